Background: an optimization exercise with open tools, aiming at small area. Do not read the settings as production practice. Function was checked by simulation only, so behaviour that the tests miss may differ from the original. The runs stand in the order in which they began. Some may have run side by side, so a run need not build on the results above it, and the first need not be the original design. Some runs may be left out. An edit can pass the tests and still lose a function that they never use. Power figures rest on the tool's default switching activity, not on a simulated workload. No driver is modelled on the clock port, so clocking that relies on it looks cheaper here than on a real chip.

### flow/config.mk
export PLATFORM = sky130hd
export DESIGN_NAME = maxpool_2x2_16_channel
export DESIGN_NICKNAME = maxpool_2x2_16_channel
export VERILOG_FILES = /design/flow/design.v
export SDC_FILE = /design/flow/constraint.sdc
export NUM_CORES = 4
export LEC_CHECK = 0
export CAP_MARGIN = 20
export CORE_MARGIN = 2
export CORE_UTILIZATION = 45
export PLACE_DENSITY = 0.62
export SLEW_MARGIN = 20
### flow/constraint.sdc
create_clock -name core_clock -period 8.0 [get_ports {clk}]
set_input_delay 1.6000 -clock core_clock [delete_from_list [all_inputs] [get_ports {clk}]]
set_output_delay 1.6000 -clock core_clock [all_outputs]
set_load 0.01 [all_outputs]
### flow/run.sh
#!/bin/bash
# synth_recipe.tcl (not shown) runs the flow's synth.tcl, then flattens the netlist and writes it again
# the make line also repeats each setting of config.mk as NAME=value (left out here)
make -C /OpenROAD-flow-scripts/flow DESIGN_CONFIG=/design/flow/config.mk WORK_HOME=/design/flow/orfs CLKGATE_MAP_FILE= SYNTH_SCRIPT=/design/flow/synth_recipe.tcl finish
### flow/design.v
module maxpool_2x2_16_channel #(
  parameter int unsigned IMG_Width  = 16,
  parameter int unsigned IMG_Height = 16,
  parameter int unsigned Datawidth  = 32
) (
  input  logic                     clk,
  input  logic                     rst,
  input  logic                     valid_in,
  input  logic [Datawidth-1:0]     In_0,
  input  logic [Datawidth-1:0]     In_1,
  input  logic [Datawidth-1:0]     In_2,
  input  logic [Datawidth-1:0]     In_3,
  input  logic [Datawidth-1:0]     In_4,
  input  logic [Datawidth-1:0]     In_5,
  input  logic [Datawidth-1:0]     In_6,
  input  logic [Datawidth-1:0]     In_7,
  input  logic [Datawidth-1:0]     In_8,
  input  logic [Datawidth-1:0]     In_9,
  input  logic [Datawidth-1:0]     In_10,
  input  logic [Datawidth-1:0]     In_11,
  input  logic [Datawidth-1:0]     In_12,
  input  logic [Datawidth-1:0]     In_13,
  input  logic [Datawidth-1:0]     In_14,
  input  logic [Datawidth-1:0]     In_15,
  output logic                     valid_out,
  output logic [Datawidth-1:0]     Out_0,
  output logic [Datawidth-1:0]     Out_1,
  output logic [Datawidth-1:0]     Out_2,
  output logic [Datawidth-1:0]     Out_3,
  output logic [Datawidth-1:0]     Out_4,
  output logic [Datawidth-1:0]     Out_5,
  output logic [Datawidth-1:0]     Out_6,
  output logic [Datawidth-1:0]     Out_7,
  output logic [Datawidth-1:0]     Out_8,
  output logic [Datawidth-1:0]     Out_9,
  output logic [Datawidth-1:0]     Out_10,
  output logic [Datawidth-1:0]     Out_11,
  output logic [Datawidth-1:0]     Out_12,
  output logic [Datawidth-1:0]     Out_13,
  output logic [Datawidth-1:0]     Out_14,
  output logic [Datawidth-1:0]     Out_15
);
  localparam int unsigned NCH     = 16;
  localparam int unsigned WP      = IMG_Width / 2;
  localparam int unsigned CW      = $clog2(IMG_Width);
  localparam int unsigned RW      = $clog2(IMG_Height);
  localparam int unsigned LBW     = (WP > 1) ? $clog2(WP) : 1;
  localparam bit          COL_ODD = (IMG_Width % 2) == 1;
  localparam bit          ROW_ODD = (IMG_Height % 2) == 1;
  localparam int unsigned VW      = NCH * Datawidth;
  logic [VW-1:0]  in_s;
  logic [VW-1:0]  h_q, h_d;
  logic [VW-1:0]  out_q, out_d;
  logic [VW-1:0]  hmax_c;
  logic [VW-1:0]  pool_c;
  logic [VW-1:0]  lb_rd_c;
  logic [VW-1:0]  linebuf_q [WP];
  logic [CW-1:0]  col_q, col_d;
  logic [RW-1:0]  row_q, row_d;
  logic           valid_q, valid_d;
  logic           lb_we_c;
  logic [LBW-1:0] lb_idx_c;
  logic           in_region_c;
  assign in_s = {In_15, In_14, In_13, In_12, In_11, In_10, In_9, In_8, In_7, In_6, In_5, In_4, In_3, In_2, In_1, In_0};
  assign in_region_c = (!COL_ODD || (col_q != CW'(IMG_Width - 1))) &&
                       (!ROW_ODD || (row_q != RW'(IMG_Height - 1)));
  assign lb_idx_c    = LBW'(col_q >> 1);
  assign lb_rd_c     = linebuf_q[lb_idx_c];
  for (genvar ch = 0; ch < NCH; ch++) begin : g_cmp
    wire signed [Datawidth-1:0] in_v = in_s[ch*Datawidth +: Datawidth];
    wire signed [Datawidth-1:0] h_v  = h_q[ch*Datawidth +: Datawidth];
    wire signed [Datawidth-1:0] hm_v = hmax_c[ch*Datawidth +: Datawidth];
    wire signed [Datawidth-1:0] lb_v = lb_rd_c[ch*Datawidth +: Datawidth];
    assign hmax_c[ch*Datawidth +: Datawidth] = (in_v > h_v) ? in_v : h_v;
    assign pool_c[ch*Datawidth +: Datawidth] = (lb_v > hm_v) ? lb_v : hm_v;
  end
  always_comb begin
    col_d   = col_q;
    row_d   = row_q;
    h_d     = h_q;
    out_d   = out_q;
    valid_d = 1'b0;
    lb_we_c = 1'b0;
    if (valid_in) begin
      if (col_q == CW'(IMG_Width - 1)) begin
        col_d = '0;
        row_d = (row_q == RW'(IMG_Height - 1)) ? '0 : row_q + RW'(1);
      end else begin
        col_d = col_q + CW'(1);
      end
      if (in_region_c) begin
        if (!col_q[0]) begin
          h_d = in_s;
        end else if (!row_q[0]) begin
          lb_we_c = 1'b1;
        end else begin
          valid_d = 1'b1;
          out_d   = pool_c;
        end
      end
    end
  end
  always_ff @(posedge clk or negedge rst) begin
    if (!rst) begin
      col_q   <= '0;
      row_q   <= '0;
      valid_q <= 1'b0;
      h_q     <= '0;
      out_q   <= '0;
    end else begin
      col_q   <= col_d;
      row_q   <= row_d;
      valid_q <= valid_d;
      h_q     <= h_d;
      out_q   <= out_d;
    end
  end
  always_ff @(posedge clk) begin
    if (lb_we_c) begin
      linebuf_q[lb_idx_c] <= hmax_c;
    end
  end
  assign valid_out = valid_q;
  assign Out_0 = out_q[0*Datawidth +: Datawidth];
  assign Out_1 = out_q[1*Datawidth +: Datawidth];
  assign Out_2 = out_q[2*Datawidth +: Datawidth];
  assign Out_3 = out_q[3*Datawidth +: Datawidth];
  assign Out_4 = out_q[4*Datawidth +: Datawidth];
  assign Out_5 = out_q[5*Datawidth +: Datawidth];
  assign Out_6 = out_q[6*Datawidth +: Datawidth];
  assign Out_7 = out_q[7*Datawidth +: Datawidth];
  assign Out_8 = out_q[8*Datawidth +: Datawidth];
  assign Out_9 = out_q[9*Datawidth +: Datawidth];
  assign Out_10 = out_q[10*Datawidth +: Datawidth];
  assign Out_11 = out_q[11*Datawidth +: Datawidth];
  assign Out_12 = out_q[12*Datawidth +: Datawidth];
  assign Out_13 = out_q[13*Datawidth +: Datawidth];
  assign Out_14 = out_q[14*Datawidth +: Datawidth];
  assign Out_15 = out_q[15*Datawidth +: Datawidth];
endmodule
==> impl_metrics.ini, run 1 <==
[timing]
layout_min_cycle_time_ns = 6.85
skew_ns = 0.0790
rsz0062_at_grt = no
fmax_mhz = 146
worstMarginPinSlew_ns = 1.14
finalSetupViolCount = 0
hold_viol = 0
slew_headroom_pct = 23.7
drv_slew = 0
fin_tns_setup_ns = 0
fin_crit_sh_pct = 85.6

[drt]
routed-via-count = 166000
drt-wirelength-per-cell_um = 26.6
drtIter0Drc = 15300
viasPerCell = 6.15
routed_wl_mm = 720
drc = 0
drtPass1Iterations = 6
drtAntennaViolNets = 0

[worst_hold_path]
worst_hold_path_type = reg -> reg
worstHoldPathCells = 2

[clock_tree]
h-tree-depth = 6
cts_tree = done
worst_skew_pair.late_latency_ns = 1.06
cts_buffers = 558
cts.sinks = 5129
clk_pin_slew_ns = 0.06
cts_root_buf = clkbuf_16
post-cts-setup-buffers = 0
clockBufferDepth = 4
cts_hold_buf = 0
cts_resized = 0

[global_routing]
antenna_found_initial = 71
grtUsageTotal_pct = 26.1
grt_pass1_wl_mm = 1070
grt.overflow.total = 0
grt_pass1_vias = 161000
grt_start_max_net_pins = 170

[yosys]
ys_ff_latch = 5129
postSynth.asyncResetShare_pct = 20.1
synth_area_leaders = edfxtp_1 52%, dfrtp_1 11%, a22oi_1 7.1%
synthDistinctLibCells = 81
synth.most_common_cell = edfxtp_1
synth-edff-count = 4096
synth_commonest_cells = 4096 x edfxtp_1, 2246 x a22oi_1, 1527 x nand2_1, 1152 x clkbuf_1, 1045 x inv_1
yosysTopAreaCellShare_pct = 51.8
ys_warn_count = 1
synth_seq_area_share_pct = 62.7
synth_top_area_cell = edfxtp_1
syn_avg_cell_area_um2 = 12.7
ys.flop_type = edfxtp_1
mappedNetlistArea_um2 = 238000
syn-instance-count = 18800

[floorplan]
design.die.area_um2 = 534000
start_util_pct = 45.2
coreArea_um2 = 525000
rows = 266
pin_count = 1028
die_h_um = 731
die_w_um = 731

[setup_path]
critPathMaxFanout = 129
crit_buf_inv = 4
crit_arrival_ns = 7.73
cp_top_family = simple AND/OR/NAND/NOR gates
critPathMaxStageDelay_ns = 0.73
end_kind = register
crit_chain = clkdlybuf4s50_1, ha_4, buf_4, a21boi_0, a211oi_4, and2_2, a41oi_1, nand4_1, inv_1, ha_1, nand4_1, nor4_1, nor2_1, a41oi_1, or4b_2, o21ai_4, buf_4, mux2i_1, o21ai_0
critical_path_class = in -> reg
r2r_cells = 19
cp.required_ns = 8.88
worstSetupStartpointType = input pin
crit_path_top_delay_cell = buf_4
path_depth = 19

[place]
gp_congestion = 0.883
io_buffers = 1027
hpwlAfterDp_mm = 453

[power]
p_leak_nw = 98.0
peakVddDrop_mv = 0.462
power_per_cell_area_nw_per_um2 = 397

[cells_and_area]
fill_cells = 44000
fin_nets = 21100
area_growth_pct = 16.4
layout-drive-gt1-share_pct = 9.28
utilization_pct = 52.6

[run]
maxCapViolCount = 0

[run_status]
outcome = no timing/DRC/antenna violations
==> power breakdown <==
group / leakage [nW] / switching (mW) / internal, mW / total [mW]
Sequential: 50.1 / 2.51 / 35.5 / 38.0
Combinational: 39.1 / 29.2 / 16.7 / 45.9
Clock: 8.88 / 11.0 / 14.8 / 25.8
==> area by class of cell <==
cell class | instances | area (um2) | area share (%)
antenna | 42 | 105 | 0.0380
clock buffer | 754 | 15200 | 5.48
clock inverter | 275 | 3190 | 1.15
inverter | 1045 | 3930 | 1.42
multi-input combinational | 11200 | 80200 | 29.0
sequential | 5129 | 149000 | 53.8
tap | 6968 | 8720 | 3.15
timing repair buffer | 1645 | 16400 | 5.92
==> path summary, 6_finish.rpt <==
check                                       startpoint                     end  slack (ns)
worst min-delay path            out_q[471]$_DFFE_PN0P_  out_q[471]$_DFFE_PN0P_        0.48
worst min register to register  out_q[471]$_DFFE_PN0P_  out_q[471]$_DFFE_PN0P_        0.48
worst max register to register     h_q[31]$_DFFE_PN0P_    out_q[0]$_DFFE_PN0P_        1.79
max in group asynchronous                          rst    h_q[154]$_DFFE_PN0P_        5.49
min in group asynchronous                          rst    h_q[230]$_DFFE_PN0P_        0.56
worst max-delay path                         In_12[31]  out_q[400]$_DFFE_PN0P_        1.15
==> layout by cell type, fill, tap and decap left out, drive strengths merged, types with 397 or more instances in the layout <==
cell type      instances
dfrtp               1033
clkdlybuf4s50       1026
nand3b               413
inv                 1081
o21ai                975
nand2               1527
nand4                754
ha                  1026
a22oi               2246
edfxtp              4096
a21oi                609
clkbuf               754
buf                  619
nand2b               397
==> sequential cells by signal, indices dropped and copies added, names as in the netlist <==
| signal | flops |
|---|---|
| linebuf_q | 4096 |
| h_q | 512 |
| out_q | 512 |
| col_q | 4 |
| row_q | 4 |
| valid_q | 1 |
==> stage by stage <==
stage	hold slack (ns)	cell area [um2]	cells	setup WS, ns	power (mW)
global route	0.509	276000	27100	0.796	116
finish	0.485	276000	27100	1.15	110
floorplan	0.451	238000	18800	-10.92	66.3
global placement	0.467	258000	26000	0.315	83.2
detailed placement	0.472	258000	26000	0.236	84.1
CTS	0.488	276000	27000	1.37	110
==> routing by layer <==
layer	track usage [%]	routed length, um	up-vias
li1	-	-	74900
met1	36.5	309000	84300
met2	42.4	339000	6111
met3	3.87	51600	1024
met4	7.62	20900	14
met5	0	88	-
==> kinds of logic (layout without fill, tap and decap cells) <==
group           after synthesis  after routing  share of synthesized area [%]
buf+inv                    2401           3719                           3.87
simple gates               4493           4493                           10.5
other cells                   0             42                              0
mux                         310            310                           1.34
compound gates             5388           5388                           16.2
flops                      5129           5129                           62.7
xor+xnor                      3              3                         0.0111
fa+ha+maj                  1026           1026                           5.40
==> tightest hold or removal path, delay by kind of cell (launching register included) <==
family | cells | cell delay, ns
flops | 1 | 0.34
compound gates | 1 | 0.06
simple gates | 1 | 0.05
==> run 2, diff against run 1 <==
==> flow/design.v (replaced) <==
module maxpool_2x2_16_channel #(
  parameter int unsigned IMG_Width  = 16,
  parameter int unsigned IMG_Height = 16,
  parameter int unsigned Datawidth  = 32
) (
  input  logic                     clk,
  input  logic                     rst,
  input  logic                     valid_in,
  input  logic [Datawidth-1:0]     In_0,
  input  logic [Datawidth-1:0]     In_1,
  input  logic [Datawidth-1:0]     In_2,
  input  logic [Datawidth-1:0]     In_3,
  input  logic [Datawidth-1:0]     In_4,
  input  logic [Datawidth-1:0]     In_5,
  input  logic [Datawidth-1:0]     In_6,
  input  logic [Datawidth-1:0]     In_7,
  input  logic [Datawidth-1:0]     In_8,
  input  logic [Datawidth-1:0]     In_9,
  input  logic [Datawidth-1:0]     In_10,
  input  logic [Datawidth-1:0]     In_11,
  input  logic [Datawidth-1:0]     In_12,
  input  logic [Datawidth-1:0]     In_13,
  input  logic [Datawidth-1:0]     In_14,
  input  logic [Datawidth-1:0]     In_15,
  output logic                     valid_out,
  output logic [Datawidth-1:0]     Out_0,
  output logic [Datawidth-1:0]     Out_1,
  output logic [Datawidth-1:0]     Out_2,
  output logic [Datawidth-1:0]     Out_3,
  output logic [Datawidth-1:0]     Out_4,
  output logic [Datawidth-1:0]     Out_5,
  output logic [Datawidth-1:0]     Out_6,
  output logic [Datawidth-1:0]     Out_7,
  output logic [Datawidth-1:0]     Out_8,
  output logic [Datawidth-1:0]     Out_9,
  output logic [Datawidth-1:0]     Out_10,
  output logic [Datawidth-1:0]     Out_11,
  output logic [Datawidth-1:0]     Out_12,
  output logic [Datawidth-1:0]     Out_13,
  output logic [Datawidth-1:0]     Out_14,
  output logic [Datawidth-1:0]     Out_15
);
  localparam int unsigned NCH = 16;
  localparam int unsigned WP  = IMG_Width / 2;
  localparam int unsigned CW  = $clog2(IMG_Width);
  localparam int unsigned VW  = NCH * Datawidth;
  logic [VW-1:0]  in_s;
  logic [VW-1:0]  acc_q;
  logic [VW-1:0]  lb_q [WP-1];
  logic [NCH-1:0] gt_lb_c, gt_acc_c, pick_c;
  logic [CW-1:0]  col_q;
  logic           row_q;      
  logic           valid_q;
  logic           even_c, shift_c;
  assign in_s = {In_15, In_14, In_13, In_12, In_11, In_10, In_9, In_8, In_7, In_6, In_5, In_4, In_3, In_2, In_1, In_0};
  assign even_c  = !col_q[0];
  assign shift_c = valid_in && even_c;
  for (genvar ch = 0; ch < NCH; ch++) begin : g_ch
    wire signed [Datawidth-1:0] in_v  = in_s[ch*Datawidth +: Datawidth];
    wire signed [Datawidth-1:0] lb_v  = lb_q[0][ch*Datawidth +: Datawidth];
    wire signed [Datawidth-1:0] acc_v = acc_q[ch*Datawidth +: Datawidth];
    assign gt_lb_c[ch]  = in_v > lb_v;
    assign gt_acc_c[ch] = in_v > acc_v;
    assign pick_c[ch] = even_c ? (!row_q || gt_lb_c[ch]) : gt_acc_c[ch];
    always_ff @(posedge clk) begin
      if (valid_in && (even_c || pick_c[ch])) begin
        acc_q[ch*Datawidth +: Datawidth] <= pick_c[ch] ? in_v : lb_v;
      end
    end
  end
  always_ff @(posedge clk) begin
    if (shift_c) begin
      for (int i = 0; i < WP - 2; i++) lb_q[i] <= lb_q[i+1];
      lb_q[WP-2] <= acc_q;
    end
  end
  always_ff @(posedge clk or negedge rst) begin
    if (!rst) begin
      col_q   <= '0;
      row_q   <= 1'b0;
      valid_q <= 1'b0;
    end else begin
      valid_q <= valid_in && row_q && col_q[0];
      if (valid_in) begin
        col_q <= col_q + CW'(1);
        if (col_q == CW'(IMG_Width - 1)) row_q <= !row_q;
      end
    end
  end
  assign valid_out = valid_q;
  assign Out_0 = acc_q[0*Datawidth +: Datawidth];
  assign Out_1 = acc_q[1*Datawidth +: Datawidth];
  assign Out_2 = acc_q[2*Datawidth +: Datawidth];
  assign Out_3 = acc_q[3*Datawidth +: Datawidth];
  assign Out_4 = acc_q[4*Datawidth +: Datawidth];
  assign Out_5 = acc_q[5*Datawidth +: Datawidth];
  assign Out_6 = acc_q[6*Datawidth +: Datawidth];
  assign Out_7 = acc_q[7*Datawidth +: Datawidth];
  assign Out_8 = acc_q[8*Datawidth +: Datawidth];
  assign Out_9 = acc_q[9*Datawidth +: Datawidth];
  assign Out_10 = acc_q[10*Datawidth +: Datawidth];
  assign Out_11 = acc_q[11*Datawidth +: Datawidth];
  assign Out_12 = acc_q[12*Datawidth +: Datawidth];
  assign Out_13 = acc_q[13*Datawidth +: Datawidth];
  assign Out_14 = acc_q[14*Datawidth +: Datawidth];
  assign Out_15 = acc_q[15*Datawidth +: Datawidth];
endmodule
==> impl_metrics.ini, run 2 <==
[yosys]
synth-edff-count = 4096
ys_ff_latch = 4102
synth.most_common_cell = edfxtp_1
synth_commonest_cells = 4096 x edfxtp_1, 1026 x inv_1, 1025 x ha_1, 385 x mux2_1, 382 x a21oi_1
mappedNetlistArea_um2 = 156000
ys.flop_type = edfxtp_1
ys_warn_count = 2
postSynth.asyncResetShare_pct = 0.146
yosysTopAreaCellShare_pct = 78.9
syn_avg_cell_area_um2 = 18.6
synth_top_area_cell = edfxtp_1
synth_seq_area_share_pct = 79.0
synthDistinctLibCells = 83
synth_area_leaders = edfxtp_1 79%, ha_1 8.2%, mux2_1 2.8%
syn-instance-count = 8402

[timing]
finalSetupViolCount = 0
layout_min_cycle_time_ns = 4.88
worstMarginPinSlew_ns = 1.05
drv_slew = 0
fmax_mhz = 205
fin_crit_sh_pct = 61.0
skew_ns = 0.0669
hold_viol = 0
rsz0062_at_grt = no
fin_tns_setup_ns = 0
slew_headroom_pct = 29.6

[clock_tree]
cts_root_buf = clkbuf_16
cts_tree = done
worst_skew_pair.late_latency_ns = 0.97
h-tree-depth = 5
cts_buffers = 411
clk_pin_slew_ns = 0.06
clockBufferDepth = 4
cts_resized = 0
cts.sinks = 4102
cts_hold_buf = 0
post-cts-setup-buffers = 0

[setup_path]
crit_chain = clkdlybuf4s50_1, ha_1, a21o_1, a221o_1, a221oi_2, o21ai_1, a2111oi_2, mux2_2, a211oi_4, buf_4, mux2_1
worstSetupEndpoint = acc_q[191]$_DFFE_PP_
crit_path_top_delay_cell = buf_4
worstSetupStartpoint = In_5[9]
worstSetupStartpointType = input pin
r2r_cells = 11
end_kind = register
r2r_start = acc_q[169]$_DFFE_PP_
cp.required_ns = 8.67
critPathMaxFanout = 26
ff2ff_setup_slack_ns = 3.79
critical_path_class = in -> reg
r2r-end = acc_q[191]$_DFFE_PP_
crit_arrival_ns = 5.55
critPathMaxStageDelay_ns = 0.53

[power]
p_leak_nw = 68.9
power_per_cell_area_nw_per_um2 = 349
power_mw = 65.3
peakVddDrop_mv = 0.204

[cells_and_area]
area_growth_pct = 19.9
mostFrequentLayoutCell = edfxtp_1
top_register = lb_q
final_cell_mix = 4096 x edfxtp_1, 1026 x clkdlybuf4s50_1, 1025 x inv_1, 1025 x ha_1, 414 x clkbuf_16
fill_cells = 26800
reg_top3 = lb_q x3584, acc_q x512, col_q x4
largest_reg_flops = 3584
layout-drive-gt1-share_pct = 8.84
fin_nets = 11400

[drt]
viasPerCell = 5.16
routed-via-count = 76700
drtAntennaViolNets = 0
drt-wirelength-per-cell_um = 23.0
drtIter0Drc = 6382
drc = 0
drtPass1Iterations = 7
routed_wl_mm = 343

[run_status]
outcome = no timing/DRC/antenna violations

[global_routing]
grt_start_max_net_pins = 159
grt_pass1_vias = 76600
grtUsageTotal_pct = 19.0
antenna_found_initial = 124
grt_pass1_wl_mm = 494
grt.overflow.total = 0

[floorplan]
pin_count = 1028
design.die.area_um2 = 351000
coreArea_um2 = 346000
start_util_pct = 45.1
rows = 216
die_w_um = 593
die_h_um = 593

[worst_hold_path]
worst_hold_path_type = reg -> reg

[place]
io_buffers = 1027
hpwlAfterDp_mm = 244
gp_congestion = 0.910

[run]
maxCapViolCount = 0
run 2: logic make-up after synthesis:
group | Yosys count | synth area share (%)
muxes | 528 | 3.88
buffers and inverters | 1087 | 2.71
AOI/OAI and AO/OA | 835 | 3.43
xor gates and xnor gates | 6 | 0.0337
and+or+nand+nor | 819 | 2.76
adders and majority gates | 1025 | 8.22
DFF | 4102 | 79.0
run 2: power by group:
part | leakage (nW) | switching (mW) | total, mW | internal [mW]
logic | 23.6 | 7.31 | 12.2 | 4.89
registers | 38.6 | 2.66 | 33.7 | 31.1
clock network | 6.62 | 8.17 | 19.4 | 11.2
run 2: worst min-delay path by stage:
stage	start	to	slack [ns]	cells past startpoint
global placement	lb_q[4][241]$_DFFE_PP_	lb_q[3][241]$_DFFE_PP_	0.40	0
CTS	lb_q[6][406]$_DFFE_PP_	lb_q[5][406]$_DFFE_PP_	0.38	0
detailed placement	lb_q[1][105]$_DFFE_PP_	lb_q[0][105]$_DFFE_PP_	0.40	0
finish	lb_q[3][207]$_DFFE_PP_	lb_q[2][207]$_DFFE_PP_	0.38	0
floorplan	lb_q[1][0]$_DFFE_PP_	lb_q[0][0]$_DFFE_PP_	0.40	0
global route	lb_q[6][406]$_DFFE_PP_	lb_q[5][406]$_DFFE_PP_	0.38	0
run 2: critical path: cells and delay by family:
| family | cells | cell delay, ns |
|---|---|---|
| buffers and inverters | 2 | 1.01 |
| adder cells (fa/ha/maj) | 1 | 0.35 |
| multiplexers | 2 | 0.78 |
| AO/OA/AOI/OAI | 6 | 1.82 |
run 2: per-layer routing:
layer,global-route usage [%],up-vias,share of wire (%)
met4,8.76,80,4.6
met1,25.9,38500,43
met5,0,-,0.15
li1,-,35400,-
met2,28.4,2069,44
met3,5.49,677,7.6
run 2: per-stage QoR:
step	cells	setup WS, ns	hold WS, ns	utilization, %	instance area (um2)
final	14900	3.12	0.380	54.1	187000
after global routing	14900	2.97	0.379	54.1	187000
after CTS	14800	3.13	0.376	54.0	187000
after detailed placement	14100	2.11	0.405	50.1	173000
after global placement	14100	1.73	0.400	50.1	173000
after floorplan	8402	-46.92	0.400	-	156000
run 2: area by class of cell:
| cell class | instances | area (um2) | share of cell area (%) |
|---|---|---|---|
| Sequential cell | 4102 | 123000 | 65.9 |
| Multi-Input combinational cell | 3213 | 28700 | 15.4 |
| Timing Repair Buffer | 1143 | 11600 | 6.21 |
| Clock buffer | 476 | 10600 | 5.67 |
| Tap cell | 4578 | 5730 | 3.06 |
| Inverter | 1027 | 3870 | 2.07 |
| Clock inverter | 281 | 3180 | 1.70 |
| Antenna cell | 45 | 113 | 0.0602 |
==> run 3, diff against run 2 <==
--- a/flow/design.v
+++ b/flow/design.v
@@ -52,6 +52,12 @@
   logic           row_q;      
   logic           valid_q;
   logic           even_c, shift_c;
+  function automatic logic gt_f(input logic [Datawidth-1:0] a, input logic [Datawidth-1:0] b);
+    logic c;
+    c = 1'b0;
+    for (int i = 0; i < Datawidth - 1; i++) c = (a[i] & ~b[i]) | (c & (a[i] | ~b[i]));
+    gt_f = (~a[Datawidth-1] & b[Datawidth-1]) | (c & (~a[Datawidth-1] | b[Datawidth-1]));
+  endfunction
   assign in_s = {In_15, In_14, In_13, In_12, In_11, In_10, In_9, In_8, In_7, In_6, In_5, In_4, In_3, In_2, In_1, In_0};
   assign even_c  = !col_q[0];
   assign shift_c = valid_in && even_c;
@@ -59,8 +65,8 @@
     wire signed [Datawidth-1:0] in_v  = in_s[ch*Datawidth +: Datawidth];
     wire signed [Datawidth-1:0] lb_v  = lb_q[0][ch*Datawidth +: Datawidth];
     wire signed [Datawidth-1:0] acc_v = acc_q[ch*Datawidth +: Datawidth];
-    assign gt_lb_c[ch]  = in_v > lb_v;
-    assign gt_acc_c[ch] = in_v > acc_v;
+    assign gt_lb_c[ch]  = gt_f(in_v, lb_v);
+    assign gt_acc_c[ch] = gt_f(in_v, acc_v);
     assign pick_c[ch] = even_c ? (!row_q || gt_lb_c[ch]) : gt_acc_c[ch];
     always_ff @(posedge clk) begin
       if (valid_in && (even_c || pick_c[ch])) begin
--- a/flow/config.mk
+++ b/flow/config.mk
@@ -7,6 +7,8 @@
 export LEC_CHECK = 0
 export CAP_MARGIN = 20
 export CORE_MARGIN = 2
-export CORE_UTILIZATION = 45
-export PLACE_DENSITY = 0.62
+export CORE_UTILIZATION = 70
+export CTS_CLUSTER_DIAMETER = 150
+export CTS_CLUSTER_SIZE = 30
+export PLACE_DENSITY = 0.8
 export SLEW_MARGIN = 20
==> impl_metrics.ini, run 3 <==
[cells_and_area]
utilization_pct = 79.8
reg_top3 = lb_q x3584, acc_q x512, col_q x4
top_register = lb_q
final_cell_mix = 4096 x edfxtp_1, 1026 x clkdlybuf4s50_1, 768 x inv_1, 337 x maj3_1, 261 x mux2_2
seqCellArea_um2 = 123000
fin_nets = 9261
stdcell_count = 11600
mostFrequentLayoutCell = edfxtp_1
area_growth_pct = 13.0
fill_cells = 10300
multi_input_area_um2 = 20300
largest_reg_flops = 3584
layout-drive-gt1-share_pct = 7.12

[drt]
routed-via-count = 71600
drtAntennaViolNets = 0
routed_wl_mm = 311
drtPass1Iterations = 9
drc = 0
viasPerCell = 6.17
drt-wirelength-per-cell_um = 26.7
drtIter0Drc = 9323

[global_routing]
grt_start_max_net_pins = 213
grtUsageTotal_pct = 28.7
grt_pass1_wl_mm = 441
grt.overflow.total = 0
grt_pass1_vias = 69200
antenna_found_initial = 105

[setup_path]
critPathMaxFanout = 18
crit_buf_inv = 3
crit_arrival_ns = 6.00
critical_path_class = in -> reg
critPathMaxStageDelay_ns = 0.86
end_kind = register
cp_top_family = adder cells
crit_chain = clkdlybuf4s50_1, inv_1, maj3_2, maj3_2, maj3_2, maj3_2, maj3_2, a221oi_2, o31ai_1, a221oi_4, buf_4, mux2_1
crit_path_top_delay_cell = a221oi_4
cpMostUsedCell = maj3_2
cp.required_ns = 8.60
worstSetupStartpointType = input pin

[clock_tree]
cts_buffers = 154
post-cts-setup-buffers = 0
h-tree-depth = 4
cts_resized = 0
clockBufferDepth = 3
cts_tree = done
cts_hold_buf = 0
cts_root_buf = clkbuf_16
worst_skew_pair.late_latency_ns = 0.87
clk_pin_slew_ns = 0.11
cts.sinks = 4102

[yosys]
ys_warn_count = 2
synth_commonest_cells = 4096 x edfxtp_1, 770 x inv_1, 337 x maj3_1, 261 x mux2_2, 199 x nand2b_1
synthDistinctLibCells = 86
syn_avg_cell_area_um2 = 19.4
synth_mux_area_share_pct = 3.50
synth-simple-area-share_pct = 2.83
synth-edff-count = 4096
synth_seq_area_share_pct = 84.1
syn-instance-count = 7534
synthAdderAreaFrac_pct = 2.46
ys_ff_latch = 4102
synth_xor_area_share_pct = 0.0239
ys.flop_type = edfxtp_1
postSynth.asyncResetShare_pct = 0.146
synth_comb_area_leader = compound AO/OA/AOI/OAI gates
mappedNetlistArea_um2 = 146000
synth.most_common_cell = edfxtp_1
yosysTopAreaCellShare_pct = 84.0
synth_area_leaders = edfxtp_1 84%, maj3_1 2.3%, mux2_2 2.0%
synth_compound_area_share_pct = 4.91
synth_top_area_cell = edfxtp_1

[timing]
finalSetupViolCount = 0
fin_tns_setup_ns = 0
layout_min_cycle_time_ns = 5.40
drv_slew = 0
setup_ws_ns = 2.60
worstMarginPinSlew_ns = 1.12
slew_headroom_pct = 25.6
hold_viol = 0
rsz0062_at_grt = no
holdWs_ns = 0.407
fmax_mhz = 185
fin_crit_sh_pct = 67.5
skew_ns = 0.0325

[power]
power_per_cell_area_nw_per_um2 = 326
peakVddDrop_mv = 0.288
p_leak_nw = 55.8

[floorplan]
die_h_um = 461
rows = 167
coreArea_um2 = 207000
die_w_um = 461
start_util_pct = 70.6
design.die.area_um2 = 213000
pin_count = 1028

[worst_hold_path]
worst_hold_path_type = reg -> reg

[run_status]
outcome = no timing/DRC/antenna violations

[place]
post-place-cells = 11400
gp_congestion = 0.931
hpwlAfterDp_mm = 216
io_buffers = 1027
dp_slack_ns = 1.76

[run]
maxCapViolCount = 0
## run 3: changes by cell type in the layout (fill, tap and decap cells not counted), moves of 112 or more
cell | previous run | this run
clkbuf_16 | 414 | 160
maj3_1 | 0 | 337
nor2b_1 | 34 | 172
a21oi_1 | 381 | 111
nand4_1 | 225 | 7
mux2_2 | 101 | 261
ha_1 | 1025 | 1
nand2b_1 | 16 | 199
mux2_1 | 385 | 52
a21o_1 | 118 | 6
inv_1 | 1025 | 768
mux2i_1 | 12 | 160
o22ai_1 | 1 | 133
## run 3: final cells by class
cell class / count / area share (%)
Multi-Input combinational cell: 2598 / 12.3
Inverter: 770 / 1.75
Clock inverter: 9 / 0.0522
Sequential cell: 4102 / 74.4
Antenna cell: 55 / 0.0831
Tap cell: 2788 / 2.11
Timing Repair Buffer: 1119 / 6.91
Clock buffer: 167 / 2.43
## run 3: cells by family (layout without fill, tap and decap cells)
logic type      count (synthesis)  in the layout
mux                           473            473
simple gates                  783            783
fa+ha+maj                     357            357
flops                        4102           4102
other cells                     0             55
buf+inv                       834           2065
compound gates                981            981
xor+xnor                        4              4
## run 3: where the power goes
group	internal, mW	switching, mW
Combinational	4.33	6.17
Sequential	31.0	2.96
Clock	3.64	5.78
## run 3: layer usage
layer / track usage, % / vias up / part of all wire (%)
met5: 0 / - / 0.13
li1: - / 31500 / -
met4: 14.4 / 66 / 5.1
met3: 6.72 / 691 / 9.9
met2: 43.6 / 3499 / 46
met1: 39.8 / 35800 / 39
## run 3: path summary, 6_finish.rpt
path	startpoint	to	slack (ns)	cells past startpoint
worst max-delay path	In_1[1]	acc_q[43]$_DFFE_PP_	2.60	12
worst min-delay path	lb_q[3][448]$_DFFE_PP_	lb_q[2][448]$_DFFE_PP_	0.41	0
worst max register to register	acc_q[32]$_DFFE_PP_	acc_q[43]$_DFFE_PP_	3.27	11
worst min register to register	lb_q[3][448]$_DFFE_PP_	lb_q[2][448]$_DFFE_PP_	0.41	0
max in group asynchronous	rst	col_q[0]$_DFFE_PN0P_	6.48	1
min in group asynchronous	rst	valid_q$_DFF_PN0_	1.11	1
## run 3: metrics by stage
step,power (mW),cell area (um2)
after floorplan,36.1,146000
after global placement,44.1,161000
after detailed placement,44.7,161000
after CTS,54.1,165000
after global routing,55.8,166000
final,53.9,166000
==> run 4, diff against run 3 <==
==> flow/flow/run.sh (new file) <==
#!/bin/bash
# Standard ORFS layout (standard.sh, unchanged synthesis) with two placement/CTS options:
# port buffers use the smallest buffer cell, and CTS inserts no dummy loads.
set -o pipefail
cp standard.sh standard_sh_copy.log
export BUFFER_PORTS_ARGS="-buffer_cell sky130_fd_sc_hd__buf_1"
export CTS_ARGS="-sink_clustering_enable -repair_clock_nets -dont_use_dummy_load -sink_clustering_size 30 -sink_clustering_max_diameter 150"
bash standard.sh > standard.log 2>&1
==> flow/standard.sh (new file) <==
#!/bin/bash
# synth_recipe.tcl (not shown) runs the flow's synth.tcl, then flattens the netlist and writes it again
# the make line also repeats each setting of config.mk as NAME=value (left out here)
make -C /OpenROAD-flow-scripts/flow DESIGN_CONFIG=/design/flow/config.mk WORK_HOME=/design/flow/orfs CLKGATE_MAP_FILE= SYNTH_SCRIPT=/design/flow/synth_recipe.tcl "${@:-finish}"
removed: flow/run.sh
==> impl_metrics.ini, run 4 <==
[run_status]
outcome = no timing/DRC/antenna violations

[setup_path]
crit_path_top_delay_cell = nand2_1
cpMostUsedCell = maj3_1
end_kind = register
r2r_cells = 11
r2r_start = acc_q[448]$_DFFE_PP_
worstSetupEndpoint = acc_q[487]$_DFFE_PP_
critical_path_class = in -> reg
path_depth = 12
crit_arrival_ns = 5.34
ff2ff_setup_slack_ns = 3.63
worstSetupStartpoint = In_15[0]
critPathMaxFanout = 17
cp.required_ns = 8.58
critPathMaxStageDelay_ns = 0.62
worstSetupStartpointType = input pin
cp_top_family = adder cells
crit_chain = buf_1, nor2b_1, maj3_1, maj3_1, maj3_1, a211o_1, a31oi_1, o31a_1, a31oi_1, nand2_1, buf_4, mux2_2
crit_buf_inv = 2
r2r-end = acc_q[464]$_DFFE_PP_

[clock_tree]
h-tree-depth = 4
clk_pin_slew_ns = 0.11
clockBufferDepth = 3
cts_tree = done
cts.sinks = 4102
worst_skew_pair.late_latency_ns = 0.83
cts_resized = 0
cts_hold_buf = 0
cts_buffers = 154
post-cts-setup-buffers = 0
cts_root_buf = clkbuf_16

[yosys]
synth.most_common_cell = edfxtp_1
syn-instance-count = 7534
synth_commonest_cells = 4096 x edfxtp_1, 770 x inv_1, 337 x maj3_1, 261 x mux2_2, 199 x nand2b_1
postSynth.asyncResetShare_pct = 0.146
synth_mux_area_share_pct = 3.50
synth-edff-count = 4096
yosysTopAreaCellShare_pct = 84.0
synth_comb_area_leader = compound AO/OA/AOI/OAI gates
ys_ff_latch = 4102
synth_top_area_cell = edfxtp_1
synthAdderAreaFrac_pct = 2.46
synth-simple-area-share_pct = 2.83
synth_area_leaders = edfxtp_1 84%, maj3_1 2.3%, mux2_2 2.0%
ys.flop_type = edfxtp_1
synth_seq_area_share_pct = 84.1
syn_avg_cell_area_um2 = 19.4
ys_warn_count = 2
synth_compound_area_share_pct = 4.91
synthDistinctLibCells = 86
synth_xor_area_share_pct = 0.0239
mappedNetlistArea_um2 = 146000

[timing]
holdWs_ns = 0.378
rsz0062_at_grt = no
worstMarginPinSlew_ns = 1.17
fmax_mhz = 210
finalSetupViolCount = 0
hold_viol = 0
skew_ns = 0.0575
slew_headroom_pct = 22.0
setup_ws_ns = 3.24
drv_slew = 0
layout_min_cycle_time_ns = 4.76
fin_tns_setup_ns = 0
fin_crit_sh_pct = 59.5

[floorplan]
design.die.area_um2 = 213000
pin_count = 1028
start_util_pct = 70.6
die_h_um = 461
rows = 167
die_w_um = 461
coreArea_um2 = 207000

[cells_and_area]
fin_area_um2 = 159000
mostFrequentLayoutCell = edfxtp_1
top_register = lb_q
final_cell_mix = 4096 x edfxtp_1, 1026 x buf_1, 768 x inv_1, 337 x maj3_1, 261 x mux2_2
reg_top3 = lb_q x3584, acc_q x512, col_q x4
fill_cells = 11200
area_growth_pct = 8.35
largest_reg_flops = 3584
utilization_pct = 76.5
fin_nets = 9251
layout-drive-gt1-share_pct = 6.86

[global_routing]
grtUsageTotal_pct = 28.0
grt.overflow.total = 0
antenna_found_initial = 132
grt_pass1_vias = 67900
grt_start_max_net_pins = 212
grt_pass1_wl_mm = 430

[drt]
viasPerCell = 6.20
drtPass1Iterations = 9
drc = 0
drtAntennaViolNets = 0
drt-wirelength-per-cell_um = 26.4
drtIter0Drc = 9066
routed_wl_mm = 306
routed-via-count = 71900

[power]
p_leak_nw = 52.8
peakVddDrop_mv = 0.251
power_per_cell_area_nw_per_um2 = 330

[run]
maxCapViolCount = 0

[place]
postPlaceCellArea_um2 = 155000
hpwlAfterDp_mm = 210
dp_slack_ns = 2.49
io_buffers = 1027
gp_congestion = 0.949

[worst_hold_path]
worst_hold_path_type = reg -> reg
-- run 4: cell counts after synthesis --
No cell type changed its count.
-- run 4: metal layers --
layer	wire length [um]	GRT usage, %	up-vias	part of all wire, %
li1	-	-	31500	-
met5	532	0	-	0.17
met1	117000	38.7	35900	38
met2	141000	42.5	3683	46
met3	32000	7.18	754	10
met4	15400	13.6	90	5.0
-- run 4: how the worst min path moves through the flow --
stage / cells past startpoint / to / slack (ns) / start
after detailed placement: 0 / lb_q[0][138]$_DFFE_PP_ / 0.40 / lb_q[1][138]$_DFFE_PP_
after floorplan: 0 / lb_q[0][0]$_DFFE_PP_ / 0.40 / lb_q[1][0]$_DFFE_PP_
after global routing: 0 / lb_q[3][170]$_DFFE_PP_ / 0.40 / lb_q[4][170]$_DFFE_PP_
after global placement: 0 / lb_q[3][191]$_DFFE_PP_ / 0.40 / lb_q[4][191]$_DFFE_PP_
final: 0 / lb_q[0][62]$_DFFE_PP_ / 0.38 / lb_q[1][62]$_DFFE_PP_
after CTS: 0 / lb_q[5][124]$_DFFE_PP_ / 0.39 / lb_q[6][124]$_DFFE_PP_
-- run 4: area by class of cell --
type | count | area [um2] | share of cell area (%)
antenna | 74 | 185 | 0.117
tap | 2788 | 3490 | 2.20
timing repair buffer | 1109 | 4820 | 3.04
inverter | 770 | 2900 | 1.83
clock buffer | 154 | 3850 | 2.43
sequential | 4102 | 123000 | 77.6
multi-input combinational | 2598 | 20300 | 12.8
-- run 4: report_power, final --
group | switching, mW | internal [mW]
Sequential | 2.93 | 31.0
Clock | 5.72 | 3.48
Combinational | 6.17 | 3.10
-- run 4: worst register-to-register path, cell delays in order (launching register included) --
cell      delay [ns]
edfxtp_1        0.53
nand2b_1        0.20
maj3_2          0.31
maj3_2          0.32
maj3_2          0.31
maj3_2          0.30
a211o_1         0.31
a311oi_1        0.32
a211oi_1        0.20
a21oi_4         0.52
buf_4           0.40
mux2_2          0.38
-- run 4: per-stage QoR --
| step | power, mW | instances |
|---|---|---|
| final | 52.4 | 11600 |
| after global routing | 54.3 | 11600 |
| after CTS | 52.6 | 11500 |
| after detailed placement | 43.4 | 11400 |
| after global placement | 42.8 | 11400 |
| after floorplan | 36.1 | 7534 |
-- run 4: cells by family (layout without fill, tap and decap cells) --
logic type,Yosys count,in the layout
buffers and inverters,834,2033
DFF,4102,4102
AOI/OAI and AO/OA,981,981
adders and majority gates,357,357
other,0,74
and+or+nand+nor,783,783
xor gates and xnor gates,4,4
muxes,473,473
==> run 5, diff against run 4 <==
--- a/flow/design.v
+++ b/flow/design.v
@@ -44,20 +44,16 @@
   localparam int unsigned WP  = IMG_Width / 2;
   localparam int unsigned CW  = $clog2(IMG_Width);
   localparam int unsigned VW  = NCH * Datawidth;
+  localparam int unsigned SEG  = 11;
+  localparam int unsigned NSEG = (Datawidth + SEG - 1) / SEG;
   logic [VW-1:0]  in_s;
   logic [VW-1:0]  acc_q;
   logic [VW-1:0]  lb_q [WP-1];
-  logic [NCH-1:0] gt_lb_c, gt_acc_c, pick_c;
+  logic [NCH-1:0] gt_c, pick_c;
   logic [CW-1:0]  col_q;
   logic           row_q;      
   logic           valid_q;
   logic           even_c, shift_c;
-  function automatic logic gt_f(input logic [Datawidth-1:0] a, input logic [Datawidth-1:0] b);
-    logic c;
-    c = 1'b0;
-    for (int i = 0; i < Datawidth - 1; i++) c = (a[i] & ~b[i]) | (c & (a[i] | ~b[i]));
-    gt_f = (~a[Datawidth-1] & b[Datawidth-1]) | (c & (~a[Datawidth-1] | b[Datawidth-1]));
-  endfunction
   assign in_s = {In_15, In_14, In_13, In_12, In_11, In_10, In_9, In_8, In_7, In_6, In_5, In_4, In_3, In_2, In_1, In_0};
   assign even_c  = !col_q[0];
   assign shift_c = valid_in && even_c;
@@ -65,9 +61,42 @@
     wire signed [Datawidth-1:0] in_v  = in_s[ch*Datawidth +: Datawidth];
     wire signed [Datawidth-1:0] lb_v  = lb_q[0][ch*Datawidth +: Datawidth];
     wire signed [Datawidth-1:0] acc_v = acc_q[ch*Datawidth +: Datawidth];
-    assign gt_lb_c[ch]  = gt_f(in_v, lb_v);
-    assign gt_acc_c[ch] = gt_f(in_v, acc_v);
-    assign pick_c[ch] = even_c ? (!row_q || gt_lb_c[ch]) : gt_acc_c[ch];
+    logic [NSEG:0] c_seg;
+    assign c_seg[0] = 1'b0;
+    for (genvar k = 0; k < NSEG; k++) begin : g_seg
+      localparam int unsigned LO = k * SEG;
+      localparam int unsigned HI = (k == NSEG - 1) ? Datawidth - 1 : LO + SEG;   
+      logic [HI:LO] c0, c1;
+      logic         s0, s1;
+      assign c0[LO] = 1'b0;
+      assign c1[LO] = 1'b1;
+      for (genvar i = LO; i < HI; i++) begin : g_bit
+        if (k == 0) begin : g_one
+          maxpool_cmp_bit u_b (.a(in_v[i]), .l(lb_v[i]), .r(acc_v[i]), .sel(even_c),
+                               .ci(c0[i]), .co(c0[i+1]));
+          assign c1[i+1] = 1'b0;
+        end else begin : g_two
+          maxpool_cmp_bit2 u_b (.a(in_v[i]), .l(lb_v[i]), .r(acc_v[i]), .sel(even_c),
+                                .ci0(c0[i]), .ci1(c1[i]), .co0(c0[i+1]), .co1(c1[i+1]));
+        end
+      end
+      if (k == NSEG - 1) begin : g_sign
+        wire x_top = even_c ? lb_v[Datawidth-1] : acc_v[Datawidth-1];
+        wire a_n   = ~in_v[Datawidth-1];
+        assign s0 = (a_n & x_top) | (c0[HI] & (a_n | x_top));
+        assign s1 = (a_n & x_top) | (c1[HI] & (a_n | x_top));
+      end else begin : g_mid
+        assign s0 = c0[HI];
+        assign s1 = c1[HI];
+      end
+      if (k == 0) begin : g_first
+        assign c_seg[1] = s0;
+      end else begin : g_sel
+        assign c_seg[k+1] = s0 | (s1 & c_seg[k]);
+      end
+    end
+    assign gt_c[ch] = c_seg[NSEG];
+    assign pick_c[ch] = (even_c && !row_q) || gt_c[ch];
     always_ff @(posedge clk) begin
       if (valid_in && (even_c || pick_c[ch])) begin
         acc_q[ch*Datawidth +: Datawidth] <= pick_c[ch] ? in_v : lb_v;
@@ -111,3 +140,18 @@
   assign Out_14 = acc_q[14*Datawidth +: Datawidth];
   assign Out_15 = acc_q[15*Datawidth +: Datawidth];
 endmodule
+module maxpool_cmp_bit (
+  input  logic a, l, r, sel, ci,
+  output logic co
+);
+  wire xn = ~(sel ? l : r);
+  assign co = (a & xn) | (ci & (a | xn));
+endmodule
+module maxpool_cmp_bit2 (
+  input  logic a, l, r, sel, ci0, ci1,
+  output logic co0, co1
+);
+  wire xn = ~(sel ? l : r);
+  assign co0 = (a & xn) | (ci0 & (a | xn));
+  assign co1 = (a & xn) | (ci1 & (a | xn));
+endmodule
==> flow/flow/run.sh (replaced) <==
#!/bin/bash
# Standard ORFS layout (standard.sh, unchanged synthesis) with two placement/CTS options:
# port buffers use the smallest buffer cell, and CTS inserts no dummy loads.
set -o pipefail
cp standard.sh standard_sh_copy.log
export BUFFER_PORTS_ARGS="-buffer_cell sky130_fd_sc_hd__buf_1"
export CTS_ARGS="-sink_clustering_enable -repair_clock_nets -dont_use_dummy_load -sink_clustering_size 24 -sink_clustering_max_diameter 120"
bash standard.sh > standard.log 2>&1
--- a/flow/config.mk
+++ b/flow/config.mk
@@ -8,7 +8,8 @@
 export CAP_MARGIN = 20
 export CORE_MARGIN = 2
 export CORE_UTILIZATION = 70
-export CTS_CLUSTER_DIAMETER = 150
-export CTS_CLUSTER_SIZE = 30
+export CTS_CLUSTER_DIAMETER = 120
+export CTS_CLUSTER_SIZE = 24
 export PLACE_DENSITY = 0.8
 export SLEW_MARGIN = 20
+export SYNTH_HIERARCHICAL = 1
==> impl_metrics.ini, run 5 <==
[drt]
routed-via-count = 62300
routed_wl_mm = 280
viasPerCell = 6.06
drtPass1Iterations = 6
drt-wirelength-per-cell_um = 27.3
drtAntennaViolNets = 0
drc = 0
drtIter0Drc = 6830

[yosys]
postSynth.asyncResetShare_pct = 0.146
syn_avg_cell_area_um2 = 23.3
synth_seq_area_share_pct = 85.4
synth.most_common_cell = edfxtp_1
syn-instance-count = 6178
ys_ff_latch = 4102
yosysTopAreaCellShare_pct = 85.3
synthDistinctLibCells = 39
mappedNetlistArea_um2 = 144000
synth_area_leaders = edfxtp_1 85%, maj3_1 4.5%, mux2_2 3.6%
ys_warn_count = 9
synth_commonest_cells = 4096 x edfxtp_1, 641 x maj3_1, 511 x mux2i_1, 467 x mux2_2, 176 x maj3_2
ys.flop_type = edfxtp_1
synth-edff-count = 4096
synth_top_area_cell = edfxtp_1

[timing]
hold_viol = 0
finalSetupViolCount = 0
drv_slew = 0
fmax_mhz = 144
rsz0062_at_grt = no
fin_crit_sh_pct = 86.7
skew_ns = 0.0761
layout_min_cycle_time_ns = 6.93
fin_tns_setup_ns = 0
worstMarginPinSlew_ns = 1.12
slew_headroom_pct = 25.7

[setup_path]
critPathMaxFanout = 25
r2r_cells = 19
ff2ff_setup_slack_ns = 1.07
crit_chain = inv_8, buf_12, mux2i_1, maj3_1, maj3_1, maj3_1, maj3_1, maj3_1, maj3_1, maj3_1, maj3_1, maj3_1, maj3_1, maj3_1, a21oi_1, a22oi_1, a21oi_4, buf_4, mux2_2
cpMostUsedCell = maj3_1
cp_top_family = adder cells
r2r-end = acc_q[400]$_DFFE_PP_
end_kind = register
critical_path_class = reg -> reg
worstSetupStartpoint = col_q[0]$_DFFE_PN0P_
cp.required_ns = 8.61
critPathMaxStageDelay_ns = 0.51
worstSetupEndpoint = acc_q[400]$_DFFE_PP_
path_depth = 19
crit_arrival_ns = 7.54
worstSetupStartpointType = register
r2r_start = col_q[0]$_DFFE_PN0P_
crit_path_top_delay_cell = dfrtp_4
crit_buf_inv = 3

[cells_and_area]
layout-drive-gt1-share_pct = 13.5
fill_cells = 10300
final_cell_mix = 4096 x edfxtp_1, 1027 x buf_1, 641 x maj3_1, 511 x mux2i_1, 467 x mux2_2
fin_nets = 8044
top_register = lb_q
largest_reg_flops = 3584
mostFrequentLayoutCell = edfxtp_1
area_growth_pct = 9.44
reg_top3 = lb_q x3584, acc_q x512, col_q x4

[worst_hold_path]
worstHoldPathCells = 0
worst_hold_path_type = reg -> reg

[global_routing]
grt_pass1_vias = 61400
grt_pass1_wl_mm = 397
grt_use_met3_pct = 4.66
antenna_found_initial = 117
grt_start_max_net_pins = 198
grtUsageMet2_pct = 40.7
gr-usage-met1_pct = 34.8
grt.overflow.total = 0
grtUsageTotal_pct = 26.2
grt_busiest_layer = met2

[clock_tree]
cts_root_buf = clkbuf_16
cts_hold_buf = 0
cts_resized = 0
worst_skew_pair.late_latency_ns = 0.87
cts_buffers = 188
post-cts-setup-buffers = 0
cts.sinks = 4102
h-tree-depth = 4
cts_tree = done
clockBufferDepth = 3
clk_pin_slew_ns = 0.09

[run]
maxCapViolCount = 0

[power]
peakVddDrop_mv = 0.265
power_per_cell_area_nw_per_um2 = 352
power_mw = 55.6
p_leak_nw = 50.6

[run_status]
outcome = no timing/DRC/antenna violations

[place]
gp_congestion = 0.887
hpwlAfterDp_mm = 186
io_buffers = 1027

[floorplan]
coreArea_um2 = 205000
design.die.area_um2 = 210000
die_w_um = 458
die_h_um = 458
start_util_pct = 70.5
pin_count = 1028
rows = 166
[run 5: cell types whose count changed in the layout (fill, tap and decap cells not counted), moves of 79 or more]
| cell | change |
|---|---|
| inv_1 | -752 |
| mux2i_1 | +351 |
| maj3_1 | +304 |
| mux2_2 | +206 |
| nand2b_1 | -181 |
| nor2b_1 | -171 |
| o21ai_0 | -163 |
| maj3_2 | +157 |
| nor2_1 | -132 |
| nand2_1 | -129 |
| o22ai_1 | -127 |
| a21oi_1 | -83 |
| conb_1 | +80 |
| o221ai_1 | -79 |
[run 5: cell type report]
| type | instances | area [um2] | area share (%) |
|---|---|---|---|
| inverters | 18 | 80.1 | 0.0508 |
| well taps | 2688 | 3360 | 2.13 |
| flip-flops and latches | 4102 | 123000 | 78.1 |
| multi-input cells | 2078 | 21000 | 13.3 |
| clock buffers | 188 | 4700 | 2.98 |
| repair buffers | 1140 | 5350 | 3.39 |
| diodes | 65 | 163 | 0.103 |
[run 5: logic make-up (layout without fill, tap and decap cells)]
| logic type | count (synthesis) | count (layout) | share of synthesized area (%) |
|---|---|---|---|
| adder cells (fa/ha/maj) | 818 | 818 | 5.83 |
| other | 2 | 145 | 0.00521 |
| XOR/XNOR | 4 | 4 | 0.0243 |
| buffers and inverters | 76 | 1346 | 0.383 |
| AO/OA/AOI/OAI | 82 | 82 | 0.444 |
| AND/OR/NAND/NOR | 71 | 71 | 0.251 |
| multiplexers | 1023 | 1023 | 7.64 |
| flip-flops | 4102 | 4102 | 85.4 |
[run 5: how the worst min path moves through the flow]
stage / endpoint / slack [ns] / startpoint
3_3_place_gp: lb_q[4][309]$_DFFE_PP_ / 0.40 / lb_q[5][309]$_DFFE_PP_
2_1_floorplan: lb_q[0][0]$_DFFE_PP_ / 0.40 / lb_q[1][0]$_DFFE_PP_
3_5_place_dp: lb_q[0][10]$_DFFE_PP_ / 0.40 / lb_q[1][10]$_DFFE_PP_
6_report: lb_q[4][73]$_DFFE_PP_ / 0.38 / lb_q[5][73]$_DFFE_PP_
5_1_grt: lb_q[5][95]$_DFFE_PP_ / 0.39 / lb_q[6][95]$_DFFE_PP_
4_1_cts: lb_q[4][73]$_DFFE_PP_ / 0.37 / lb_q[5][73]$_DFFE_PP_
[run 5: where the power goes]
group / total (mW) / leakage, nW / internal (mW) / switching, mW
registers: 33.4 / 38.6 / 31.0 / 2.42
logic: 12.2 / 9.66 / 4.75 / 7.41
clock network: 10.1 / 2.32 / 4.19 / 5.88
[run 5: routing by layer]
layer	vias to the layer above	share of wire (%)
met2	2468	48
li1	27500	-
met1	31700	38
met4	32	7.0
met5	-	0.077
met3	632	6.5
[run 5: through the flow]
step | worst slack (ns) | cells | area (um2) | hold WS [ns] | utilization, %
6_report | 1.07 | 10300 | 158000 | 0.379 | 77.1
5_1_grt | 0.871 | 10300 | 158000 | 0.387 | 77.1
4_1_cts | 1.13 | 10200 | 157000 | 0.374 | 77.0
3_5_place_dp | 0.720 | 10000 | 153000 | 0.405 | 74.7
3_3_place_gp | 0.786 | 10000 | 153000 | 0.400 | 74.6
2_1_floorplan | -47.12 | 6256 | 145000 | 0.400 | -
[run 5: per-module statistics from Yosys, one instance, submodules excluded]
module	copies in the design	flops+latches	area, um2	cells inside
maxpool_2x2_16_channel	1	4102	131000	4866
maxpool_cmp_bit	176	0	21.3	2
maxpool_cmp_bit2	320	0	30.0	3
==> run 6, diff against run 5 <==
--- a/flow/design.v
+++ b/flow/design.v
@@ -53,7 +53,7 @@
   logic [CW-1:0]  col_q;
   logic           row_q;      
   logic           valid_q;
-  logic           even_c, shift_c;
+  logic           even_c, shift_c, hold_c;
   assign in_s = {In_15, In_14, In_13, In_12, In_11, In_10, In_9, In_8, In_7, In_6, In_5, In_4, In_3, In_2, In_1, In_0};
   assign even_c  = !col_q[0];
   assign shift_c = valid_in && even_c;
@@ -97,17 +97,28 @@
     end
     assign gt_c[ch] = c_seg[NSEG];
     assign pick_c[ch] = (even_c && !row_q) || gt_c[ch];
+    wire take_in = valid_in && pick_c[ch];
+    wire take_lb = valid_in && even_c && !pick_c[ch];
+    wire keep    = !valid_in || (!even_c && !pick_c[ch]);
+    logic [Datawidth-1:0] acc_d;
+    for (genvar i = 0; i < Datawidth; i++) begin : g_acc
+      maxpool_sel3_bit u_s (.a(in_v[i]), .b(lb_v[i]), .q(acc_v[i]),
+                            .sa(take_in), .sb(take_lb), .sq(keep), .y(acc_d[i]));
+    end
     always_ff @(posedge clk) begin
-      if (valid_in && (even_c || pick_c[ch])) begin
-        acc_q[ch*Datawidth +: Datawidth] <= pick_c[ch] ? in_v : lb_v;
-      end
+      acc_q[ch*Datawidth +: Datawidth] <= acc_d;
+    end
+  end
+  logic [VW-1:0] lb_d [WP-1];
+  assign hold_c = !(valid_in && even_c);
+  for (genvar k = 0; k < WP - 1; k++) begin : g_lb
+    for (genvar i = 0; i < VW; i++) begin : g_bit
+      maxpool_hold_bit u_h (.n((k == WP - 2) ? acc_q[i] : lb_q[k+1][i]), .q(lb_q[k][i]),
+                            .s(shift_c), .h(hold_c), .y(lb_d[k][i]));
     end
   end
   always_ff @(posedge clk) begin
-    if (shift_c) begin
-      for (int i = 0; i < WP - 2; i++) lb_q[i] <= lb_q[i+1];
-      lb_q[WP-2] <= acc_q;
-    end
+    for (int k = 0; k < WP - 1; k++) lb_q[k] <= lb_d[k];
   end
   always_ff @(posedge clk or negedge rst) begin
     if (!rst) begin
@@ -155,3 +166,15 @@
   assign co0 = (a & xn) | (ci0 & (a | xn));
   assign co1 = (a & xn) | (ci1 & (a | xn));
 endmodule
+module maxpool_hold_bit (
+  input  logic n, q, s, h,
+  output logic y
+);
+  assign y = (s & n) | (h & q);
+endmodule
+module maxpool_sel3_bit (
+  input  logic a, b, q, sa, sb, sq,
+  output logic y
+);
+  assign y = (sa & a) | (sb & b) | (sq & q);
+endmodule
==> impl_metrics.ini, run 6 <==
[setup_path]
critical_path_class = reg -> reg
ff2ff_setup_slack_ns = 1.21
end_kind = register
crit_arrival_ns = 7.55
worstSetupStartpointType = register
cp.required_ns = 8.76
critPathMaxFanout = 87

[floorplan]
die_h_um = 444
die_w_um = 444
start_util_pct = 70.5
design.die.area_um2 = 198000
coreArea_um2 = 193000
rows = 161
pin_count = 1028

[cells_and_area]
area_growth_pct = 10.1
fin_area_um2 = 149000
largest_reg_flops = 3584
layout-drive-gt1-share_pct = 4.56
fill_cells = 12600
final_cell_mix = 4096 x dfxtp_1, 3584 x a22o_1, 1026 x buf_1, 640 x maj3_1, 564 x inv_1
mostFrequentLayoutCell = dfxtp_1
fin_nets = 12200
reg_top3 = lb_q x3584, acc_q x512, col_q x4
stdcell_count = 14300
top_register = lb_q

[global_routing]
grt_pass1_vias = 90100
grtUsageMet2_pct = 49.7
grt.overflow.total = 0
grt_start_max_net_pins = 282
grt_pass1_wl_mm = 509
grt_use_met3_pct = 6.15
gr-usage-met1_pct = 40.3
antenna_found_initial = 112
grtUsageTotal_pct = 31.8
grt_busiest_layer = met2

[yosys]
synth_area_leaders = dfxtp_1 60%, a22o_1 23%, maj3_1 4.7%
synth_seq_area_share_pct = 60.5
synth_commonest_cells = 4096 x dfxtp_1, 3584 x a22o_1, 640 x maj3_1, 564 x inv_1, 512 x a222oi_1
syn-instance-count = 10300
ys_warn_count = 10
synthDistinctLibCells = 42
ys_ff_latch = 4102
synth.most_common_cell = dfxtp_1
synth-edff-count = 0
ys.flop_type = dfxtp_1
mappedNetlistArea_um2 = 136000
yosysTopAreaCellShare_pct = 60.4
synth_top_area_cell = dfxtp_1
postSynth.asyncResetShare_pct = 0.146
syn_avg_cell_area_um2 = 13.2

[clock_tree]
post-cts-setup-buffers = 0
clk_pin_slew_ns = 0.09
cts_root_buf = clkbuf_16
cts_tree = done
cts.sinks = 4102
cts_resized = 0
cts_hold_buf = 0
cts_buffers = 188
worst_skew_pair.late_latency_ns = 0.87
clockBufferDepth = 3
h-tree-depth = 4

[timing]
drv_slew = 0
finalSetupViolCount = 0
fin_crit_sh_pct = 84.9
slew_headroom_pct = 18.2
skew_ns = 0.0452
fmax_mhz = 147
setup_ws_ns = 1.21
hold_viol = 0
worstMarginPinSlew_ns = 1.23
fin_tns_setup_ns = 0
layout_min_cycle_time_ns = 6.79
rsz0062_at_grt = no

[drt]
routed_wl_mm = 332
drtAntennaViolNets = 0
drtPass1Iterations = 11
drc = 0
viasPerCell = 6.67
routed-via-count = 95500
drtIter0Drc = 11200
drt-wirelength-per-cell_um = 23.2

[place]
gp_congestion = 0.863
io_buffers = 1027
postPlaceCellArea_um2 = 144000
post-place-cells = 14100
hpwlAfterDp_mm = 217
dp_slack_ns = 0.863

[power]
peakVddDrop_mv = 0.355
p_leak_nw = 61.8
power_mw = 70.9
power_per_cell_area_nw_per_um2 = 474

[run_status]
outcome = no timing/DRC/antenna violations

[run]
maxCapViolCount = 0

[worst_hold_path]
worst_hold_path_type = reg -> reg
[run 6: changes by cell type after synthesis, sizes merged, moves of 30 or more]
cell and change:
a222oi +512, a22o +3584, buf -42, dfxtp +4096, edfxtp -4096, inv +548
mux2 -511, nand3 +30
[run 6: final timing paths]
| path | startpoint | to | cells after the start |
|---|---|---|---|
| worst max-delay path | col_q[0]$_DFFE_PN0P_ | acc_q[321]$_DFF_P_ | 18 |
| worst min-delay path | lb_q[5][323]$_DFF_P_ | lb_q[4][323]$_DFF_P_ | 1 |
| worst max register to register | col_q[0]$_DFFE_PN0P_ | acc_q[321]$_DFF_P_ | 18 |
| worst min register to register | lb_q[5][323]$_DFF_P_ | lb_q[4][323]$_DFF_P_ | 1 |
| max in group asynchronous | rst | col_q[0]$_DFFE_PN0P_ | 1 |
| min in group asynchronous | rst | col_q[0]$_DFFE_PN0P_ | 1 |
[run 6: kinds of logic after synthesis]
group	Yosys count	share of synthesized area, %
XOR/XNOR	4	0.0258
AO/OA/AOI/OAI	4236	27.6
other	2	0.00553
multiplexers	501	3.71
adder cells (fa/ha/maj)	817	6.19
buffers and inverters	584	1.65
flip-flops	4102	60.5
AND/OR/NAND/NOR	78	0.291
[run 6: per-module statistics from Yosys (local to each module, per instance)]
module	cell area (um2)	times used	flip-flops and latches
maxpool_cmp_bit2	30.0	320	0
maxpool_sel3_bit	13.8	512	0
maxpool_2x2_16_channel	84000	1	4102
maxpool_hold_bit	8.76	3584	0
maxpool_cmp_bit	21.3	176	0
[run 6: critical path, cell delays in order, from the launching register on]
cell and delay, ns:
dfrtp_4 0.50, clkinv_16 0.36, mux2i_1 0.29, maj3_1 0.40, maj3_1 0.35, maj3_1 0.34
maj3_1 0.36, maj3_1 0.37, maj3_1 0.36, maj3_1 0.34, maj3_1 0.35, maj3_1 0.35
maj3_1 0.33, maj3_1 0.35, a21oi_1 0.24, o211ai_1 0.14, a32o_2 0.54, a222oi_1 0.48
inv_1 0.09
[run 6: cell type report]
type	count	area (um2)	area share (%)
repair buffers	1148	5190	3.48
multi-input cells	5716	51900	34.7
clock buffers	188	4700	3.15
inverters	566	2170	1.45
diodes	78	195	0.131
well taps	2526	3160	2.11
flip-flops and latches	4102	82200	55.0
[run 6: per-layer routing]
layer  vias to the layer above  share of wire [%]
li1                      44500                  -
met1                     47200                 40
met2                      3036                 46
met3                       706                6.4
met4                        44                6.7
met5                         -              0.084
[run 6: stage by stage]
step / util [%] / hold WS [ns]
final: 77.6 / 0.454
after CTS: 77.5 / 0.453
after floorplan: - / 0.440
after detailed placement: 75.0 / 0.453
after global routing: 77.6 / 0.483
after global placement: 75.0 / 0.452
[run 6: power by group]
group | leakage (nW) | internal, mW | switching [mW] | total [mW]
combinational | 25.4 | 11.6 | 12.1 | 23.7
sequential | 34.1 | 30.1 | 6.88 | 37.0
clock | 2.32 | 4.20 | 5.97 | 10.2
total | 61.8 | 45.9 | 25.0 | 70.9
==> run 7, diff against run 6 <==
--- a/flow/design.v
+++ b/flow/design.v
@@ -66,11 +66,17 @@
     for (genvar k = 0; k < NSEG; k++) begin : g_seg
       localparam int unsigned LO = k * SEG;
       localparam int unsigned HI = (k == NSEG - 1) ? Datawidth - 1 : LO + SEG;   
-      logic [HI:LO] c0, c1;
-      logic         s0, s1;
-      assign c0[LO] = 1'b0;
-      assign c1[LO] = 1'b1;
-      for (genvar i = LO; i < HI; i++) begin : g_bit
+      logic [HI:LO+1] c0, c1;
+      logic           s0, s1;
+      if (k == 0) begin : g_lsb_one
+        maxpool_cmp_lsb u_l (.a(in_v[LO]), .l(lb_v[LO]), .r(acc_v[LO]), .sel(even_c),
+                             .co(c0[LO+1]));
+        assign c1[LO+1] = 1'b0;
+      end else begin : g_lsb_two
+        maxpool_cmp_lsb2 u_l (.a(in_v[LO]), .l(lb_v[LO]), .r(acc_v[LO]), .sel(even_c),
+                              .co0(c0[LO+1]), .co1(c1[LO+1]));
+      end
+      for (genvar i = LO + 1; i < HI; i++) begin : g_bit
         if (k == 0) begin : g_one
           maxpool_cmp_bit u_b (.a(in_v[i]), .l(lb_v[i]), .r(acc_v[i]), .sel(even_c),
                                .ci(c0[i]), .co(c0[i+1]));
@@ -158,6 +164,21 @@
   wire xn = ~(sel ? l : r);
   assign co = (a & xn) | (ci & (a | xn));
 endmodule
+module maxpool_cmp_lsb (
+  input  logic a, l, r, sel,
+  output logic co
+);
+  wire xn = ~(sel ? l : r);
+  assign co = a & xn;
+endmodule
+module maxpool_cmp_lsb2 (
+  input  logic a, l, r, sel,
+  output logic co0, co1
+);
+  wire xn = ~(sel ? l : r);
+  assign co0 = a & xn;
+  assign co1 = a | xn;
+endmodule
 module maxpool_cmp_bit2 (
   input  logic a, l, r, sel, ci0, ci1,
   output logic co0, co1
==> flow/flow/run.sh (replaced) <==
#!/bin/bash
# Standard ORFS layout (standard.sh, unchanged synthesis) with two placement/CTS options:
# port buffers use the smallest buffer cell, and CTS inserts no dummy loads.
set -o pipefail
cp standard.sh standard_sh_copy.log
export BUFFER_PORTS_ARGS="-buffer_cell sky130_fd_sc_hd__buf_1"
export CTS_ARGS="-sink_clustering_enable -repair_clock_nets -dont_use_dummy_load -sink_clustering_size 28 -sink_clustering_max_diameter 120"
bash standard.sh > standard.log 2>&1
--- a/flow/config.mk
+++ b/flow/config.mk
@@ -9,7 +9,7 @@
 export CORE_MARGIN = 2
 export CORE_UTILIZATION = 70
 export CTS_CLUSTER_DIAMETER = 120
-export CTS_CLUSTER_SIZE = 24
+export CTS_CLUSTER_SIZE = 28
 export PLACE_DENSITY = 0.8
 export SLEW_MARGIN = 20
 export SYNTH_HIERARCHICAL = 1
==> impl_metrics.ini, run 7 <==
[timing]
skew_ns = 0.0541
fmax_mhz = 137
worstMarginPinSlew_ns = 1.23
rsz0062_at_grt = no
hold_viol = 0
drv_slew = 0
fin_crit_sh_pct = 91.2
finalSetupViolCount = 0
holdWs_ns = 0.447
slew_headroom_pct = 18.2
fin_tns_setup_ns = 0
layout_min_cycle_time_ns = 7.30

[cells_and_area]
largest_reg_flops = 3584
stdcell_count = 14200
top_register = lb_q
fill_cells = 12700
area_growth_pct = 9.39
utilization_pct = 77.0
reg_top3 = lb_q x3584, acc_q x512, col_q x4
mostFrequentLayoutCell = dfxtp_1
layout-drive-gt1-share_pct = 4.51
fin_area_um2 = 148000
fin_nets = 12100
final_cell_mix = 4096 x dfxtp_1, 3584 x a22o_1, 1026 x buf_1, 576 x maj3_1, 564 x inv_1

[drt]
drtPass1Iterations = 10
drtAntennaViolNets = 0
drt-wirelength-per-cell_um = 23.2
routed_wl_mm = 329
drtIter0Drc = 10900
viasPerCell = 6.70
routed-via-count = 95300
drc = 0

[global_routing]
antenna_found_initial = 128
grtUsageTotal_pct = 31.7
grt.overflow.total = 0
grtUsageMet2_pct = 48.5
grt_start_max_net_pins = 267
grt_pass1_wl_mm = 508
grt_busiest_layer = met2
gr-usage-met1_pct = 39.9
grt_use_met3_pct = 5.93
grt_pass1_vias = 90400

[setup_path]
critical_path_class = reg -> reg
end_kind = register
worstSetupStartpointType = register
cp.required_ns = 8.73
ff2ff_setup_slack_ns = 0.70
crit_arrival_ns = 8.02
critPathMaxFanout = 110

[yosys]
synth_top_area_cell = dfxtp_1
synth_commonest_cells = 4096 x dfxtp_1, 3584 x a22o_1, 576 x maj3_1, 564 x inv_1, 512 x a222oi_1
yosysTopAreaCellShare_pct = 60.5
syn_avg_cell_area_um2 = 13.1
mappedNetlistArea_um2 = 135000
synth_seq_area_share_pct = 60.6
ys.flop_type = dfxtp_1
syn-instance-count = 10300
synth-edff-count = 0
synth.most_common_cell = dfxtp_1
postSynth.asyncResetShare_pct = 0.146
ys_warn_count = 10
synth_area_leaders = dfxtp_1 61%, a22o_1 23%, maj3_1 4.3%
ys_ff_latch = 4102
synthDistinctLibCells = 44

[place]
hpwlAfterDp_mm = 215
postPlaceCellArea_um2 = 144000
io_buffers = 1027
post-place-cells = 14000
gp_congestion = 0.889

[power]
power_per_cell_area_nw_per_um2 = 473
p_leak_nw = 61.3
peakVddDrop_mv = 0.289

[floorplan]
design.die.area_um2 = 197000
die_h_um = 444
coreArea_um2 = 192000
start_util_pct = 70.4
die_w_um = 444
rows = 161
pin_count = 1028

[clock_tree]
post-cts-setup-buffers = 0
h-tree-depth = 4
clk_pin_slew_ns = 0.10
cts_resized = 0
cts.sinks = 4102
cts_root_buf = clkbuf_16
clockBufferDepth = 3
cts_tree = done
cts_hold_buf = 0
worst_skew_pair.late_latency_ns = 0.85
cts_buffers = 164

[run_status]
outcome = no timing/DRC/antenna violations

[worst_hold_path]
worst_hold_path_type = reg -> reg

[run]
maxCapViolCount = 0
-- run 7: cell count changes after synthesis, sizes merged --
cell,delta
conb,-2
and2,+48
or2,+32
maj3,-80
-- run 7: kinds of logic after synthesis --
| logic type | synth area share (%) |
|---|---|
| simple gates | 0.691 |
| flops | 60.6 |
| xor+xnor | 0.0259 |
| buf+inv | 1.65 |
| mux | 3.71 |
| fa+ha+maj | 5.59 |
| compound gates | 27.7 |
-- run 7: area by class of cell --
class / instances / area [um2] / area share [%]
Sequential cell: 4102 / 82200 / 55.4
Timing Repair Buffer: 1143 / 5110 / 3.45
Multi-Input combinational cell: 5636 / 51300 / 34.6
Antenna cell: 85 / 213 / 0.144
Inverter: 566 / 2170 / 1.46
Tap cell: 2526 / 3160 / 2.13
Clock buffer: 164 / 4100 / 2.77
-- run 7: path summary, 6_finish.rpt --
check | startpoint | depth (start not counted) | to
worst max-delay path | col_q[0]$_DFFE_PN0P_ | 19 | acc_q[471]$_DFF_P_
worst min-delay path | lb_q[2][459]$_DFF_P_ | 1 | lb_q[1][459]$_DFF_P_
worst max register to register | col_q[0]$_DFFE_PN0P_ | 19 | acc_q[471]$_DFF_P_
worst min register to register | lb_q[2][459]$_DFF_P_ | 1 | lb_q[1][459]$_DFF_P_
max in group asynchronous | rst | 1 | col_q[0]$_DFFE_PN0P_
min in group asynchronous | rst | 1 | valid_q$_DFF_PN0_
-- run 7: routing by layer --
metal | wire, um | part of all wire [%]
met1 | 133000 | 40
met2 | 150000 | 46
met3 | 20000 | 6.1
met4 | 25800 | 7.8
met5 | 436 | 0.13
-- run 7: Yosys stat by module (local to each module, per instance) --
module | times used | cell area [um2]
maxpool_2x2_16_channel | 1 | 84000
maxpool_cmp_bit2 | 288 | 30.0
maxpool_cmp_lsb2 | 32 | 23.8
maxpool_cmp_bit | 160 | 21.3
maxpool_cmp_lsb | 16 | 16.3
maxpool_sel3_bit | 512 | 13.8
maxpool_hold_bit | 3584 | 8.76
-- run 7: power breakdown --
group,internal (mW),switching [mW]
registers,30.1,6.87
clock network,3.70,5.85
logic,11.5,12.1
-- run 7: through the flow --
stage / power [mW] / setup WS (ns)
after floorplan: 55.1 / -20.11
after global placement: 59.0 / 1.11
after detailed placement: 60.4 / 0.935
after CTS: 70.1 / 1.04
after global routing: 74.1 / 0.542
final: 70.2 / 0.702
-- run 7: worst max-delay path, cell delays in order, from the launching register on --
cell	delay (ns)
dfrtp_4	0.67
clkinv_16	0.36
mux2i_1	0.33
and2_2	0.24
maj3_1	0.32
maj3_1	0.33
maj3_1	0.33
maj3_1	0.36
maj3_1	0.35
maj3_1	0.35
maj3_1	0.35
maj3_1	0.34
maj3_1	0.34
maj3_1	0.35
a21oi_1	0.26
o211ai_1	0.15
a32o_1	0.46
buf_4	0.32
a222oi_1	0.41
inv_1	0.07
==> run 8, diff against run 7 <==
--- a/flow/design.v
+++ b/flow/design.v
@@ -44,7 +44,7 @@
   localparam int unsigned WP  = IMG_Width / 2;
   localparam int unsigned CW  = $clog2(IMG_Width);
   localparam int unsigned VW  = NCH * Datawidth;
-  localparam int unsigned SEG  = 11;
+  localparam int unsigned SEG  = 12;
   localparam int unsigned NSEG = (Datawidth + SEG - 1) / SEG;
   logic [VW-1:0]  in_s;
   logic [VW-1:0]  acc_q;
--- a/flow/config.mk
+++ b/flow/config.mk
@@ -7,9 +7,9 @@
 export LEC_CHECK = 0
 export CAP_MARGIN = 20
 export CORE_MARGIN = 2
-export CORE_UTILIZATION = 70
+export CORE_UTILIZATION = 76
 export CTS_CLUSTER_DIAMETER = 120
 export CTS_CLUSTER_SIZE = 28
-export PLACE_DENSITY = 0.8
+export PLACE_DENSITY = 0.85
 export SLEW_MARGIN = 20
 export SYNTH_HIERARCHICAL = 1
==> impl_metrics.ini, run 8 <==
[run_status]
outcome = no timing/DRC/antenna violations

[floorplan]
start_util_pct = 76.7
pin_count = 1028
die_w_um = 426
design.die.area_um2 = 181000
rows = 154
die_h_um = 426
coreArea_um2 = 176000

[drt]
viasPerCell = 6.87
drtIter0Drc = 11800
drc = 0
drtPass1Iterations = 17
routed-via-count = 96400
routed_wl_mm = 338
drt-wirelength-per-cell_um = 24.1
drtAntennaViolNets = 0

[place]
dp_slack_ns = 0.558
gp_congestion = 0.928
hpwlAfterDp_mm = 220
io_buffers = 1027

[cells_and_area]
layout-drive-gt1-share_pct = 4.71
mostFrequentLayoutCell = dfxtp_1
area_growth_pct = 9.24
reg_top3 = lb_q x3584, acc_q x512, col_q x4
largest_reg_flops = 3584
final_cell_mix = 4096 x dfxtp_1, 3584 x a22o_1, 1026 x buf_1, 564 x inv_1, 544 x maj3_1
top_register = lb_q
fin_nets = 12100

[setup_path]
worstSetupStartpointType = register
crit_arrival_ns = 8.17
critPathMaxFanout = 99
cpMostUsedCell = maj3_1
critPathMaxStageDelay_ns = 0.55
crit_chain = clkinv_16, buf_4, mux2i_1, and2_2, maj3_1, maj3_1, maj3_1, maj3_1, maj3_1, maj3_1, maj3_1, maj3_1, maj3_1, maj3_1, maj3_1, a21oi_1, o211ai_1, a32o_2, a222oi_1, inv_1
cp.required_ns = 8.72
end_kind = register
critical_path_class = reg -> reg
crit_path_top_delay_cell = a32o_2

[yosys]
mappedNetlistArea_um2 = 135000
synthDistinctLibCells = 44
ys_ff_latch = 4102
syn_avg_cell_area_um2 = 13.1
ys_warn_count = 10
postSynth.asyncResetShare_pct = 0.146
yosysTopAreaCellShare_pct = 60.6
synth_top_area_cell = dfxtp_1
synth.most_common_cell = dfxtp_1
synth_seq_area_share_pct = 60.7
ys.flop_type = dfxtp_1
synth_area_leaders = dfxtp_1 61%, a22o_1 23%, maj3_1 4.0%
syn-instance-count = 10300
synth-edff-count = 0
synth_commonest_cells = 4096 x dfxtp_1, 3584 x a22o_1, 564 x inv_1, 544 x maj3_1, 512 x a222oi_1

[clock_tree]
clockBufferDepth = 3
h-tree-depth = 4
cts_buffers = 164
cts.sinks = 4102
cts_hold_buf = 0
post-cts-setup-buffers = 0
worst_skew_pair.late_latency_ns = 0.86
cts_tree = done
cts_resized = 0
clk_pin_slew_ns = 0.10
cts_root_buf = clkbuf_16

[timing]
layout_min_cycle_time_ns = 7.45
skew_ns = 0.0374
fin_crit_sh_pct = 93.2
hold_viol = 0
setup_ws_ns = 0.547
worstMarginPinSlew_ns = 1.20
fmax_mhz = 134
slew_headroom_pct = 20.0
fin_tns_setup_ns = 0
drv_slew = 0
finalSetupViolCount = 0
rsz0062_at_grt = no
holdWs_ns = 0.445

[power]
peakVddDrop_mv = 0.310
p_leak_nw = 61.3
power_per_cell_area_nw_per_um2 = 477
power_mw = 70.5

[worst_hold_path]
worst_hold_path_type = reg -> reg

[global_routing]
grt.overflow.total = 0
grtUsageTotal_pct = 35.2
grt_pass1_wl_mm = 515
grt_pass1_vias = 91800
antenna_found_initial = 109
grt_start_max_net_pins = 269

[run]
maxCapViolCount = 0
[run 8: modules after synthesis (local to each module, per instance), a selection]
module	flops+latches	cells inside	times used	area [um2]
maxpool_cmp_bit	0	2	176	21.3
maxpool_cmp_lsb	0	2	16	16.3
maxpool_hold_bit	0	1	3584	8.76
maxpool_cmp_lsb2	0	3	32	23.8
maxpool_cmp_bit2	0	3	272	30.0
maxpool_sel3_bit	0	2	512	13.8
[run 8: critical path, delay by kind of cell (launching register included)]
kind | cells | cell delay, ns
flops | 1 | 0.51
mux | 1 | 0.15
buf+inv | 3 | 0.86
simple gates | 1 | 0.20
fa+ha+maj | 11 | 3.83
compound gates | 4 | 1.42
[run 8: layout make-up]
cell class	instances	area, um2
timing repair buffer	1151	5160
fill	9933	28600
sequential	4102	82200
clock buffer	164	4100
tap	2340	2930
multi-input combinational	5620	51200
antenna	76	190
inverter	566	2170
[run 8: metrics by stage]
stage / area [um2] / instances / utilization, %
floorplan: 135000 / 10300 / -
global placement: 143000 / 13800 / 81.3
detailed placement: 143000 / 13800 / 81.3
CTS: 148000 / 13900 / 83.6
global route: 148000 / 14000 / 83.8
finish: 148000 / 14000 / 83.8
[run 8: worst paths after layout]
check | end | slack, ns | startpoint | depth (start not counted)
setup reg to reg | acc_q[71]$_DFF_P_ | 0.55 | col_q[0]$_DFFE_PN0P_ | 20
min in group asynchronous | valid_q$_DFF_PN0_ | 0.78 | rst | 1
hold reg to reg | lb_q[5][462]$_DFF_P_ | 0.44 | lb_q[6][462]$_DFF_P_ | 1
hold / removal | lb_q[5][462]$_DFF_P_ | 0.44 | lb_q[6][462]$_DFF_P_ | 1
setup / recovery | acc_q[71]$_DFF_P_ | 0.55 | col_q[0]$_DFFE_PN0P_ | 20
max in group asynchronous | col_q[0]$_DFFE_PN0P_ | 6.70 | rst | 1
[run 8: where the power goes]
part / switching (mW) / internal, mW
logic: 12.1 / 11.5
registers: 7.25 / 30.1
clock network: 5.84 / 3.70
total: 25.2 / 45.3
[run 8: cells by family (layout without fill, tap and decap cells)]
| group | count (synthesis) | count (layout) | synth area share, % |
|---|---|---|---|
| AO/OA/AOI/OAI | 4236 | 4236 | 27.7 |
| flip-flops | 4102 | 4102 | 60.7 |
| adder cells (fa/ha/maj) | 721 | 721 | 5.50 |
| buffers and inverters | 584 | 1881 | 1.65 |
| multiplexers | 501 | 501 | 3.72 |
| AND/OR/NAND/NOR | 158 | 158 | 0.691 |
| XOR/XNOR | 4 | 4 | 0.0259 |
| other | 0 | 76 | 0 |
[run 8: routing by layer]
metal | wire (um) | global-route usage, %
met1 | 130000 | 42.8
met5 | 364 | 0
met2 | 157000 | 55.1
met4 | 27400 | 27.3
met3 | 23100 | 7.06
==> run 9, diff against run 8 <==
--- a/flow/design.v
+++ b/flow/design.v
@@ -44,22 +44,25 @@
   localparam int unsigned WP  = IMG_Width / 2;
   localparam int unsigned CW  = $clog2(IMG_Width);
   localparam int unsigned VW  = NCH * Datawidth;
-  localparam int unsigned SEG  = 12;
+  localparam int unsigned SEG  = 11;
   localparam int unsigned NSEG = (Datawidth + SEG - 1) / SEG;
   logic [VW-1:0]  in_s;
   logic [VW-1:0]  acc_q;
-  logic [VW-1:0]  lb_q [WP-1];
-  logic [NCH-1:0] gt_c, pick_c;
+  logic [VW-1:0]  head_nq;       
+  logic [VW-1:0]  lb_q [WP-2];   
+  logic [NCH-1:0] gt_c;
   logic [CW-1:0]  col_q;
   logic           row_q;      
   logic           valid_q;
-  logic           even_c, shift_c, hold_c;
+  logic           even_c, odd_c, shift_c, hold_c;
   assign in_s = {In_15, In_14, In_13, In_12, In_11, In_10, In_9, In_8, In_7, In_6, In_5, In_4, In_3, In_2, In_1, In_0};
   assign even_c  = !col_q[0];
-  assign shift_c = valid_in && even_c;
+  assign odd_c   = col_q[0];
+  assign shift_c = valid_in && odd_c;
   for (genvar ch = 0; ch < NCH; ch++) begin : g_ch
     wire signed [Datawidth-1:0] in_v  = in_s[ch*Datawidth +: Datawidth];
-    wire signed [Datawidth-1:0] lb_v  = lb_q[0][ch*Datawidth +: Datawidth];
+    wire signed [Datawidth-1:0] lb_v  = ~head_nq[ch*Datawidth +: Datawidth];
+    wire        [Datawidth-1:0] lbn_v = head_nq[ch*Datawidth +: Datawidth];
     wire signed [Datawidth-1:0] acc_v = acc_q[ch*Datawidth +: Datawidth];
     logic [NSEG:0] c_seg;
     assign c_seg[0] = 1'b0;
@@ -69,25 +72,25 @@
       logic [HI:LO+1] c0, c1;
       logic           s0, s1;
       if (k == 0) begin : g_lsb_one
-        maxpool_cmp_lsb u_l (.a(in_v[LO]), .l(lb_v[LO]), .r(acc_v[LO]), .sel(even_c),
+        maxpool_cmp_lsb u_l (.a(in_v[LO]), .xn(lbn_v[LO]),
                              .co(c0[LO+1]));
         assign c1[LO+1] = 1'b0;
       end else begin : g_lsb_two
-        maxpool_cmp_lsb2 u_l (.a(in_v[LO]), .l(lb_v[LO]), .r(acc_v[LO]), .sel(even_c),
+        maxpool_cmp_lsb2 u_l (.a(in_v[LO]), .xn(lbn_v[LO]),
                               .co0(c0[LO+1]), .co1(c1[LO+1]));
       end
       for (genvar i = LO + 1; i < HI; i++) begin : g_bit
         if (k == 0) begin : g_one
-          maxpool_cmp_bit u_b (.a(in_v[i]), .l(lb_v[i]), .r(acc_v[i]), .sel(even_c),
+          maxpool_cmp_bit u_b (.a(in_v[i]), .xn(lbn_v[i]),
                                .ci(c0[i]), .co(c0[i+1]));
           assign c1[i+1] = 1'b0;
         end else begin : g_two
-          maxpool_cmp_bit2 u_b (.a(in_v[i]), .l(lb_v[i]), .r(acc_v[i]), .sel(even_c),
+          maxpool_cmp_bit2 u_b (.a(in_v[i]), .xn(lbn_v[i]),
                                 .ci0(c0[i]), .ci1(c1[i]), .co0(c0[i+1]), .co1(c1[i+1]));
         end
       end
       if (k == NSEG - 1) begin : g_sign
-        wire x_top = even_c ? lb_v[Datawidth-1] : acc_v[Datawidth-1];
+        wire x_top = lb_v[Datawidth-1];
         wire a_n   = ~in_v[Datawidth-1];
         assign s0 = (a_n & x_top) | (c0[HI] & (a_n | x_top));
         assign s1 = (a_n & x_top) | (c1[HI] & (a_n | x_top));
@@ -102,29 +105,33 @@
       end
     end
     assign gt_c[ch] = c_seg[NSEG];
-    assign pick_c[ch] = (even_c && !row_q) || gt_c[ch];
-    wire take_in = valid_in && pick_c[ch];
-    wire take_lb = valid_in && even_c && !pick_c[ch];
-    wire keep    = !valid_in || (!even_c && !pick_c[ch]);
-    logic [Datawidth-1:0] acc_d;
-    for (genvar i = 0; i < Datawidth; i++) begin : g_acc
-      maxpool_sel3_bit u_s (.a(in_v[i]), .b(lb_v[i]), .q(acc_v[i]),
-                            .sa(take_in), .sb(take_lb), .sq(keep), .y(acc_d[i]));
+    wire head_in   = valid_in && even_c && (!row_q || gt_c[ch]);
+    wire head_keep = !valid_in || (even_c && row_q && !gt_c[ch]);
+    wire acc_in    = valid_in && odd_c && gt_c[ch];
+    wire acc_lb    = valid_in && odd_c && !gt_c[ch];
+    wire acc_keep  = !valid_in || even_c;
+    logic [Datawidth-1:0] head_d, acc_d;
+    for (genvar i = 0; i < Datawidth; i++) begin : g_sel
+      maxpool_sel3n_bit u_h (.a(in_v[i]), .b(lb_q[0][ch*Datawidth+i]), .q(lb_v[i]),
+                             .sa(head_in), .sb(shift_c), .sq(head_keep), .y(head_d[i]));
+      maxpool_sel3_bit u_a (.a(in_v[i]), .b(lb_v[i]), .q(acc_v[i]),
+                            .sa(acc_in), .sb(acc_lb), .sq(acc_keep), .y(acc_d[i]));
     end
     always_ff @(posedge clk) begin
-      acc_q[ch*Datawidth +: Datawidth] <= acc_d;
-    end
-  end
-  logic [VW-1:0] lb_d [WP-1];
-  assign hold_c = !(valid_in && even_c);
-  for (genvar k = 0; k < WP - 1; k++) begin : g_lb
+      head_nq[ch*Datawidth +: Datawidth] <= head_d;
+      acc_q[ch*Datawidth +: Datawidth]   <= acc_d;
+    end
+  end
+  logic [VW-1:0] lb_d [WP-2];
+  assign hold_c = !shift_c;
+  for (genvar k = 0; k < WP - 2; k++) begin : g_lb
     for (genvar i = 0; i < VW; i++) begin : g_bit
-      maxpool_hold_bit u_h (.n((k == WP - 2) ? acc_q[i] : lb_q[k+1][i]), .q(lb_q[k][i]),
+      maxpool_hold_bit u_h (.n((k == WP - 3) ? acc_q[i] : lb_q[k+1][i]), .q(lb_q[k][i]),
                             .s(shift_c), .h(hold_c), .y(lb_d[k][i]));
     end
   end
   always_ff @(posedge clk) begin
-    for (int k = 0; k < WP - 1; k++) lb_q[k] <= lb_d[k];
+    for (int k = 0; k < WP - 2; k++) lb_q[k] <= lb_d[k];
   end
   always_ff @(posedge clk or negedge rst) begin
     if (!rst) begin
@@ -158,32 +165,28 @@
   assign Out_15 = acc_q[15*Datawidth +: Datawidth];
 endmodule
 module maxpool_cmp_bit (
-  input  logic a, l, r, sel, ci,
+  input  logic a, xn, ci,
   output logic co
 );
-  wire xn = ~(sel ? l : r);
   assign co = (a & xn) | (ci & (a | xn));
 endmodule
 module maxpool_cmp_lsb (
-  input  logic a, l, r, sel,
+  input  logic a, xn,
   output logic co
 );
-  wire xn = ~(sel ? l : r);
   assign co = a & xn;
 endmodule
 module maxpool_cmp_lsb2 (
-  input  logic a, l, r, sel,
+  input  logic a, xn,
   output logic co0, co1
 );
-  wire xn = ~(sel ? l : r);
   assign co0 = a & xn;
   assign co1 = a | xn;
 endmodule
 module maxpool_cmp_bit2 (
-  input  logic a, l, r, sel, ci0, ci1,
+  input  logic a, xn, ci0, ci1,
   output logic co0, co1
 );
-  wire xn = ~(sel ? l : r);
   assign co0 = (a & xn) | (ci0 & (a | xn));
   assign co1 = (a & xn) | (ci1 & (a | xn));
 endmodule
@@ -199,3 +202,9 @@
 );
   assign y = (sa & a) | (sb & b) | (sq & q);
 endmodule
+module maxpool_sel3n_bit (
+  input  logic a, b, q, sa, sb, sq,
+  output logic y
+);
+  assign y = ~((sa & a) | (sb & b) | (sq & q));
+endmodule
--- a/flow/config.mk
+++ b/flow/config.mk
@@ -7,9 +7,9 @@
 export LEC_CHECK = 0
 export CAP_MARGIN = 20
 export CORE_MARGIN = 2
-export CORE_UTILIZATION = 76
+export CORE_UTILIZATION = 70
 export CTS_CLUSTER_DIAMETER = 120
 export CTS_CLUSTER_SIZE = 28
-export PLACE_DENSITY = 0.85
+export PLACE_DENSITY = 0.8
 export SLEW_MARGIN = 20
 export SYNTH_HIERARCHICAL = 1
==> impl_metrics.ini, run 9 <==
[run_status]
outcome = no timing/DRC/antenna violations

[cells_and_area]
final_cell_mix = 4096 x dfxtp_1, 3072 x a22o_1, 1027 x inv_1, 1027 x buf_1, 1024 x a222oi_1
mostFrequentLayoutCell = dfxtp_1
area_growth_pct = 9.52
layout-drive-gt1-share_pct = 9.75
utilization_pct = 76.9
reg_top3 = lb_q x3072, acc_q x512, head_nq x512
stdcell_count = 14100
fin_nets = 12000
largest_reg_flops = 3072
fill_cells = 12400
top_register = lb_q

[worst_hold_path]
holdCritStartpoint = lb_q[0][453]$_DFF_P_
worst_hold_path_type = reg -> reg

[floorplan]
design.die.area_um2 = 194000
rows = 160
coreArea_um2 = 190000
die_w_um = 440
start_util_pct = 70.2
pin_count = 1028
die_h_um = 440

[power]
comb_power_share_pct = 29.9
clock_power_share_pct = 15.2
p_int_mw = 41.5
power_per_cell_area_nw_per_um2 = 431
pwr-share-seq_pct = 54.9
peakVddDrop_mv = 0.302
p_sw_mw = 21.3
p_leak_nw = 61.4
sw_frac_of_total_pct = 33.9

[setup_path]
cp_top_family = adder cells
crit_chain = buf_1, or2_1, maj3_2, maj3_2, maj3_2, maj3_2, maj3_2, maj3_2, maj3_2, maj3_2, maj3_2, maj3_2, a211oi_2, o21ai_1, a21oi_2, a31o_2, a222oi_1
worstSetupStartpoint = In_4[11]
critPathMaxFanout = 32
cpMostUsedCell = maj3_2
critPathMaxStageDelay_ns = 0.78
cp.required_ns = 8.69
critical_path_class = in -> reg
r2r_start = head_nq[139]$_DFF_P_
worstSetupStartpointType = input pin
crit_arrival_ns = 6.80
crit_buf_inv = 1
crit_path_top_delay_cell = a31o_2
end_kind = register

[drt]
drt-wirelength-per-cell_um = 23.2
drc = 0
routed-via-count = 93900
drtIter0Drc = 12300
drtAntennaViolNets = 0
drtPass1Iterations = 11
routed_wl_mm = 327
viasPerCell = 6.66

[place]
post-place-cells = 13800
dp_slack_ns = 1.05
io_buffers = 1027
hpwlAfterDp_mm = 212
gp_congestion = 0.855

[clock_tree]
h-tree-depth = 4
worst_skew_pair.late_latency_ns = 0.86
cts_resized = 0
post-cts-setup-buffers = 0
clk_pin_slew_ns = 0.11
cts_root_buf = clkbuf_16
cts_hold_buf = 0
cts.sinks = 4102
cts_buffers = 164
clockBufferDepth = 3
cts_tree = done

[yosys]
synthDistinctLibCells = 32
synth_top_area_cell = dfxtp_1
ys.flop_type = dfxtp_1
yosysTopAreaCellShare_pct = 61.6
mappedNetlistArea_um2 = 133000
ys_warn_count = 10
synth.most_common_cell = dfxtp_1
ys_ff_latch = 4102
synth_seq_area_share_pct = 61.7
syn_avg_cell_area_um2 = 13.0
postSynth.asyncResetShare_pct = 0.146
synth-edff-count = 0
syn-instance-count = 10200
synth_commonest_cells = 4096 x dfxtp_1, 3072 x a22o_1, 1028 x inv_1, 1024 x a222oi_1, 737 x maj3_2
synth_area_leaders = dfxtp_1 62%, a22o_1 20%, a222oi_1 7.7%

[timing]
skew_ns = 0.0336
drv_slew = 0
holdWs_ns = 0.434
fin_tns_setup_ns = 0
fmax_mhz = 164
slew_headroom_pct = 22.7
worstMarginPinSlew_ns = 1.16
layout_min_cycle_time_ns = 6.11
setup_ws_ns = 1.89
hold_viol = 0
rsz0062_at_grt = no
finalSetupViolCount = 0
fin_crit_sh_pct = 76.4

[global_routing]
grt_busiest_layer = met2
grt_start_max_net_pins = 259
grt_pass1_wl_mm = 498
grtUsageMet2_pct = 49.5
antenna_found_initial = 151
grtUsageTotal_pct = 31.9
grt.overflow.total = 0
gr-usage-met1_pct = 38.9
grt_pass1_vias = 89300
grt_use_met3_pct = 6.76

[run]
maxCapViolCount = 0
==> run 9: cell count changes in the layout (fill, tap and decap cells not counted), sizes merged, moves of 32 or more <==
cell    before   now
a22o      3584  3072
nor2         0    32
mux2i      500     0
inv        565  1030
nand3       48     1
a222oi     512  1024
==> run 9: worst paths after layout <==
kind                                         to  slack (ns)  cells after the start
setup / recovery           head_nq[145]$_DFF_P_        1.89                     17
hold / removal             head_nq[453]$_DFF_P_        0.43                      1
setup reg to reg           head_nq[145]$_DFF_P_        2.40                     16
hold reg to reg            head_nq[453]$_DFF_P_        0.43                      1
max in group asynchronous     row_q$_DFFE_PN0P_        6.96                      1
min in group asynchronous  col_q[0]$_DFFE_PN0P_        0.67                      1
==> run 9: power groups by stage <==
stage	Clock, mW	Sequential (mW)	Combinational (mW)
after floorplan	0	33.5	14.0
after global placement	0	34.3	17.8
after detailed placement	0	34.7	18.5
after CTS	9.73	34.4	18.7
after global routing	10.4	35.3	20.4
final	9.56	34.5	18.8
==> run 9: cells by family after synthesis <==
group | synth area share [%]
mux | 0.00846
simple gates | 0.661
fa+ha+maj | 6.25
buf+inv | 2.94
xor+xnor | 0.0263
compound gates | 28.4
flops | 61.7
==> run 9: modules after synthesis (local to each module, per instance) <==
module | flops+latches | area [um2]
maxpool_2x2_16_channel | 4102 | 85200
maxpool_cmp_bit | 0 | 11.3
maxpool_cmp_bit2 | 0 | 22.5
maxpool_cmp_lsb | 0 | 6.26
maxpool_cmp_lsb2 | 0 | 13.8
maxpool_hold_bit | 0 | 8.76
maxpool_sel3_bit | 0 | 13.8
maxpool_sel3n_bit | 0 | 10.0
==> run 9: worst reg2reg max path, cell delays in order (launching register included) <==
cell and delay (ns):
dfxtp_1 0.34, or2_1 0.23, maj3_2 0.31, maj3_2 0.32
maj3_2 0.31, maj3_2 0.31, maj3_2 0.32, maj3_2 0.31
maj3_2 0.32, maj3_2 0.31, maj3_2 0.32, maj3_2 0.32
a211oi_2 0.24, o21ai_1 0.12, a21oi_2 0.33, a31o_2 0.78
a222oi_1 0.24
==> run 9: layout make-up <==
cell class                      instances  area, um2  share of cell area, %
Sequential cell                      4102      82200                   56.4
Tap cell                             2511       3140                   2.16
Inverter                             1030       3870                   2.66
Multi-Input combinational cell       5067      47200                   32.4
Timing Repair Buffer                 1130       5000                   3.43
Antenna cell                           99        248                  0.170
Clock buffer                          164       4100                   2.82
==> run 9: metal layers <==
layer,vias to the layer above,part of all wire [%]
li1,43800,-
met5,-,0.15
met2,3130,46
met3,807,7.2
met4,80,8.0
met1,46100,39
==> run 9: through the flow <==
stage	total power [mW]	cell area (um2)
2_1_floorplan	47.5	133000
3_3_place_gp	52.1	141000
3_5_place_dp	53.2	141000
4_1_cts	62.8	146000
5_1_grt	66.2	146000
6_report	62.8	146000
==> run 10, diff against run 9 <==
==> flow/flow/run.sh (replaced) <==
#!/bin/bash
# Standard ORFS layout (standard.sh, unchanged synthesis) with two placement/CTS options:
# port buffers use the smallest buffer cell, and CTS inserts no dummy loads.
set -o pipefail
cp standard.sh standard_sh_copy.log
export BUFFER_PORTS_ARGS="-buffer_cell sky130_fd_sc_hd__buf_1"
export CTS_ARGS="-sink_clustering_enable -repair_clock_nets -dont_use_dummy_load -sink_clustering_size 30 -sink_clustering_max_diameter 100"
bash standard.sh > standard.log 2>&1
--- a/flow/config.mk
+++ b/flow/config.mk
@@ -8,8 +8,8 @@
 export CAP_MARGIN = 20
 export CORE_MARGIN = 2
 export CORE_UTILIZATION = 70
-export CTS_CLUSTER_DIAMETER = 120
-export CTS_CLUSTER_SIZE = 28
+export CTS_CLUSTER_DIAMETER = 100
+export CTS_CLUSTER_SIZE = 30
 export PLACE_DENSITY = 0.8
 export SLEW_MARGIN = 20
 export SYNTH_HIERARCHICAL = 1
==> impl_metrics.ini, run 10 <==
[global_routing]
grt_start_max_net_pins = 259
antenna_found_initial = 158
gr-usage-met1_pct = 39.0
grtUsageMet2_pct = 49.2
grt.overflow.total = 0
grt_busiest_layer = met2
grt_pass1_wl_mm = 497
grt_use_met3_pct = 6.69
grt_pass1_vias = 89200
grtUsageTotal_pct = 31.8

[cells_and_area]
top_register = lb_q
largest_reg_flops = 3072
utilization_pct = 76.8
layout-drive-gt1-share_pct = 9.68
final_cell_mix = 4096 x dfxtp_1, 3072 x a22o_1, 1027 x inv_1, 1027 x buf_1, 1024 x a222oi_1
area_growth_pct = 9.35
mostFrequentLayoutCell = dfxtp_1
fin_nets = 12000
reg_top3 = lb_q x3072, acc_q x512, head_nq x512

[floorplan]
pin_count = 1028
coreArea_um2 = 190000
die_w_um = 440
design.die.area_um2 = 194000
die_h_um = 440
start_util_pct = 70.2
rows = 160

[timing]
worstMarginPinSlew_ns = 1.13
rsz0062_at_grt = no
fin_crit_sh_pct = 76.7
drv_slew = 0
fmax_mhz = 163
skew_ns = 0.0351
slew_headroom_pct = 24.7
finalSetupViolCount = 0
hold_viol = 0
layout_min_cycle_time_ns = 6.14
setup_ws_ns = 1.86

[setup_path]
critPathMaxFanout = 32
cp.required_ns = 8.67
r2r_start = head_nq[139]$_DFF_P_
worstSetupEndpoint = head_nq[256]$_DFF_P_
crit_arrival_ns = 6.81
crit_chain = buf_1, or2_1, maj3_2, maj3_2, maj3_2, maj3_2, maj3_2, maj3_2, maj3_2, maj3_2, maj3_2, maj3_2, a211oi_2, o21ai_1, a21oi_2, a31o_2, a222oi_1
ff2ff_setup_slack_ns = 2.41
end_kind = register
critical_path_class = in -> reg
critPathMaxStageDelay_ns = 0.79
crit_path_top_delay_cell = a31o_2
worstSetupStartpoint = In_8[11]
cpMostUsedCell = maj3_2
r2r-end = head_nq[159]$_DFF_P_
worstSetupStartpointType = input pin
r2r_cells = 16

[clock_tree]
cts.sinks = 4102
cts_root_buf = clkbuf_16
cts_hold_buf = 0
cts_tree = done
post-cts-setup-buffers = 0
cts_resized = 0
clockBufferDepth = 3
clk_pin_slew_ns = 0.11
h-tree-depth = 4
cts_buffers = 154
worst_skew_pair.late_latency_ns = 0.86

[place]
io_buffers = 1027
hpwlAfterDp_mm = 212
gp_congestion = 0.855
dp_slack_ns = 1.05

[yosys]
synth_seq_area_share_pct = 61.7
synth_commonest_cells = 4096 x dfxtp_1, 3072 x a22o_1, 1028 x inv_1, 1024 x a222oi_1, 737 x maj3_2
mappedNetlistArea_um2 = 133000
synthDistinctLibCells = 32
synth-edff-count = 0
postSynth.asyncResetShare_pct = 0.146
yosysTopAreaCellShare_pct = 61.6
synth.most_common_cell = dfxtp_1
ys.flop_type = dfxtp_1
ys_warn_count = 10
syn-instance-count = 10200
syn_avg_cell_area_um2 = 13.0
synth_top_area_cell = dfxtp_1
ys_ff_latch = 4102
synth_area_leaders = dfxtp_1 62%, a22o_1 20%, a222oi_1 7.7%

[power]
clock_power_share_pct = 14.9
p_sw_mw = 21.2
p_leak_nw = 61.3
comb_power_share_pct = 30.0
pwr-share-seq_pct = 55.1
p_int_mw = 41.3
power_per_cell_area_nw_per_um2 = 430
peakVddDrop_mv = 0.255
sw_frac_of_total_pct = 33.9

[worst_hold_path]
worstHoldPathCells = 1
worst_hold_path_type = reg -> reg

[drt]
routed_wl_mm = 327
routed-via-count = 94000
drtAntennaViolNets = 0
drc = 0
drtIter0Drc = 12300
drt-wirelength-per-cell_um = 23.2
viasPerCell = 6.66
drtPass1Iterations = 13

[run_status]
outcome = no timing/DRC/antenna violations

[run]
maxCapViolCount = 0
## run 10: per-module statistics from Yosys (local to each module, per instance)
module                  cells inside  copies in the design
maxpool_2x2_16_channel          4784                     1
maxpool_cmp_bit                    1                   160
maxpool_cmp_bit2                   2                   288
maxpool_cmp_lsb                    1                    16
maxpool_cmp_lsb2                   2                    32
maxpool_hold_bit                   1                  3072
maxpool_sel3_bit                   2                   512
maxpool_sel3n_bit                  1                   512
## run 10: power groups by stage
stage | clock [mW] | combinational (mW) | sequential (mW)
floorplan | 0 | 14.0 | 33.5
global placement | 0 | 17.8 | 34.3
detailed placement | 0 | 18.5 | 34.7
CTS | 9.46 | 18.7 | 34.4
global route | 10.1 | 20.4 | 35.3
finish | 9.30 | 18.8 | 34.5
## run 10: layout make-up
type,count,area [um2]
timing repair buffer,1130,5000
fill,12500,44000
tap,2511,3140
sequential,4102,82200
clock buffer,154,3850
multi-input combinational,5067,47200
antenna,110,275
inverter,1030,3870
## run 10: per-stage QoR
stage                     instances  total power [mW]  cell area, um2  hold slack (ns)   TNS, ns
after floorplan               10200              47.5          133000            0.418  -4413.08
after global placement        13800              52.1          141000            0.424         0
after detailed placement      13800              53.2          141000            0.430         0
after CTS                     14000              62.5          145000            0.430         0
after global routing          14100              65.9          146000            0.454         0
final                         14100              62.5          146000            0.430         0
## run 10: routing by layer
metal	vias to the layer above	wire length (um)
met2	3125	150000
met4	82	25800
met3	768	23200
met1	46200	127000
li1	43800	-
met5	-	500
## run 10: worst min path at each step
stage / startpoint / to / slack [ns]
floorplan: lb_q[0][0]$_DFF_P_ / head_nq[0]$_DFF_P_ / 0.42
global placement: lb_q[0][267]$_DFF_P_ / head_nq[267]$_DFF_P_ / 0.42
detailed placement: lb_q[0][47]$_DFF_P_ / head_nq[47]$_DFF_P_ / 0.43
CTS: lb_q[0][265]$_DFF_P_ / head_nq[265]$_DFF_P_ / 0.43
global route: lb_q[0][263]$_DFF_P_ / head_nq[263]$_DFF_P_ / 0.45
finish: lb_q[0][263]$_DFF_P_ / head_nq[263]$_DFF_P_ / 0.43
## run 10: cell families after synthesis
logic type | synth area share [%]
AOI/OAI and AO/OA | 28.4
buffers and inverters | 2.94
and+or+nand+nor | 0.661
DFF | 61.7
muxes | 0.00846
xor gates and xnor gates | 0.0263
adders and majority gates | 6.25
## run 10: worst max-delay path: cells and delay by family
| kind | cells | cell delay (ns) |
|---|---|---|
| adder cells (fa/ha/maj) | 10 | 3.14 |
| buffers and inverters | 1 | 0.13 |
| AO/OA/AOI/OAI | 5 | 1.67 |
| AND/OR/NAND/NOR | 1 | 0.25 |

-- separate check: timing with driven ports --
How much do the figures lean on ideal ports? The routed layouts below were timed once more, with nothing changed but the port constraints. Step 1 assumes that a clkbuf_16 drives the clock port and a buf_2 every other input. Step 2 adds t to the input delays and takes it off the output delays; t is the mean of the earliest and latest rising clock arrival at the registers after step 1. Input paths then give back, and output paths get back, about the clock's delay inside the block. a / b / c = no drivers / after step 1 / after step 2; a / b = the first two.
| run | t (ns) | setup WS [ns] | hold WS [ns] |
|---|---|---|---|
| run 1 | 1.149 | 1.152 / 1.117 / -0.032 | 0.485 / 0.485 / 0.485 |
| run 2 | 1.040 | 3.116 / 3.200 / 2.159 | 0.380 / 0.380 / 0.380 |
| run 3 | 0.943 | 2.597 / 2.630 / 1.688 | 0.407 / 0.407 / 0.407 |
| run 4 | 0.903 | 3.240 / 3.312 / 2.409 | 0.378 / 0.378 / 0.378 |
| run 5 | 0.921 | 1.067 / 1.067 / 0.641 | 0.379 / 0.379 / 0.379 |
| run 6 | 0.941 | 1.209 / 1.209 / 0.711 | 0.454 / 0.454 / 0.454 |
| run 7 | 0.931 | 0.702 / 0.702 / 0.702 | 0.447 / 0.447 / 0.447 |
| run 8 | 0.934 | 0.547 / 0.547 / 0.385 | 0.445 / 0.445 / 0.445 |
| run 9 | 0.936 | 1.888 / 1.880 / 0.944 | 0.434 / 0.434 / 0.434 |
| run 10 | 0.934 | 1.863 / 1.880 / 0.945 | 0.430 / 0.430 / 0.430 |
Met with ideal ports but missed after step 2: setup timing in run 1. For run 1, which loses most, drivers alone change the setup slack by -0.035 ns; drivers and shift together by -1.184 ns.
